Background: an optimization exercise with open tools, aiming at small area, a short achievable clock period and few clock cycles per item. Do not read the settings as production practice.
At most, simulation tests tie the RTL to the original design; equivalence was not proved.
The runs stand in the order in which they began. Some may have run side by side, so a run need not build on the results above it, and the first need not be the original design.
The series may have gaps, and a smaller design here may also do less where the tests do not look.
For runs 1 to 3, only the layout was checked, not whether the RTL still works.
Power and IR drop assume default switching activity.

==> design/flow/design.v <==
module tinker_exec_unit #(
    parameter int W     = 64,
    parameter int LIT_W = 12,
    parameter int TAG_W = 5
) (
    input  logic             clk,
    input  logic             rst_n,
    input  logic             in_valid,
    output logic             in_ready,
    input  logic [4:0]       in_opcode,
    input  logic [W-1:0]     in_a,
    input  logic [W-1:0]     in_b,
    input  logic [LIT_W-1:0] in_lit,
    input  logic [TAG_W-1:0] in_tag,
    output logic             out_valid,
    input  logic             out_ready,
    output logic [W-1:0]     out_result,
    output logic [TAG_W-1:0] out_tag,
    output logic             out_err
);
    localparam logic [4:0] OP_ADD   = 5'b11000;
    localparam logic [4:0] OP_SUB   = 5'b11010;
    localparam logic [4:0] OP_MUL   = 5'b11100;
    localparam logic [4:0] OP_DIV   = 5'b11101;
    localparam logic [4:0] OP_AND   = 5'b00000;
    localparam logic [4:0] OP_OR    = 5'b00001;
    localparam logic [4:0] OP_XOR   = 5'b00010;
    localparam logic [4:0] OP_NOT   = 5'b00011;
    localparam logic [4:0] OP_SHR   = 5'b00100;
    localparam logic [4:0] OP_SHL   = 5'b00110;
    localparam logic [4:0] OP_MOV   = 5'b10001;
    localparam logic [4:0] OP_MOVL  = 5'b10010;
    logic             s1_v;       
    logic             own_q;      
    logic             c_add, c_sub, c_log, c_shr, c_shl, c_mul, c_div;
    logic             dprep_q;    
    logic             dz_q;       
    logic [3:0]       lut_q;      
    logic             err1_q;
    logic [TAG_W-1:0] tag1_q;
    logic [W-1:0]     a_q, b_q;
    logic [5:0]       rot_q;      
    logic [6:0]       len_q;      
    logic [6:0]       cnt_q;      
    logic [W-1:0]     res_q;
    logic [TAG_W-1:0] otag_q;
    logic             oerr_q;
    logic             ovalid_q;
    logic is_add, is_sub, is_mul, is_div, is_shr, is_shl, is_movl, is_log;
    logic [3:0] lut_d;
    logic       ill_d;
    always_comb begin
        is_add = 1'b0; is_sub = 1'b0; is_mul = 1'b0; is_div = 1'b0;
        is_shr = 1'b0; is_shl = 1'b0; is_movl = 1'b0; is_log = 1'b0;
        lut_d  = 4'b0000; ill_d = 1'b0;
        case (in_opcode)
            OP_ADD:  is_add = 1'b1;
            OP_SUB:  is_sub = 1'b1;
            OP_MUL:  is_mul = 1'b1;
            OP_DIV:  is_div = 1'b1;
            OP_SHR:  is_shr = 1'b1;
            OP_SHL:  is_shl = 1'b1;
            OP_AND:  begin is_log = 1'b1; lut_d = 4'b1000; end
            OP_OR:   begin is_log = 1'b1; lut_d = 4'b1110; end
            OP_XOR:  begin is_log = 1'b1; lut_d = 4'b0110; end
            OP_NOT:  begin is_log = 1'b1; lut_d = 4'b0011; end
            OP_MOV:  begin is_log = 1'b1; lut_d = 4'b1100; end
            OP_MOVL: begin is_log = 1'b1; lut_d = 4'b1100; is_movl = 1'b1; end
            default: begin is_log = 1'b1; lut_d = 4'b0000; ill_d = 1'b1; end
        endcase
    end
    function automatic logic [6:0] clz64(input logic [W-1:0] x);
        logic [6:0] n;
        n = 7'd64;
        for (int i = 0; i < W; i++)
            if (x[i]) n = W - 1 - i;
        clz64 = n;
    endfunction
    logic [6:0] clz_a, clz_b;
    assign clz_a = clz64(in_a);
    assign clz_b = clz64(in_b);
    logic [7:0] dn_raw;
    logic [6:0] dn;
    logic       b_zero;
    assign b_zero = (in_b == '0);
    assign dn_raw = {1'b0, clz_b} - {1'b0, clz_a} + 8'd1;
    assign dn     = (dn_raw[7] || dn_raw == 8'd0) ? 7'd0 : dn_raw[6:0];
    logic [7:0] nza, nzb;
    logic       swap;
    always_comb begin
        for (int j = 0; j < 8; j++) begin
            nza[j] = |in_a[8*j +: 8];
            nzb[j] = |in_b[8*j +: 8];
        end
        swap = 1'b0;
        for (int j = 0; j < 8; j++)
            if (nzb[j] && !(|(nza >> j))) swap = 1'b1;
    end
    logic       sh_big;
    assign sh_big = |in_b[W-1:6];
    logic [5:0] rot_d;
    logic [6:0] len_d;
    always_comb begin
        rot_d = 6'd0;
        len_d = 7'd0;
        if (is_shr) begin
            rot_d = in_b[5:0];
            len_d = sh_big ? 7'd0 : 7'd64 - {1'b0, in_b[5:0]};
        end else if (is_shl) begin
            rot_d = 6'd0 - in_b[5:0];
            len_d = sh_big ? 7'd64 : {1'b0, in_b[5:0]};
        end else begin
            rot_d = dn[5:0];
            len_d = 7'd64 - dn;
        end
    end
    logic [W-1:0] rot;
    logic [W-1:0] mask;    
    logic [W-1:0] rot_t;
    always_comb begin
        rot_t = a_q;
        for (int s = 0; s < 6; s++)
            if (rot_q[s]) rot_t = {rot_t, rot_t} >> (1 << s);
        rot = rot_t;
        for (int i = 0; i < W; i++)
            mask[i] = (i < len_q);
    end
    logic [W-1:0] logic_res;
    always_comb
        for (int i = 0; i < W; i++)
            logic_res[i] = lut_q[{a_q[i], b_q[i]}];
    logic [W-1:0] mul_acc, pp0, pp1, csa_s, csa_c;
    logic [W-1:0] add_x, add_y;
    logic         add_ci;
    logic [W:0]   add_sum;
    assign mul_acc = own_q ? res_q : '0;
    assign pp0     = b_q[0] ? a_q : '0;
    assign pp1     = b_q[1] ? {a_q[W-2:0], 1'b0} : '0;
    assign csa_s   = mul_acc ^ pp0 ^ pp1;
    assign csa_c   = (mul_acc & pp0) | (mul_acc & pp1) | (pp0 & pp1);
    always_comb begin
        if (c_mul) begin
            add_x  = csa_s;
            add_y  = {csa_c[W-2:0], 1'b0};
            add_ci = 1'b0;
        end else if (c_div) begin
            add_x  = {a_q[W-2:0], res_q[W-1]};
            add_y  = ~b_q;
            add_ci = 1'b1;
        end else begin
            add_x  = a_q;
            add_y  = c_sub ? ~b_q : b_q;
            add_ci = c_sub;
        end
    end
    assign add_sum = {1'b0, add_x} + {1'b0, add_y} + {{W{1'b0}}, add_ci};
    logic div_ge;
    assign div_ge = a_q[W-1] | add_sum[W];
    logic r_free, step, last, step_last, accept;
    logic mul_last;
    assign mul_last = ~|b_q[W-1:2];
    assign r_free   = ~ovalid_q | out_ready;
    assign step     = s1_v & (own_q | r_free);
    always_comb begin
        if (c_mul)      last = mul_last;
        else if (c_div) last = dprep_q ? (dz_q | (cnt_q == 7'd0)) : (cnt_q == 7'd1);
        else            last = 1'b1;
    end
    assign step_last = step & last;
    assign in_ready  = ~s1_v | step_last;
    assign accept    = in_valid & in_ready;
    always_ff @(posedge clk or negedge rst_n) begin
        if (!rst_n) begin
            s1_v     <= 1'b0;
            own_q    <= 1'b0;
            ovalid_q <= 1'b0;
        end else begin
            if (accept)         s1_v <= 1'b1;
            else if (step_last) s1_v <= 1'b0;
            if (step)           own_q <= ~last;
            if (step_last)      ovalid_q <= 1'b1;
            else if (out_ready) ovalid_q <= 1'b0;
        end
    end
    always_ff @(posedge clk) begin
        if (accept) begin
            c_add   <= is_add;
            c_sub   <= is_sub;
            c_log   <= is_log;
            c_shr   <= is_shr;
            c_shl   <= is_shl;
            c_mul   <= is_mul;
            c_div   <= is_div;
            dprep_q <= 1'b1;
            dz_q    <= b_zero;
            lut_q   <= lut_d;
            err1_q  <= ill_d | (is_div & b_zero);
            tag1_q  <= in_tag;
            rot_q   <= rot_d;
            len_q   <= len_d;
            cnt_q   <= dn;
            if (is_movl)
                a_q <= {{(W-LIT_W){1'b0}}, in_lit};
            else if (is_mul & swap)
                a_q <= in_b;
            else
                a_q <= in_a;
            b_q <= (is_mul & swap) ? in_a : in_b;
        end else if (step) begin
            if (c_mul) begin
                a_q <= {a_q[W-3:0], 2'b00};
                b_q <= {2'b00, b_q[W-1:2]};
            end else if (c_div) begin
                dprep_q <= 1'b0;
                if (dprep_q) begin
                    a_q <= rot & mask;
                end else begin
                    cnt_q <= cnt_q - 7'd1;
                    a_q   <= div_ge ? add_sum[W-1:0] : {a_q[W-2:0], res_q[W-1]};
                end
            end
        end
    end
    always_ff @(posedge clk) begin
        if (step) begin
            if (c_mul)
                res_q <= add_sum[W-1:0];
            else if (c_div) begin
                if (dprep_q) res_q <= dz_q ? '1 : (rot & ~mask);
                else         res_q <= {res_q[W-2:0], div_ge};
            end else if (c_add | c_sub)
                res_q <= add_sum[W-1:0];
            else if (c_shr)
                res_q <= rot & mask;
            else if (c_shl)
                res_q <= rot & ~mask;
            else
                res_q <= logic_res;
        end
        if (step_last) begin
            otag_q <= tag1_q;
            oerr_q <= err1_q;
        end
    end
    assign out_valid  = ovalid_q;
    assign out_result = res_q;
    assign out_tag    = otag_q;
    assign out_err    = oerr_q;
endmodule
==> design/flow/run.sh <==
#!/bin/bash
# synth_recipe.tcl (not shown) runs the flow's synth.tcl, then flattens the netlist and writes it again
# the make line also repeats each setting of config.mk as NAME=value (left out here)
make -C /OpenROAD-flow-scripts/flow DESIGN_CONFIG=/design/flow/config.mk WORK_HOME=/design/flow/orfs CLKGATE_MAP_FILE= SYNTH_SCRIPT=/design/flow/synth_recipe.tcl finish
==> design/flow/config.mk <==
export PLATFORM = sky130hd
export DESIGN_NAME = tinker_exec_unit
export DESIGN_NICKNAME = tinker_exec_unit
export VERILOG_FILES = /design/flow/design.v
export SDC_FILE = /design/flow/constraint.sdc
export NUM_CORES = 4
export LEC_CHECK = 0
export CAP_MARGIN = 20
export CORE_MARGIN = 2
export CORE_UTILIZATION = 40
export SLEW_MARGIN = 20
==> design/flow/constraint.sdc <==
create_clock -name core_clock -period 7.0 [get_ports {clk}]
set_input_delay 1.4000 -clock core_clock [delete_from_list [all_inputs] [get_ports {clk}]]
set_output_delay 1.4000 -clock core_clock [all_outputs]
set_load 0.01 [all_outputs]
==> impl_metrics.env, run 1 <==
export IMPL_met1_length_um=56900
export IMPL_dp_hpwl_um=110000
export IMPL_vias=32629
export IMPL_finalNetCount=4105
export IMPL_rsz0062_at_grt="true"
export IMPL_grt_first_pass_wirelength_um=212000
export IMPL_drcViolationCount=0
export IMPL_drv_slew=0
export IMPL_grt_pass1_vias=30458
export IMPL_wl_per_cell_um=29.9
export IMPL_syn_inst=3738
export IMPL_maxCapViolCount=0
export IMPL_coreArea_um2=81800
export IMPL_clock_path_buffers=3
export IMPL_die_width_um=291
export IMPL_synth_area_um2=33000
export IMPL_wl_met2_um=65700
export IMPL_fin_worst_skew_ns=0.0167
export IMPL_ys_types=93
export IMPL_num_fill_cells=7918
export IMPL_antenna_found_initial=2
export IMPL_vias_per_cell=6.67
export IMPL_num_rows=105
export IMPL_worst_path_max_delay_cell="fa_2"
export IMPL_hold_class="flip-flop to flip-flop"
export IMPL_cts_sinks=239
export IMPL_worstReg2RegStart="b_q[0]"
export IMPL_drive_gt1_frac=0.144
export IMPL_topRoutingLayerUsed="met5"
export IMPL_setup_viol=0
export IMPL_synth_edf_count=235
export IMPL_cts_buffers=30
export IMPL_power_density_nw_per_um2=471
export IMPL_ys_seq_elements=239
export IMPL_worst_hold_path_endpoint="otag_q[4]"
export IMPL_avgSynthCellArea_um2=8.83
export IMPL_worst_slew_pin_slew_ns=1.13
export IMPL_clockRootBuffer="clkbuf_16"
export IMPL_die_h_um=291
export IMPL_io_pins=226
export IMPL_hold_depth=0
export IMPL_first_pass_iters=6
export IMPL_synth_fp_nets=4044
export IMPL_dpl_instance_area_um2=36500
export IMPL_place_congestion=1.00
export IMPL_hold_start="tag1_q[4]"
export IMPL_wl_um=147000
export IMPL_path_max_fanout=2
export IMPL_max_stage_delay_ns=0.53
export IMPL_overflow=0
export IMPL_rr_worst_depth=18
export IMPL_final_area_um2=37500
export IMPL_finalHoldViolCount=0
export IMPL_critPathCaptureType="flip-flop"
export IMPL_worstPathRequired_ns=7.36
export IMPL_ant_nets=0
export IMPL_status="no timing/DRC/antenna violations"
export IMPL_leakage_nw=14.1
export IMPL_design_die_area_um2=84800
export IMPL_initial_core_util=0.403
export IMPL_multi_input_area_um2=24200
export IMPL_track_usage=0.333
export IMPL_cp_arrival_ns=7.03
export IMPL_met3_length_um=16900
export IMPL_drtIter0Drc=4129
export IMPL_seq_area_frac_synth=0.217
export IMPL_synthFlopType="edfxtp_1"
export IMPL_finalCritPeriodShare=0.953
export IMPL_placedCellCount=4835
export IMPL_utilization=0.459
export IMPL_async_flop_share=0.0126
export IMPL_grt_max_degree=112
export IMPL_max_freq_ghz=0.150
export IMPL_ir_drop_mv=0.265
export IMPL_area_delta_synth_final_pct=13.8
export IMPL_portBuffers=225
export IMPL_cp_start_kind="input pin"
export IMPL_worst_r2r_endpoint="a_q[55]"
export IMPL_cts_htree_levels=1
export IMPL_regToRegSetupSlack_ns=0.97
export IMPL_fin_cells=4893
export IMPL_clkTransAtPathRegs_ns=0.06
export IMPL_clk_latency_ns=0.61
export IMPL_period_needed_ns=6.67
export IMPL_maxSlewHeadroom=0.248
export IMPL_cts_tree="built"
export IMPL_seq_area_um2=7150
export IMPL_critPathKind="input pin to flip-flop"
export IMPL_yosys_warnings=1
critical path, delay by kind of cell:
family | cells | cell delay, ns
buf+inv | 6 | 0.55
simple gates | 7 | 1.27
xor+xnor | 1 | 0.19
compound gates | 11 | 2.16
fa+ha+maj | 6 | 1.45
metal layers:
metal / vias to the layer above / track usage
li1: 14187 / -
met1: 16047 / 0.434
met2: 2064 / 0.525
met3: 329 / 0.0890
met4: 2 / 0.131
met5: - / 0
layout make-up:
class,instances,area share
Multi-Input combinational cell,3058,0.645
Sequential cell,239,0.191
Timing Repair Buffer,392,0.0956
Tap cell,1070,0.0357
Clock buffer,33,0.0209
Inverter,78,0.00780
Clock inverter,22,0.00473
Antenna cell,1,0.0000667
flip-flops by register name (all words and copies together), names as in the netlist:
| name | cells |
|---|---|
| c_add | 1 |
| own_q | 1 |
| len_q | 7 |
| b_q | 64 |
| c_div | 1 |
| rot_q | 6 |
| otag_q | 5 |
| dprep_q | 1 |
| c_shr | 1 |
| dz_q | 1 |
| s1_v | 1 |
| lut_q | 4 |
| c_shl | 1 |
| ovalid_q | 1 |
| res_q | 64 |
| a_q | 64 |
| tag1_q | 5 |
| c_mul | 1 |
| err1_q | 1 |
| cnt_q | 7 |
| oerr_q | 1 |
| c_sub | 1 |
cells by family after synthesis:
group,after synthesis,synth area share
compound gates,1027,0.195
xor+xnor,136,0.0361
fa+ha+maj,152,0.0724
buf+inv,441,0.0538
flops,239,0.217
mux,624,0.264
simple gates,1119,0.162
power breakdown:
group          total, mW  leakage (nW)  switching [mW]  internal, mW
clock network       1.59         0.463           0.712         0.879
registers           3.96          2.40            1.46          2.50
logic               12.1          11.2            6.88          5.24
total               17.7          14.1            9.05          8.62
worst max path at each step:
stage | startpoint | to | slack [ns] | cells after the start
6_report | in_b[0] | len_q[6] | 0.33 | 31
5_1_grt | in_b[0] | len_q[6] | -0.04 | 31
4_1_cts | in_b[0] | len_q[6] | 0.07 | 33
3_5_place_dp | in_b[0] | len_q[6] | -0.54 | 33
3_3_place_gp | in_b[0] | len_q[6] | -0.43 | 31
2_1_floorplan | in_b[1] | len_q[6] | 0.72 | 29
through the flow:
step / total power, mW / hold slack (ns) / worst slack, ns / setup TNS [ns]
after CTS: 17.3 / 0.420 / 0.0714 / 0
after global placement: 15.6 / 0.402 / -0.432 / -1.76
after floorplan: 11.6 / 0.400 / 0.718 / 0
final: 17.7 / 0.419 / 0.327 / 0
after detailed placement: 15.7 / 0.406 / -0.535 / -3.24
after global routing: 18.6 / 0.426 / -0.0429 / -0.0429
repair_timing:
action | 4_1_cts | 5_1_grt
setup endpoints to repair | 0 | 10
hold buffers | 0 | 0
setup buffers | 0 | 2
resized for setup | 0 | 16
cell usage in the layout (no fill, tap or decap), types with 53 or more instances in the layout:
| cell type | instances |
|---|---|
| edfxtp_1 | 235 |
| buf_4 | 161 |
| nor4_1 | 53 |
| o21ai_0 | 355 |
| fa_1 | 64 |
| inv_1 | 73 |
| mux4_2 | 186 |
| a21oi_1 | 253 |
| mux2i_1 | 343 |
| and2_1 | 196 |
| ha_1 | 84 |
| clkdlybuf4s50_1 | 222 |
| mux2_2 | 93 |
| nor2_1 | 254 |
| xor2_1 | 89 |
| nor3_1 | 69 |
| nand2_1 | 349 |
| o221ai_1 | 81 |
cells in the mapped netlist (21+ instances only):
master,count,share of area
xnor2_1,47,0.012
nor2b_1,30,0.0057
nor3_1,69,0.010
a211oi_1,32,0.0073
nor4_1,54,0.010
nor2_1,256,0.029
and3_1,22,0.0042
ha_1,87,0.033
clkbuf_1,295,0.034
o221ai_1,81,0.021
nand2b_1,28,0.0053
and2_1,196,0.037
o22ai_1,51,0.0097
nand3_1,44,0.0067
edfxtp_1,235,0.21
a21o_1,38,0.0086
o21ai_0,355,0.054
xor2_1,89,0.024
a22oi_1,29,0.0066
buf_1,26,0.0030
buf_2,21,0.0032
inv_1,75,0.0085
nand2_1,356,0.040
mux4_2,186,0.13
mux2i_1,343,0.10
o31ai_1,21,0.0048
mux2_2,93,0.032
a21oi_1,253,0.038
fa_1,65,0.039
==> run 2, diff against run 1 <==
--- a/design/flow/config.mk
+++ b/design/flow/config.mk
@@ -8,4 +8,5 @@
 export CAP_MARGIN = 20
 export CORE_MARGIN = 2
 export CORE_UTILIZATION = 40
+export SETUP_SLACK_MARGIN = 3
 export SLEW_MARGIN = 20
==> run 2 against run 1 <==
  * Largest power group unchanged
  * Core utilization increased by 6.8 points
  * Clock power increased by 4%
  * Register-to-register slack improved by 1.1 ns
  * Critical endpoint unchanged
==> impl_metrics.env, run 2 <==
export IMPL_status="no timing/DRC/antenna violations"
export IMPL_seq_area_frac_synth=0.217
export IMPL_cts_sinks=239
export IMPL_overflow=0
export IMPL_track_usage=0.365
export IMPL_area_delta_synth_final_pct=30.7
export IMPL_synthFlopType="edfxtp_1"
export IMPL_num_rows=105
export IMPL_wl_per_cell_um=31.4
export IMPL_finalCritPeriodShare=0.924
export IMPL_clockPowerShare=0.075
export IMPL_final_area_um2=43100
export IMPL_drive_gt1_frac=0.285
export IMPL_cts_htree_levels=1
export IMPL_fin_worst_skew_ns=0.0258
export IMPL_intPower_mw=11.1
export IMPL_synth_common_cells="356 x nand2_1, 355 x o21ai_0, 343 x mux2i_1"
export IMPL_drtIter0Drc=4817
export IMPL_synth_top_area_share=0.214
export IMPL_yosys_warnings=1
export IMPL_drcViolationCount=0
export IMPL_cts_tree="built"
export IMPL_path_max_fanout=2
export IMPL_layout_setup_ws_ns=0.530
export IMPL_ir_drop_mv=0.216
export IMPL_cp_arrival_ns=6.81
export IMPL_antenna_found_initial=6
export IMPL_placedCellCount=4814
export IMPL_cp_start_kind="input pin"
export IMPL_portBuffers=225
export IMPL_async_flop_share=0.0126
export IMPL_synth_fp_nets=4044
export IMPL_critPathKind="input pin to flip-flop"
export IMPL_ys_seq_elements=239
export IMPL_post_place_ws_ns=-0.378
export IMPL_finalNetCount=4387
export IMPL_worst_path_max_delay_cell="fa_2"
export IMPL_grt_pass1_vias=33071
export IMPL_yosysMostFrequentCell="nand2_1"
export IMPL_setup_viol=0
export IMPL_pwr_share_comb=0.747
export IMPL_dpl_instance_area_um2=36600
export IMPL_clkTransAtPathRegs_ns=0.06
export IMPL_maxCapViolCount=0
export IMPL_reg_largest_list="a_q: 64 flops, b_q: 64 flops, res_q: 64 flops"
export IMPL_rsz0062_at_grt="true"
export IMPL_vias=35105
export IMPL_die_h_um=291
export IMPL_wl_um=162000
export IMPL_clk_latency_ns=0.60
export IMPL_synth_area_um2=33000
export IMPL_clock_path_buffers=3
export IMPL_syn_inst=3738
export IMPL_first_pass_iters=9
export IMPL_utilization=0.527
export IMPL_worstPathRequired_ns=7.34
export IMPL_vias_per_cell=6.78
export IMPL_design_die_area_um2=84800
export IMPL_dp_hpwl_um=110000
export IMPL_io_pins=226
export IMPL_hold_class="flip-flop to flip-flop"
export IMPL_ant_nets=0
export IMPL_switching_power_mw=10.7
export IMPL_final_cell_mix="337 x nand2_1, 314 x mux2i_1, 296 x buf_4, 261 x o21ai_0, 243 x nor2_1"
export IMPL_avgSynthCellArea_um2=8.83
export IMPL_die_width_um=291
export IMPL_pwr_share_seq=0.178
export IMPL_clockRootBuffer="clkbuf_16"
export IMPL_finalHoldViolCount=0
export IMPL_cts_hold_buffers=0
export IMPL_initial_core_util=0.403
export IMPL_total_power_mw=21.8
export IMPL_period_needed_ns=6.47
export IMPL_leakage_nw=16.6
export IMPL_fin_cells=5174
export IMPL_drv_slew=0
export IMPL_final_common_cell="nand2_1"
export IMPL_grt_max_degree=151
export IMPL_worst_slew_pin_slew_ns=1.36
export IMPL_cts_buffers=29
export IMPL_maxSlewHeadroom=0.0911
export IMPL_max_stage_delay_ns=0.52
export IMPL_power_density_nw_per_um2=506
export IMPL_ys_types=93
export IMPL_switching_share=0.491
export IMPL_synth_edf_count=235
export IMPL_coreArea_um2=81800
export IMPL_max_freq_ghz=0.155
export IMPL_synth_area_leaders="edfxtp_1 21%, mux4_2 13%, mux2i_1 10%, o21ai_0 5.4%, nand2_1 4.0%"
export IMPL_grt_first_pass_wirelength_um=230000
export IMPL_place_congestion=1.04
export IMPL_critPathCaptureType="flip-flop"
export IMPL_synth_largest_area_cell="edfxtp_1"
## run 2: cells by family (layout without fill, tap and decap cells)
family,Yosys count,count (layout),synth area share
AO/OA/AOI/OAI,1027,1032,0.195
multiplexers,624,624,0.264
XOR/XNOR,136,136,0.0361
other,0,2,0
adder cells (fa/ha/maj),152,152,0.0724
flip-flops,239,239,0.217
AND/OR/NAND/NOR,1119,1120,0.162
buffers and inverters,441,799,0.0538
## run 2: stage by stage
stage | hold WS [ns] | TNS [ns]
2_1_floorplan | 0.400 | 0
3_3_place_gp | 0.402 | -1.37
3_5_place_dp | 0.405 | -1.47
4_1_cts | 0.419 | 0
5_1_grt | 0.431 | 0
6_report | 0.417 | 0
## run 2: repair_timing
item,CTS,global route
pin swaps,179,159
resized for setup,377,247
cloned,22,1
setup buffers,205,78
hold endpoints to repair,0,0
endpoints found under the setup margin,375,336
## run 2: power groups by stage
stage / clock network [mW] / registers (mW) / logic [mW]
CTS: 1.63 / 3.78 / 14.6
global route: 1.68 / 3.90 / 17.2
global placement: 0 / 3.91 / 11.7
floorplan: 0 / 2.92 / 8.94
detailed placement: 0 / 3.92 / 11.8
finish: 1.65 / 3.88 / 16.3
## run 2: worst paths after layout
kind	from	to	slack [ns]	depth (start not counted)
max	in_b[1]	len_q[6]	0.53	34
min	tag1_q[4]	otag_q[4]	0.42	0
max reg2reg	own_q	a_q[20]	2.09	22
min reg2reg	tag1_q[4]	otag_q[4]	0.42	0
max in group asynchronous	rst_n	own_q	5.83	1
min in group asynchronous	rst_n	ovalid_q	0.99	1
## run 2: worst max-delay path, delay by kind of cell
kind / cells / cell delay, ns
adders and majority gates: 6 / 1.35
and+or+nand+nor: 7 / 1.18
AOI/OAI and AO/OA: 11 / 1.77
xor gates and xnor gates: 1 / 0.20
buffers and inverters: 9 / 0.90
## run 2: metal layers
layer	vias to the layer above	GRT usage	wire (µm)
li1	14757	-	-
met1	17231	0.447	58100
met2	2506	0.559	70700
met3	601	0.121	21100
met4	10	0.212	12400
met5	-	0	97
## run 2: cell type report
| class | count | area [µm²] |
|---|---|---|
| Antenna cell | 2 | 5.00 |
| Clock buffer | 32 | 737 |
| Clock inverter | 20 | 231 |
| Fill cell | 7335 | 38700 |
| Inverter | 78 | 314 |
| Multi-Input combinational cell | 3064 | 26500 |
| Sequential cell | 239 | 7160 |
| Tap cell | 1070 | 1340 |
| Timing Repair Buffer | 669 | 6800 |
==> run 3, diff against run 2 <==
--- a/design/flow/config.mk
+++ b/design/flow/config.mk
@@ -8,5 +8,5 @@
 export CAP_MARGIN = 20
 export CORE_MARGIN = 2
 export CORE_UTILIZATION = 40
-export SETUP_SLACK_MARGIN = 3
+export SETUP_SLACK_MARGIN = 4
 export SLEW_MARGIN = 20
==> run 3 against run 2 <==
  * Still clean on timing, DRC and antenna
  * Die area is the same
  * Via count grew 2.3%
  * First-iteration DRC count grew 12%
  * Critical path depth is the same
  * Critical endpoint unchanged
==> impl_metrics.env, run 3 <==
export IMPL_max_freq_ghz=0.155
export IMPL_drv_slew=0
export IMPL_ys_types=93
export IMPL_setup_viol=0
export IMPL_track_usage=0.375
export IMPL_clkTransAtPathRegs_ns=0.06
export IMPL_area_delta_synth_final_pct=33.6
export IMPL_synth_common_cells="356 x nand2_1, 355 x o21ai_0, 343 x mux2i_1"
export IMPL_fin_worst_skew_ns=0.0383
export IMPL_worst_path_max_delay_cell="fa_2"
export IMPL_cts_sinks=239
export IMPL_worst_slew_pin_slew_ns=1.13
export IMPL_synth_area_leaders="edfxtp_1 21%, mux4_2 13%, mux2i_1 10%, o21ai_0 5.4%, nand2_1 4.0%"
export IMPL_grt_max_degree=120
export IMPL_coreArea_um2=81800
export IMPL_synth_largest_area_cell="edfxtp_1"
export IMPL_rsz0062_at_grt="true"
export IMPL_num_rows=105
export IMPL_die_h_um=291
export IMPL_num_fill_cells=7277
export IMPL_finalCritPeriodShare=0.924
export IMPL_yosysMostFrequentCell="nand2_1"
export IMPL_finalNetCount=4446
export IMPL_hold_class="flip-flop to flip-flop"
export IMPL_synthFlopType="edfxtp_1"
export IMPL_place_congestion=1.03
export IMPL_critPathKind="input pin to flip-flop"
export IMPL_vias_per_cell=6.86
export IMPL_antenna_found_initial=15
export IMPL_multi_input_area_um2=27000
export IMPL_drcViolationCount=0
export IMPL_cts_buffers=30
export IMPL_synth_top_area_share=0.214
export IMPL_final_common_cell="nand2_1"
export IMPL_avgSynthCellArea_um2=8.83
export IMPL_async_flop_share=0.0126
export IMPL_worstPathRequired_ns=7.36
export IMPL_wl_um=170000
export IMPL_setup_tns_final_ns=0
export IMPL_cp_start_kind="input pin"
export IMPL_critPathCaptureType="flip-flop"
export IMPL_reg_largest_list="a_q: 64 flops, b_q: 64 flops, res_q: 64 flops"
export IMPL_seq_area_frac_synth=0.217
export IMPL_seq_area_um2=7160
export IMPL_syn_inst=3738
export IMPL_dpl_instance_area_um2=37000
export IMPL_clk_latency_ns=0.63
export IMPL_wl_per_cell_um=32.5
export IMPL_utilization=0.539
export IMPL_dp_hpwl_um=112000
export IMPL_cts_htree_levels=1
export IMPL_portBuffers=225
export IMPL_synth_area_um2=33000
export IMPL_design_die_area_um2=84800
export IMPL_final_cell_mix="335 x nand2_1, 334 x buf_4, 306 x mux2i_1, 242 x nor2_1, 235 x edfxtp_1"
export IMPL_vias=35912
export IMPL_grt_pass1_vias=33026
export IMPL_die_width_um=291
export IMPL_io_pins=226
export IMPL_max_stage_delay_ns=0.52
export IMPL_ir_drop_mv=0.285
export IMPL_power_density_nw_per_um2=509
export IMPL_drtIter0Drc=5406
export IMPL_leakage_nw=17.0
export IMPL_ant_nets=0
export IMPL_ys_seq_elements=239
export IMPL_synth_fp_nets=4044
export IMPL_first_pass_iters=9
export IMPL_cts_hold_buffers=0
export IMPL_grt_first_pass_wirelength_um=235000
export IMPL_finalHoldViolCount=0
export IMPL_initial_core_util=0.403
export IMPL_cts_tree="built"
export IMPL_drive_gt1_frac=0.302
export IMPL_clock_path_buffers=3
export IMPL_yosys_warnings=1
export IMPL_status="no timing/DRC/antenna violations"
export IMPL_path_max_fanout=2
export IMPL_cp_arrival_ns=6.83
export IMPL_overflow=0
export IMPL_maxCapViolCount=0
export IMPL_period_needed_ns=6.47
export IMPL_synth_edf_count=235
export IMPL_clockRootBuffer="clkbuf_16"
export IMPL_maxSlewHeadroom=0.250
export IMPL_final_area_um2=44100
[run 3: through the flow]
stage	cells	setup WS, ns	total power, mW	hold WS, ns
global route	5235	0.298	23.2	0.425
CTS	5120	0.526	20.0	0.422
global placement	4826	-0.437	15.9	0.403
detailed placement	4826	-0.495	16.0	0.408
floorplan	3738	0.832	12.1	0.400
finish	5237	0.531	22.4	0.421
[run 3: metal layers]
layer | GRT usage | share of wire | routed length (µm) | up-vias
met2 | 0.565 | 0.43 | 72500 | 2778
met3 | 0.147 | 0.14 | 24700 | 741
met5 | 0.000567 | 0.00075 | 127 | -
met4 | 0.223 | 0.083 | 14100 | 18
met1 | 0.451 | 0.35 | 58800 | 17485
li1 | - | - | - | 14890
[run 3: power by group]
part | leakage, nW | internal [mW] | switching, mW | total [mW]
logic | 14.2 | 7.69 | 9.35 | 17.0
clock network | 0.482 | 0.953 | 0.727 | 1.68
registers | 2.40 | 2.49 | 1.23 | 3.73
total | 17.0 | 11.1 | 11.3 | 22.4
[run 3: logic make-up (layout without fill, tap and decap cells)]
group | after synthesis | after routing | synth area share
and+or+nand+nor | 1119 | 1128 | 0.162
AOI/OAI and AO/OA | 1027 | 1033 | 0.195
muxes | 624 | 624 | 0.264
buffers and inverters | 441 | 852 | 0.0538
DFF | 239 | 239 | 0.217
adders and majority gates | 152 | 152 | 0.0724
xor gates and xnor gates | 136 | 136 | 0.0361
other | 0 | 3 | 0
[run 3: layout make-up]
type | count | share of cell area
multi-input combinational | 3073 | 0.612
timing repair buffer | 718 | 0.165
sequential | 239 | 0.162
tap | 1070 | 0.0304
clock buffer | 35 | 0.0179
inverter | 78 | 0.00726
clock inverter | 21 | 0.00499
antenna | 3 | 0.000170
[run 3: worst paths after layout]
check	from	end	slack, ns	cells past startpoint
max in group asynchronous	rst_n	own_q	5.86	1
min in group asynchronous	rst_n	ovalid_q	0.97	1
worst min register to register	tag1_q[4]	otag_q[4]	0.42	0
worst min-delay path	tag1_q[4]	otag_q[4]	0.42	0
worst max register to register	own_q	res_q[42]	1.84	26
worst max-delay path	in_b[1]	len_q[6]	0.53	34
[run 3: critical path: cells and delay by family]
| family | cells | cell delay, ns |
|---|---|---|
| compound gates | 11 | 1.75 |
| xor+xnor | 1 | 0.19 |
| fa+ha+maj | 6 | 1.37 |
| simple gates | 7 | 1.20 |
| buf+inv | 9 | 0.90 |
[run 3: timing repair]
action / in CTS / in global routing
setup buffers: 212 / 99
gates resized for setup: 410 / 270
setup endpoints to repair: 448 / 312
gates cloned: 26 / 14
pin swaps: 139 / 150
==> run 4, diff against run 3 <==
==> design/flow/design.v (replaced) <==
module tinker_exec_unit #(
    parameter int W     = 64,
    parameter int LIT_W = 12,
    parameter int TAG_W = 5
) (
    input  logic             clk,
    input  logic             rst_n,
    input  logic             in_valid,
    output logic             in_ready,
    input  logic [4:0]       in_opcode,
    input  logic [W-1:0]     in_a,
    input  logic [W-1:0]     in_b,
    input  logic [LIT_W-1:0] in_lit,
    input  logic [TAG_W-1:0] in_tag,
    output logic             out_valid,
    input  logic             out_ready,
    output logic [W-1:0]     out_result,
    output logic [TAG_W-1:0] out_tag,
    output logic             out_err
);
    localparam logic [4:0] OP_ADD   = 5'b11000;
    localparam logic [4:0] OP_SUB   = 5'b11010;
    localparam logic [4:0] OP_MUL   = 5'b11100;
    localparam logic [4:0] OP_DIV   = 5'b11101;
    localparam logic [4:0] OP_AND   = 5'b00000;
    localparam logic [4:0] OP_OR    = 5'b00001;
    localparam logic [4:0] OP_XOR   = 5'b00010;
    localparam logic [4:0] OP_NOT   = 5'b00011;
    localparam logic [4:0] OP_SHR   = 5'b00100;
    localparam logic [4:0] OP_SHL   = 5'b00110;
    localparam logic [4:0] OP_MOV   = 5'b10001;
    localparam logic [4:0] OP_MOVL  = 5'b10010;
    localparam logic [3:0] LUT_A    = 4'b1100;
    localparam logic [3:0] LUT_B    = 4'b1010;
    logic             s1_v;       
    logic             own_q;      
    logic             last_q;     
    logic             k_mul, k_div, k_rot;
    logic             y_use_q;    
    logic             y_inv_q;    
    logic             minv_q;     
    logic             dclz_q;     
    logic             dprep_q;    
    logic             dz_q;
    logic             rs_q;       
    logic [5:0]       bd_q;       
    logic             err1_q;
    logic [TAG_W-1:0] tag1_q;
    logic [W-1:0]     a_q, b_q;
    logic [5:0]       rot_q;      
    logic [6:0]       len_q;      
    logic [6:0]       cnt_q;      
    logic [W-1:0]     res_q;
    logic [TAG_W-1:0] otag_q;
    logic             oerr_q;
    logic             ovalid_q;
    logic       is_add, is_sub, is_mul, is_div, is_shr, is_shl, is_movl, ill_d;
    logic [3:0] lut_d;
    always_comb begin
        is_add = 1'b0; is_sub = 1'b0; is_mul = 1'b0; is_div = 1'b0;
        is_shr = 1'b0; is_shl = 1'b0; is_movl = 1'b0; ill_d = 1'b0;
        lut_d  = LUT_A;
        case (in_opcode)
            OP_ADD:  is_add = 1'b1;
            OP_SUB:  is_sub = 1'b1;
            OP_MUL:  is_mul = 1'b1;
            OP_DIV:  is_div = 1'b1;
            OP_SHR:  is_shr = 1'b1;
            OP_SHL:  is_shl = 1'b1;
            OP_AND:  lut_d = 4'b1000;
            OP_OR:   lut_d = 4'b1110;
            OP_XOR:  lut_d = 4'b0110;
            OP_NOT:  lut_d = 4'b0011;
            OP_MOV:  lut_d = LUT_A;
            OP_MOVL: begin is_movl = 1'b1; lut_d = 4'b0000; end
            default: begin ill_d = 1'b1;   lut_d = 4'b0000; end
        endcase
    end
    logic [7:0] nza, nzb;
    logic       swap;
    always_comb begin
        for (int j = 0; j < 8; j++) begin
            nza[j] = |in_a[8*j +: 8];
            nzb[j] = |in_b[8*j +: 8];
        end
        swap = 1'b0;
        for (int j = 0; j < 8; j++)
            if (nzb[j] && !(|(nza >> j))) swap = 1'b1;
    end
    logic [W-1:0] mplr;           
    logic [3:0]   a_lut;
    logic [W-1:0] a_d;
    always_comb begin
        mplr  = swap ? in_a : in_b;
        a_lut = is_mul ? (swap ? LUT_B : LUT_A) : lut_d;
        for (int i = 0; i < W; i++)
            a_d[i] = a_lut[{in_a[i], in_b[i]}];
        if (is_movl)
            a_d[LIT_W-1:0] = in_lit;
    end
    function automatic logic [5:0] booth(input logic [3:0] x, input logic xp);
        logic one0, two0, neg0, one1, two1, neg1;
        one0 = x[0] ^ xp;
        two0 = (x[1] & ~x[0] & ~xp) | (~x[1] & x[0] & xp);
        neg0 = x[1] & ~(x[0] & xp);
        one1 = x[2] ^ x[1];
        two1 = (x[3] & ~x[2] & ~x[1]) | (~x[3] & x[2] & x[1]);
        neg1 = x[3] & ~(x[2] & x[1]);
        booth = {neg1, two1, one1, neg0, two0, one0};
    endfunction
    logic b_zero, sh_big;
    assign b_zero = ~|in_b;
    assign sh_big = |in_b[W-1:6];
    logic [5:0] rot_d;
    logic [6:0] len_d;
    always_comb begin
        if (is_shl) begin
            rot_d = 6'd0 - in_b[5:0];
            len_d = sh_big ? 7'd64 : {1'b0, in_b[5:0]};
        end else begin
            rot_d = in_b[5:0];
            len_d = sh_big ? 7'd0 : 7'd64 - {1'b0, in_b[5:0]};
        end
    end
    logic [W-1:0] rot_t, rot, mask, rot_lo, rot_sel;
    always_comb begin
        rot_t = a_q;
        for (int s = 0; s < 6; s++)
            if (rot_q[s]) rot_t = {rot_t, rot_t} >> (1 << s);
        rot = rot_t;
        for (int i = 0; i < W; i++)
            mask[i] = (len_q[6] | ((i / 8) < len_q[5:3])) |
                      ((i / 8) == len_q[5:3] && (i % 8) < len_q[2:0]);
        rot_lo  = rot & mask;
        rot_sel = rot & (mask ^ {W{minv_q}});
    end
    logic [W-1:0] mul_acc, pp0, pp1, csa_s, csa_c;
    always_comb begin
        pp0 = {W{bd_q[2]}} ^ (({W{bd_q[0]}} & a_q) | ({W{bd_q[1]}} & {a_q[W-2:0], 1'b0}));
        pp1 = {W{bd_q[5]}} ^ (({W{bd_q[3]}} & {a_q[W-3:0], 2'b00}) |
                              ({W{bd_q[4]}} & {a_q[W-4:0], 3'b000}));
        mul_acc = own_q ? res_q : '0;
        csa_s = mul_acc ^ pp0 ^ pp1;
        csa_c = (mul_acc & pp0) | (mul_acc & pp1) | (pp0 & pp1);
    end
    logic [W-1:0] add_x, add_y;
    logic         add_ci;
    logic         y_sub;
    assign y_sub = y_inv_q & ~(k_div & rs_q);
    logic [W:0]   add_sum;
    always_comb begin
        if (k_mul) begin
            add_x  = csa_s;
            add_y  = {csa_c[W-2:0], bd_q[2]};
            add_ci = bd_q[5];
        end else begin
            add_x  = k_div ? {a_q[W-2:0], res_q[W-1]} : a_q;
            add_y  = (b_q & {W{y_use_q}}) ^ {W{y_sub}};
            add_ci = y_sub;
        end
    end
    assign add_sum = {1'b0, add_x} + {1'b0, add_y} + {{W{1'b0}}, add_ci};
    function automatic logic [6:0] clz64(input logic [63:0] x);
        logic [15:0] nz;
        logic [1:0]  nc [16];
        logic [3:0]  hi;
        logic        found;
        for (int j = 0; j < 16; j++) begin
            nz[j] = |x[4*j +: 4];
            nc[j] = x[4*j+3] ? 2'd0 : x[4*j+2] ? 2'd1 : x[4*j+1] ? 2'd2 : 2'd3;
        end
        hi = 4'd0;
        found = 1'b0;
        for (int j = 15; j >= 0; j--)
            if (nz[j] && !found) begin
                hi = 15 - j;
                found = 1'b1;
            end
        clz64 = (nz == 16'd0) ? 7'd64 : {1'b0, hi, nc[15 - hi]};
    endfunction
    logic [6:0] clz_a, clz_b;
    logic [7:0] dn_raw;
    logic       dn_zero;
    assign clz_a   = clz64(a_q);
    assign clz_b   = clz64(b_q);
    assign dn_raw  = {1'b0, clz_b} - {1'b0, clz_a} + 8'd1;
    assign dn_zero = dn_raw[7] | (dn_raw == 8'd0);
    logic div_neg;
    assign div_neg = a_q[W-1] ^ y_sub ^ add_sum[W];
    logic r_free, step, step_last, accept;
    assign r_free    = ~ovalid_q | out_ready;
    assign step      = s1_v & (own_q | r_free);
    assign step_last = step & last_q;
    assign in_ready  = ~s1_v | step_last;
    assign accept    = in_valid & in_ready;
    always_ff @(posedge clk or negedge rst_n) begin
        if (!rst_n) begin
            s1_v     <= 1'b0;
            own_q    <= 1'b0;
            ovalid_q <= 1'b0;
        end else begin
            if (accept)         s1_v <= 1'b1;
            else if (step_last) s1_v <= 1'b0;
            if (step)           own_q <= ~last_q;
            if (step_last)      ovalid_q <= 1'b1;
            else if (out_ready) ovalid_q <= 1'b0;
        end
    end
    always_ff @(posedge clk) begin
        if (accept) begin
            k_mul   <= is_mul;
            k_div   <= is_div;
            k_rot   <= is_shr | is_shl;
            y_use_q <= is_add | is_sub | is_div;
            y_inv_q <= is_sub | is_div;
            minv_q  <= ~is_shr;
            dclz_q  <= 1'b1;
            dprep_q <= 1'b1;
            dz_q    <= b_zero;
            err1_q  <= ill_d | (is_div & b_zero);
            tag1_q  <= in_tag;
            rot_q   <= rot_d;
            len_q   <= len_d;
            bd_q    <= booth(mplr[3:0], 1'b0);
            last_q  <= is_mul ? ~|mplr[W-1:3] : is_div ? b_zero : 1'b1;
            a_q     <= a_d;
            b_q     <= mplr;
            if (!is_mul) b_q <= in_b;
        end else if (step) begin
            if (k_mul) begin
                a_q    <= {a_q[W-5:0], 4'b0000};
                b_q    <= {4'b0000, b_q[W-1:4]};
                bd_q   <= booth(b_q[7:4], b_q[3]);
                last_q <= ~|b_q[W-1:7];
            end else if (k_div) begin
                dclz_q <= 1'b0;
                if (dclz_q) begin
                    rot_q  <= dn_raw[5:0];
                    len_q  <= 7'd64 - dn_raw[6:0];
                    cnt_q  <= dn_raw[6:0];
                    last_q <= dn_zero;
                end else if (dprep_q) begin
                    dprep_q <= 1'b0;
                    a_q     <= rot_lo;
                    rs_q    <= 1'b0;
                    last_q  <= (cnt_q == 7'd1);
                end else begin
                    cnt_q  <= cnt_q - 7'd1;
                    a_q    <= add_sum[W-1:0];
                    rs_q   <= div_neg;
                    last_q <= (cnt_q == 7'd2);
                end
            end
        end
    end
    always_ff @(posedge clk) begin
        if (step) begin
            if (k_div) begin
                if (dclz_q)       res_q <= '1;
                else if (dprep_q) res_q <= rot_sel;
                else              res_q <= {res_q[W-2:0], ~div_neg};
            end else if (k_rot)
                res_q <= rot_sel;
            else
                res_q <= add_sum[W-1:0];
        end
        if (step_last) begin
            otag_q <= tag1_q;
            oerr_q <= err1_q;
        end
    end
    assign out_valid  = ovalid_q;
    assign out_result = res_q;
    assign out_tag    = otag_q;
    assign out_err    = oerr_q;
endmodule
--- a/design/flow/config.mk
+++ b/design/flow/config.mk
@@ -8,5 +8,5 @@
 export CAP_MARGIN = 20
 export CORE_MARGIN = 2
 export CORE_UTILIZATION = 40
-export SETUP_SLACK_MARGIN = 4
+export SETUP_SLACK_MARGIN = 2.5
 export SLEW_MARGIN = 20
==> run 4 against run 3 <==
  * Highest routed layer unchanged
  * Non-clock buffer count is 56 lower
  * Sequential cell count is 4 higher
  * Core utilization is 1.4 points lower
  * Clock skew is 0.0053 ns lower
  * Cell count is 2.3% higher
  * Global-route usage is 2.6 points higher
  * Hold slack better by 0.0040 ns
==> impl_metrics.env, run 4 <==
export IMPL_period_needed_ns=5.11
export IMPL_area_delta_synth_final_pct=29.9
export IMPL_clock_path_buffers=3
export IMPL_setup_tns_final_ns=0
export IMPL_grt_first_pass_wirelength_um=250000
export IMPL_drtIter0Drc=5136
export IMPL_die_h_um=294
export IMPL_antenna_found_initial=14
export IMPL_synth_edf_count=238
export IMPL_seq_area_frac_synth=0.215
export IMPL_die_width_um=294
export IMPL_ys_seq_elements=243
export IMPL_drive_gt1_frac=0.273
export IMPL_rsz0062_at_grt="true"
export IMPL_synth_fp_nets=4244
export IMPL_vias=36059
export IMPL_worstReg2RegStart="bd_q[0]"
export IMPL_synth_top_area_share=0.212
export IMPL_coreArea_um2=83600
export IMPL_syn_inst=3934
export IMPL_path_max_fanout=5
export IMPL_track_usage=0.400
export IMPL_finalNetCount=4552
export IMPL_async_flop_share=0.0123
export IMPL_grt_busiest_layer="met2"
export IMPL_grt_max_degree=127
export IMPL_cts_tree="built"
export IMPL_cts_hold_buffers=0
export IMPL_first_pass_iters=6
export IMPL_drcViolationCount=0
export IMPL_synth_area_leaders="edfxtp_1 21%, mux4_2 12%, o21ai_0 6.4%, mux2i_1 5.9%, nand2_1 5.5%"
export IMPL_critPathKind="flip-flop to flip-flop"
export IMPL_num_fill_cells=7763
export IMPL_worst_hold_path_endpoint="oerr_q"
export IMPL_critPathTopFamily="compound AO/OA/AOI/OAI gates"
export IMPL_regToRegSetupSlack_ns=1.89
export IMPL_final_cell_mix="470 x nand2_1, 375 x o21ai_0, 346 x buf_4, 238 x edfxtp_1, 223 x clkdlybuf4s50_1"
export IMPL_ys_types=95
export IMPL_layout_setup_ws_ns=1.89
export IMPL_max_freq_ghz=0.196
export IMPL_portBuffers=225
export IMPL_grt_pass1_vias=33369
export IMPL_wl_per_cell_um=33.5
export IMPL_ant_nets=0
export IMPL_design_die_area_um2=86700
export IMPL_clockRootBuffer="clkbuf_16"
export IMPL_clkTransAtPathRegs_ns=0.07
export IMPL_setup_viol=0
export IMPL_met3_usage=0.155
export IMPL_synth_area_um2=33700
export IMPL_clk_latency_ns=0.59
export IMPL_wl_um=179000
export IMPL_maxSlewHeadroom=0.152
export IMPL_maxCapViolCount=0
export IMPL_drv_slew=0
export IMPL_cp_cell_sequence="buf_12 -> buf_8 -> a22oi_2 -> xnor2_2 -> fa_1 -> nand2_1 -> o21ai_1 -> ha_1 -> nand4_1 -> or3_4 -> a21oi_4 -> buf_6 -> buf_6 -> nor3_4 -> buf_6 -> or4_4 -> a21oi_4 -> o211ai_1 -> a31oi_2 -> mux2i_1 -> a21oi_1"
export IMPL_cp_start_kind="flip-flop"
export IMPL_max_stage_delay_ns=0.55
export IMPL_vias_per_cell=6.73
export IMPL_finalCritPeriodShare=0.730
export IMPL_hold_start="err1_q"
export IMPL_overflow=0
export IMPL_cts_htree_levels=2
export IMPL_final_common_cell="nand2_1"
export IMPL_worst_r2r_endpoint="res_q[61]"
export IMPL_path_common_cell="buf_6"
export IMPL_avgSynthCellArea_um2=8.58
export IMPL_status="no timing/DRC/antenna violations"
export IMPL_rr_worst_depth=21
export IMPL_hold_class="flip-flop to flip-flop"
export IMPL_critPathCaptureType="flip-flop"
export IMPL_yosysMostFrequentCell="nand2_1"
export IMPL_dp_hpwl_um=130000
export IMPL_hold_depth=0
export IMPL_place_congestion=1.08
export IMPL_initial_core_util=0.404
export IMPL_post_place_ws_ns=0.943
export IMPL_worst_path_max_delay_cell="or4_4"
export IMPL_yosys_warnings=3
export IMPL_reg_largest_list="a_q: 64 flops, b_q: 64 flops, res_q: 64 flops"
export IMPL_cts_sinks=243
export IMPL_synth_largest_area_cell="edfxtp_1"
export IMPL_critPathBufInv=5
export IMPL_crit_start="bd_q[0]"
export IMPL_cp_arrival_ns=5.43
export IMPL_worst_slew_pin_slew_ns=1.27
export IMPL_grt_util_met2=0.595
export IMPL_io_pins=226
export IMPL_fin_worst_skew_ns=0.0330
export IMPL_cts_buffers=34
export IMPL_finalHoldViolCount=0
export IMPL_synthFlopType="edfxtp_1"
export IMPL_worstPathRequired_ns=7.31
export IMPL_num_rows=106
export IMPL_synth_common_cells="493 x nand2_1, 430 x o21ai_0, 310 x clkbuf_1"
export IMPL_met1_usage=0.510
## run 4: changes by cell type after synthesis, sizes merged, moves of 22 or more
cell	delta
xnor2	+155
mux2i	-144
nand2	+136
and2	-120
a22oi	+103
o21ai	+88
o221ai	-65
xor2	+45
mux2	-31
nor2	-23
nand4	+22
## run 4: cells by family after synthesis
logic type / Yosys count / share of synthesized area
and+or+nand+nor: 1145 / 0.159
DFF: 243 / 0.215
buffers and inverters: 470 / 0.0546
AOI/OAI and AO/OA: 1132 / 0.205
adders and majority gates: 156 / 0.0725
xor gates and xnor gates: 336 / 0.0872
muxes: 452 / 0.207
## run 4: routing by layer
metal / wire (µm) / vias up
met5: 116 / -
met2: 76200 / 2620
met4: 10800 / 14
li1: - / 15229
met3: 25400 / 493
met1: 66900 / 17703
## run 4: worst max path at each step
| stage | to | cells past startpoint |
|---|---|---|
| floorplan | res_q[56] | 20 |
| global placement | len_q[6] | 18 |
| detailed placement | len_q[6] | 18 |
| CTS | len_q[6] | 19 |
| global route | res_q[61] | 21 |
| finish | res_q[61] | 21 |
## run 4: repair_timing
action | 4_1_cts | 5_1_grt
setup buffers | 204 | 119
gates cloned | 8 | 1
gates resized for setup | 396 | 181
pin swaps | 158 | 150
endpoints found under the setup margin | 189 | 222
## run 4: layout make-up
type	count	area [µm²]	area share
Clock buffer	38	887	0.0202
Inverter	78	293	0.00668
Antenna cell	9	22.5	0.000514
Tap cell	1080	1350	0.0308
Clock inverter	23	288	0.00657
Multi-Input combinational cell	3223	27400	0.625
Sequential cell	243	7270	0.166
Timing Repair Buffer	662	6310	0.144
## run 4: metrics by stage
| step | util | instances | hold slack, ns | cell area, µm² |
|---|---|---|---|---|
| final | 0.524 | 5356 | 0.425 | 43800 |
| after global routing | 0.524 | 5352 | 0.432 | 43800 |
| after CTS | 0.502 | 5227 | 0.426 | 42000 |
| after detailed placement | 0.442 | 4954 | 0.407 | 36900 |
| after global placement | 0.442 | 4954 | 0.401 | 36900 |
| after floorplan | - | 3934 | 0.400 | 33900 |
Testbench counts for the RTL of run 4, summed over its fixed seeds: cycles 9,719, items 3,200.
Power of run 4 is left out: the tool's default activity adds up to more than one toggle a clock period on the data nets, which glitch-free logic cannot reach.
==> run 5, diff against run 4 <==
--- a/design/flow/config.mk
+++ b/design/flow/config.mk
@@ -8,5 +8,5 @@
 export CAP_MARGIN = 20
 export CORE_MARGIN = 2
 export CORE_UTILIZATION = 40
-export SETUP_SLACK_MARGIN = 2.5
+export SETUP_SLACK_MARGIN = 1.5
 export SLEW_MARGIN = 20
==> run 5 against run 4 <==
  * Highest routed layer unchanged
  * Die area unchanged
  * Sequential cell count unchanged
  * Wire length decreased by 9.0%
  * Non-clock buffer count decreased by 232
  * Maximum frequency decreased by 8.3%
  * Area after synthesis unchanged
==> impl_metrics.env, run 5 <==
export IMPL_synth_common_cells="493 x nand2_1, 430 x o21ai_0, 310 x clkbuf_1"
export IMPL_vias=34356
export IMPL_finalHoldViolCount=0
export IMPL_final_cell_mix="488 x nand2_1, 423 x o21ai_0, 243 x a21oi_1, 238 x edfxtp_1, 226 x nor2_1"
export IMPL_reg_largest_list="a_q: 64 flops, b_q: 64 flops, res_q: 64 flops"
export IMPL_synth_fp_nets=4244
export IMPL_syn_inst=3934
export IMPL_synth_comb_area_leader="multiplexers"
export IMPL_synth_compound_area_frac=0.205
export IMPL_worstReg2RegStart="a_q[56]"
export IMPL_grt_first_pass_wirelength_um=230000
export IMPL_place_congestion=1.05
export IMPL_seq_area_frac_synth=0.215
export IMPL_yosys_area_share_adder=0.0725
export IMPL_worstPathRequired_ns=7.51
export IMPL_final_common_cell="nand2_1"
export IMPL_synth_largest_area_cell="edfxtp_1"
export IMPL_cts_buffers=31
export IMPL_rsz0062_at_grt="true"
export IMPL_crit_start="in_a[38]"
export IMPL_clock_path_buffers=3
export IMPL_worst_r2r_endpoint="len_q[6]"
export IMPL_cts_sinks=243
export IMPL_vias_per_cell=6.72
export IMPL_drv_slew=0
export IMPL_worst_slew_pin_slew_ns=1.27
export IMPL_ys_types=95
export IMPL_clockRootBuffer="clkbuf_16"
export IMPL_path_max_fanout=14
export IMPL_synth_edf_count=238
export IMPL_synthFlopType="edfxtp_1"
export IMPL_die_width_um=294
export IMPL_finalNetCount=4315
export IMPL_wl_per_cell_um=31.9
export IMPL_async_flop_share=0.0123
export IMPL_synth_top_area_share=0.212
export IMPL_maxCapViolCount=0
export IMPL_maxSlewHeadroom=0.152
export IMPL_initial_core_util=0.404
export IMPL_portBuffers=225
export IMPL_setup_tns_final_ns=0
export IMPL_cp_arrival_ns=6.08
export IMPL_ant_nets=0
export IMPL_drive_gt1_frac=0.151
export IMPL_area_delta_synth_final_pct=15.8
export IMPL_clkTransAtPathRegs_ns=0.07
export IMPL_utilization=0.468
export IMPL_critPathBufInv=1
export IMPL_synthXorXnorAreaFrac=0.0872
export IMPL_cp_cell_sequence="clkdlybuf4s50_1 -> nor4_1 -> nand4_1 -> nor3_1 -> a31oi_4 -> nor2_4 -> nor2b_2 -> mux4_2 -> o21ai_0 -> a22o_1"
export IMPL_setup_viol=0
export IMPL_track_usage=0.365
export IMPL_coreArea_um2=83600
export IMPL_drcViolationCount=0
export IMPL_fin_worst_skew_ns=0.0211
export IMPL_hold_class="flip-flop to flip-flop"
export IMPL_path_depth=10
export IMPL_synthMuxAreaShare=0.207
export IMPL_cp_endpoint="a_q[3]"
export IMPL_design_die_area_um2=86700
export IMPL_critPathKind="input pin to flip-flop"
export IMPL_rr_worst_depth=21
export IMPL_cts_tree="built"
export IMPL_grt_pass1_vias=31439
export IMPL_synth_area_um2=33700
export IMPL_die_h_um=294
export IMPL_yosysMostFrequentCell="nand2_1"
export IMPL_num_rows=106
export IMPL_io_pins=226
export IMPL_avgSynthCellArea_um2=8.58
export IMPL_status="no timing/DRC/antenna violations"
export IMPL_cp_start_kind="input pin"
export IMPL_critPathTopFamily="simple AND/OR/NAND/NOR gates"
export IMPL_overflow=0
export IMPL_grt_max_degree=206
export IMPL_wl_um=163000
export IMPL_max_stage_delay_ns=0.85
export IMPL_period_needed_ns=5.57
export IMPL_drtIter0Drc=4723
export IMPL_ys_seq_elements=243
export IMPL_critPathCaptureType="flip-flop"
export IMPL_max_freq_ghz=0.179
export IMPL_first_pass_iters=5
export IMPL_worst_path_max_delay_cell="nor4_1"
export IMPL_regToRegSetupSlack_ns=1.47
export IMPL_clk_latency_ns=0.64
export IMPL_yosys_warnings=3
export IMPL_finalCritPeriodShare=0.796
export IMPL_synthSimpleGateAreaFrac=0.159
export IMPL_synth_area_leaders="edfxtp_1 21%, mux4_2 12%, o21ai_0 6.4%, mux2i_1 5.9%, nand2_1 5.5%"
export IMPL_dp_hpwl_um=125000
export IMPL_antenna_found_initial=10
export IMPL_cts_htree_levels=1
## run 5: routing by layer
metal,GRT usage,wire length (µm)
met5,0.00340,111
met2,0.538,68800
met1,0.475,61400
met4,0.150,8370
met3,0.144,24500
## run 5: final cells by class
cell class	instances	area (µm²)
Fill cell	8108	44500
Multi-Input combinational cell	3221	25000
Sequential cell	243	7270
Timing Repair Buffer	430	4030
Tap cell	1080	1350
Clock buffer	37	828
Inverter	78	293
Clock inverter	20	272
Antenna cell	7	17.5
## run 5: repair_timing
action                                 in CTS  in global routing
setup endpoints to repair                  35                 48
setup buffers                              45                 57
gates cloned                                1                  0
hold buffers                                0                  0
resized for setup                          16                 58
pin swaps                                   2                 10
endpoints found under the hold margin       0                  0
## run 5: how the worst min path moves through the flow
stage	from	end	slack, ns	cells past startpoint
2_1_floorplan	err1_q	oerr_q	0.40	0
3_3_place_gp	tag1_q[0]	otag_q[0]	0.40	0
3_5_place_dp	tag1_q[2]	otag_q[2]	0.40	0
4_1_cts	tag1_q[2]	otag_q[2]	0.42	0
5_1_grt	tag1_q[2]	otag_q[2]	0.42	0
6_report	tag1_q[1]	otag_q[1]	0.42	0
## run 5: cell families after synthesis
| family | count (synthesis) |
|---|---|
| AO/OA/AOI/OAI | 1132 |
| AND/OR/NAND/NOR | 1145 |
| flip-flops | 243 |
| multiplexers | 452 |
| XOR/XNOR | 336 |
| buffers and inverters | 470 |
| adder cells (fa/ha/maj) | 156 |
## run 5: worst reg2reg max path, stage by stage (launching register included)
cell,delay (ns)
edfxtp_1,0.49
nor4_4,0.44
nand4_1,0.26
buf_4,0.22
nor2_1,0.28
nand3_1,0.23
nand2_1,0.14
nor3_1,0.08
or2b_4,0.25
mux2i_1,0.21
o221ai_1,0.13
and3_1,0.25
ha_1,0.28
inv_1,0.04
ha_1,0.21
fa_1,0.46
xor2_1,0.21
or3b_2,0.54
nor3_1,0.21
xor2_1,0.10
nor2_1,0.13
a31oi_1,0.05
## run 5: stage by stage
| stage | setup WS [ns] | cell area (µm²) | hold slack [ns] | instances |
|---|---|---|---|---|
| after floorplan | 1.92 | 33700 | 0.400 | 3934 |
| after CTS | 1.40 | 38300 | 0.418 | 5052 |
| after global routing | 1.37 | 39100 | 0.424 | 5112 |
| final | 1.43 | 39100 | 0.418 | 5116 |
| after detailed placement | 0.857 | 36700 | 0.405 | 4949 |
| after global placement | 0.921 | 36700 | 0.402 | 4948 |
Power of run 5 is left out for the same reason.
==> run 6, diff against run 5 <==
--- a/design/flow/design.v
+++ b/design/flow/design.v
@@ -39,7 +39,6 @@
     logic             y_use_q;    
     logic             y_inv_q;    
     logic             minv_q;     
-    logic             dclz_q;     
     logic             dprep_q;    
     logic             dz_q;
     logic             rs_q;       
@@ -111,10 +110,33 @@
     logic b_zero, sh_big;
     assign b_zero = ~|in_b;
     assign sh_big = |in_b[W-1:6];
+    function automatic logic [6:0] clz64(input logic [63:0] x);
+        logic [63:0] v;
+        logic [5:0]  c [64];
+        for (int i = 0; i < 64; i++) begin
+            v[i] = x[i];
+            c[i] = 6'd0;
+        end
+        for (int k = 0; k < 6; k++)
+            for (int i = 0; i < (32 >> k); i++) begin
+                c[i] = v[2*i+1] ? c[2*i+1] : (c[2*i] | 6'(1 << k));
+                v[i] = v[2*i+1] | v[2*i];
+            end
+        clz64 = v[0] ? {1'b0, c[0]} : 7'd64;
+    endfunction
+    logic [6:0] clz_a, clz_b;
+    logic [6:0] dn, dlen;
+    assign clz_a = clz64(in_a);
+    assign clz_b = clz64(in_b);
+    assign dn    = clz_b - clz_a + 7'd1;      
+    assign dlen  = clz_a - clz_b + 7'd63;     
     logic [5:0] rot_d;
     logic [6:0] len_d;
     always_comb begin
-        if (is_shl) begin
+        if (is_div) begin
+            rot_d = dn[5:0];
+            len_d = dlen;
+        end else if (is_shl) begin
             rot_d = 6'd0 - in_b[5:0];
             len_d = sh_big ? 7'd64 : {1'b0, in_b[5:0]};
         end else begin
@@ -159,32 +181,21 @@
             add_ci = y_sub;
         end
     end
-    assign add_sum = {1'b0, add_x} + {1'b0, add_y} + {{W{1'b0}}, add_ci};
-    function automatic logic [6:0] clz64(input logic [63:0] x);
-        logic [15:0] nz;
-        logic [1:0]  nc [16];
-        logic [3:0]  hi;
-        logic        found;
-        for (int j = 0; j < 16; j++) begin
-            nz[j] = |x[4*j +: 4];
-            nc[j] = x[4*j+3] ? 2'd0 : x[4*j+2] ? 2'd1 : x[4*j+1] ? 2'd2 : 2'd3;
-        end
-        hi = 4'd0;
-        found = 1'b0;
-        for (int j = 15; j >= 0; j--)
-            if (nz[j] && !found) begin
-                hi = 15 - j;
-                found = 1'b1;
+    always_comb begin
+        logic [W-1:0] g, p, gk, pk, cy;
+        g = add_x & add_y;
+        p = add_x ^ add_y;
+        gk = g;
+        pk = p;
+        gk[0] = g[0] | (p[0] & add_ci);
+        for (int k = 1; k < W; k = k * 2)
+            for (int i = W - 1; i >= k; i--) begin
+                gk[i] = gk[i] | (pk[i] & gk[i-k]);
+                pk[i] = pk[i] & pk[i-k];
             end
-        clz64 = (nz == 16'd0) ? 7'd64 : {1'b0, hi, nc[15 - hi]};
-    endfunction
-    logic [6:0] clz_a, clz_b;
-    logic [7:0] dn_raw;
-    logic       dn_zero;
-    assign clz_a   = clz64(a_q);
-    assign clz_b   = clz64(b_q);
-    assign dn_raw  = {1'b0, clz_b} - {1'b0, clz_a} + 8'd1;
-    assign dn_zero = dn_raw[7] | (dn_raw == 8'd0);
+        cy = {gk[W-2:0], add_ci};
+        add_sum = {gk[W-1], p ^ cy};
+    end
     logic div_neg;
     assign div_neg = a_q[W-1] ^ y_sub ^ add_sum[W];
     logic r_free, step, step_last, accept;
@@ -214,7 +225,6 @@
             y_use_q <= is_add | is_sub | is_div;
             y_inv_q <= is_sub | is_div;
             minv_q  <= ~is_shr;
-            dclz_q  <= 1'b1;
             dprep_q <= 1'b1;
             dz_q    <= b_zero;
             err1_q  <= ill_d | (is_div & b_zero);
@@ -222,7 +232,8 @@
             rot_q   <= rot_d;
             len_q   <= len_d;
             bd_q    <= booth(mplr[3:0], 1'b0);
-            last_q  <= is_mul ? ~|mplr[W-1:3] : is_div ? b_zero : 1'b1;
+            cnt_q   <= dn;
+            last_q  <= is_mul ? ~|mplr[W-1:3] : is_div ? (b_zero | dlen[6]) : 1'b1;
             a_q     <= a_d;
             b_q     <= mplr;
             if (!is_mul) b_q <= in_b;
@@ -233,13 +244,7 @@
                 bd_q   <= booth(b_q[7:4], b_q[3]);
                 last_q <= ~|b_q[W-1:7];
             end else if (k_div) begin
-                dclz_q <= 1'b0;
-                if (dclz_q) begin
-                    rot_q  <= dn_raw[5:0];
-                    len_q  <= 7'd64 - dn_raw[6:0];
-                    cnt_q  <= dn_raw[6:0];
-                    last_q <= dn_zero;
-                end else if (dprep_q) begin
+                if (dprep_q) begin
                     dprep_q <= 1'b0;
                     a_q     <= rot_lo;
                     rs_q    <= 1'b0;
@@ -256,8 +261,7 @@
     always_ff @(posedge clk) begin
         if (step) begin
             if (k_div) begin
-                if (dclz_q)       res_q <= '1;
-                else if (dprep_q) res_q <= rot_sel;
+                if (dprep_q)      res_q <= rot_sel | {W{dz_q}};
                 else              res_q <= {res_q[W-2:0], ~div_neg};
             end else if (k_rot)
                 res_q <= rot_sel;
--- a/design/flow/config.mk
+++ b/design/flow/config.mk
@@ -8,5 +8,5 @@
 export CAP_MARGIN = 20
 export CORE_MARGIN = 2
 export CORE_UTILIZATION = 40
-export SETUP_SLACK_MARGIN = 1.5
+export SETUP_SLACK_MARGIN = 2.2
 export SLEW_MARGIN = 20
==> run 6 against run 5 <==
  * Setup slack better by 0.71 ns
  * Synthesized cell count rose by 1.7%
  * Sequential share of layout area shrank 0.66 points
  * Wire length up 3.3%
  * Hold slack improved by 0.0091 ns
  * Cell count increased by 1.6%
  * Clock-buffer cell count rose by 8
  * Highest routed layer unchanged
  * Critical path type is now flip-flop to flip-flop
  * Critical path depth is 9 higher
  * Sequential cell count stayed put
  * Critical endpoint is now a_q[60]
==> impl_metrics.env, run 6 <==
export IMPL_status="no timing/DRC/antenna violations"
export IMPL_critPathKind="flip-flop to flip-flop"
export IMPL_yosysMostFrequentCell="nand2_1"
export IMPL_hold_depth=0
export IMPL_worst_path_max_delay_cell="fa_2"
export IMPL_coreArea_um2=83400
export IMPL_worstReg2RegStart="bd_q[0]"
export IMPL_rsz0062_at_grt="true"
export IMPL_synth_largest_area_cell="edfxtp_1"
export IMPL_syn_inst=4000
export IMPL_die_h_um=294
export IMPL_area_delta_synth_final_pct=20.6
export IMPL_regToRegSetupSlack_ns=2.14
export IMPL_antenna_found_initial=11
export IMPL_hold_class="flip-flop to flip-flop"
export IMPL_ant_nets=0
export IMPL_ys_types=84
export IMPL_max_freq_ghz=0.206
export IMPL_worst_slew_pin_slew_ns=1.19
export IMPL_max_stage_delay_ns=0.46
export IMPL_critPathTopFamily="compound AO/OA/AOI/OAI gates"
export IMPL_cts_sinks=243
export IMPL_portBuffers=225
export IMPL_final_cell_mix="483 x nand2_1, 330 x o21ai_0, 249 x nor2_1, 240 x a21oi_1, 239 x edfxtp_1"
export IMPL_cp_cell_sequence="buf_6 -> buf_12 -> a22oi_2 -> xnor2_2 -> fa_1 -> nand2_1 -> o21ai_2 -> fa_2 -> a211oi_4 -> nor3_2 -> o211ai_1 -> nand3_2 -> a31oi_1 -> buf_4 -> a21oi_2 -> buf_6 -> a21oi_4 -> mux2i_2 -> o221ai_2"
export IMPL_wl_um=169000
export IMPL_die_width_um=294
export IMPL_io_pins=226
export IMPL_clockRootBuffer="clkbuf_16"
export IMPL_setup_viol=0
export IMPL_maxSlewHeadroom=0.207
export IMPL_grt_first_pass_wirelength_um=238000
export IMPL_place_congestion=1.04
export IMPL_grt_max_degree=181
export IMPL_fin_worst_skew_ns=0.0391
export IMPL_design_die_area_um2=86500
export IMPL_cp_start_kind="flip-flop"
export IMPL_async_flop_share=0.0123
export IMPL_final_area_um2=40600
export IMPL_path_max_fanout=6
export IMPL_vias=35716
export IMPL_cts_buffers=35
export IMPL_critPathBufInv=4
export IMPL_num_fill_cells=7873
export IMPL_synth_top_area_share=0.213
export IMPL_dpl_instance_area_um2=36700
export IMPL_synth_fp_nets=4317
export IMPL_clock_path_buffers=3
export IMPL_rr_worst_depth=19
export IMPL_avgSynthCellArea_um2=8.41
export IMPL_seq_area_frac_synth=0.216
export IMPL_cp_endpoint="a_q[60]"
export IMPL_drive_gt1_frac=0.199
export IMPL_dp_hpwl_um=123000
export IMPL_synth_common_cells="499 x nand2_1, 356 x o21ai_0, 327 x clkbuf_1"
export IMPL_worst_r2r_endpoint="a_q[60]"
export IMPL_clkTransAtPathRegs_ns=0.06
export IMPL_track_usage=0.375
export IMPL_crit_start="bd_q[0]"
export IMPL_path_depth=19
export IMPL_cp_arrival_ns=5.16
export IMPL_setup_tns_final_ns=0
export IMPL_reg_largest_list="a_q: 64 flops, b_q: 64 flops, res_q: 64 flops"
export IMPL_grt_pass1_vias=32785
export IMPL_synth_edf_count=239
export IMPL_initial_core_util=0.403
export IMPL_synthFlopType="edfxtp_1"
export IMPL_synth_area_um2=33700
export IMPL_wl_per_cell_um=32.4
export IMPL_clk_latency_ns=0.60
export IMPL_num_rows=106
export IMPL_drtIter0Drc=5140
export IMPL_finalCritPeriodShare=0.694
export IMPL_worstPathRequired_ns=7.30
export IMPL_ys_seq_elements=243
export IMPL_cts_htree_levels=2
export IMPL_drv_slew=0
export IMPL_yosys_warnings=3
export IMPL_critPathCaptureType="flip-flop"
export IMPL_synth_area_leaders="edfxtp_1 21%, mux4_2 12%, nand2_1 5.6%, o21ai_0 5.3%, xor2_1 4.8%"
export IMPL_period_needed_ns=4.86
export IMPL_cts_hold_buffers=0
export IMPL_vias_per_cell=6.87
export IMPL_overflow=0
export IMPL_finalNetCount=4406
export IMPL_final_common_cell="nand2_1"
export IMPL_finalHoldViolCount=0
export IMPL_cts_tree="built"
export IMPL_first_pass_iters=7
export IMPL_path_common_cell="buf_6"
export IMPL_drcViolationCount=0
export IMPL_maxCapViolCount=0
[run 6: kinds of logic (layout without fill, tap and decap cells)]
| logic type | Yosys count | after routing | synth area share |
|---|---|---|---|
| mux | 390 | 390 | 0.182 |
| fa+ha+maj | 163 | 163 | 0.0755 |
| xor+xnor | 334 | 334 | 0.0869 |
| buf+inv | 480 | 592 | 0.0541 |
| compound gates | 1215 | 1215 | 0.226 |
| simple gates | 1175 | 1176 | 0.159 |
| flops | 243 | 243 | 0.216 |
| other cells | 0 | 4 | 0 |
[run 6: how the worst min path moves through the flow]
stage                 to  slack, ns      start
6_report       otag_q[0]       0.43  tag1_q[0]
4_1_cts        otag_q[0]       0.43  tag1_q[0]
3_3_place_gp   otag_q[2]       0.40  tag1_q[2]
5_1_grt        otag_q[1]       0.43  tag1_q[1]
3_5_place_dp   otag_q[0]       0.42  tag1_q[0]
2_1_floorplan     oerr_q       0.40     err1_q
[run 6: cell type report]
class	instances	area, µm²	area share
Clock inverter	16	100	0.00247
Timing Repair Buffer	442	4200	0.104
Antenna cell	4	10.0	0.000247
Sequential cell	243	7280	0.179
Tap cell	1080	1350	0.0333
Inverter	89	339	0.00836
Clock buffer	45	935	0.0230
Multi-Input combinational cell	3278	26400	0.650
[run 6: stage by stage]
stage / cells / setup WS (ns) / hold slack [ns] / utilization
after floorplan: 4000 / 2.03 / 0.400 / -
after global placement: 5011 / 0.642 / 0.404 / 0.440
after detailed placement: 5011 / 0.704 / 0.415 / 0.440
after CTS: 5140 / 2.18 / 0.429 / 0.467
after global routing: 5195 / 2.02 / 0.432 / 0.486
final: 5197 / 2.14 / 0.427 / 0.486
[run 6: per-layer routing]
layer / vias up / share of wire / GRT usage
met5: - / 0.00027 / 0
met4: 8 / 0.063 / 0.176
met3: 522 / 0.13 / 0.105
met2: 2607 / 0.43 / 0.573
met1: 17508 / 0.38 / 0.489
li1: 15071 / - / -
[run 6: timing repair]
item                       CTS  global route
setup endpoints to repair  167            84
resized for setup          268           264
gates cloned                 2             4
pin swaps                   62           103
setup buffers               66            49
[run 6: worst reg2reg max path: cells and delay by family (launching register included)]
| family | cells | cell delay (ns) |
|---|---|---|
| AOI/OAI and AO/OA | 8 | 1.75 |
| xor gates and xnor gates | 1 | 0.14 |
| adders and majority gates | 2 | 0.88 |
| buffers and inverters | 4 | 0.67 |
| DFF | 1 | 0.44 |
| muxes | 1 | 0.30 |
| and+or+nand+nor | 3 | 0.42 |
Testbench counts for the RTL of run 6, summed over its fixed seeds: cycles 9,348, items 3,200.
Power of run 6 is not shown: the default activity estimate is doubtful for this run.
==> run 7, diff against run 6 <==
--- a/design/flow/design.v
+++ b/design/flow/design.v
@@ -49,6 +49,7 @@
     logic [5:0]       rot_q;      
     logic [6:0]       len_q;      
     logic [6:0]       cnt_q;      
+    logic [6:0]       cza_q;      
     logic [W-1:0]     res_q;
     logic [TAG_W-1:0] otag_q;
     logic             oerr_q;
@@ -125,17 +126,22 @@
         clz64 = v[0] ? {1'b0, c[0]} : 7'd64;
     endfunction
     logic [6:0] clz_a, clz_b;
-    logic [6:0] dn, dlen;
-    assign clz_a = clz64(in_a);
-    assign clz_b = clz64(in_b);
-    assign dn    = clz_b - clz_a + 7'd1;      
-    assign dlen  = clz_a - clz_b + 7'd63;     
+    logic       q_zero;
+    assign clz_a  = clz64(in_a);
+    assign clz_b  = clz64(in_b);
+    logic [W-1:0] b_smear;
+    always_comb begin
+        b_smear = in_b;
+        for (int k = 1; k < W; k = k * 2)
+            b_smear = b_smear | (b_smear >> k);
+    end
+    assign q_zero = ~|(in_a & ~{1'b0, b_smear[W-1:1]});
     logic [5:0] rot_d;
     logic [6:0] len_d;
     always_comb begin
         if (is_div) begin
-            rot_d = dn[5:0];
-            len_d = dlen;
+            rot_d = 6'd0;
+            len_d = clz_b;
         end else if (is_shl) begin
             rot_d = 6'd0 - in_b[5:0];
             len_d = sh_big ? 7'd64 : {1'b0, in_b[5:0]};
@@ -144,65 +150,64 @@
             len_d = sh_big ? 7'd0 : 7'd64 - {1'b0, in_b[5:0]};
         end
     end
+    logic [6:0] dv_n, dv_len, rot_amt, len_sel;
+    assign dv_n    = len_q - cza_q + 7'd1;
+    assign dv_len  = cza_q - len_q + 7'd63;
+    assign rot_amt = k_div ? dv_n : {1'b0, rot_q};
+    assign len_sel = k_div ? dv_len : len_q;
     logic [W-1:0] rot_t, rot, mask, rot_lo, rot_sel;
     always_comb begin
         rot_t = a_q;
         for (int s = 0; s < 6; s++)
-            if (rot_q[s]) rot_t = {rot_t, rot_t} >> (1 << s);
+            if (rot_amt[s]) rot_t = {rot_t, rot_t} >> (1 << s);
         rot = rot_t;
         for (int i = 0; i < W; i++)
-            mask[i] = (len_q[6] | ((i / 8) < len_q[5:3])) |
-                      ((i / 8) == len_q[5:3] && (i % 8) < len_q[2:0]);
+            mask[i] = (len_sel[6] | ((i / 8) < len_sel[5:3])) |
+                      ((i / 8) == len_sel[5:3] && (i % 8) < len_sel[2:0]);
         rot_lo  = rot & mask;
         rot_sel = rot & (mask ^ {W{minv_q}});
     end
-    logic [W-1:0] mul_acc, pp0, pp1, csa_s, csa_c;
+    localparam int WA = W + 1;
+    function automatic logic [WA-1:0] ks_add(input logic [WA-1:0] x, input logic [WA-1:0] y,
+                                             input logic ci);
+        logic [WA-1:0] g, p, gk, pk, cy;
+        g = x & y;
+        p = x ^ y;
+        gk = g;
+        pk = p;
+        gk[0] = g[0] | (p[0] & ci);
+        for (int k = 1; k < WA; k = k * 2)
+            for (int i = WA - 1; i >= k; i--) begin
+                gk[i] = gk[i] | (pk[i] & gk[i-k]);
+                pk[i] = pk[i] & pk[i-k];
+            end
+        cy = {gk[WA-2:0], ci};
+        ks_add = p ^ cy;
+    endfunction
+    logic          y_sub;
+    logic [W-1:0]  mul_acc, pp0, pp1;
+    logic [WA-1:0] cs_p, cs_q, cs_z, csa_s, csa_c, add_sum;
+    assign y_sub = y_inv_q & ~(k_div & rs_q);
     always_comb begin
         pp0 = {W{bd_q[2]}} ^ (({W{bd_q[0]}} & a_q) | ({W{bd_q[1]}} & {a_q[W-2:0], 1'b0}));
         pp1 = {W{bd_q[5]}} ^ (({W{bd_q[3]}} & {a_q[W-3:0], 2'b00}) |
                               ({W{bd_q[4]}} & {a_q[W-4:0], 3'b000}));
-        mul_acc = own_q ? res_q : '0;
-        csa_s = mul_acc ^ pp0 ^ pp1;
-        csa_c = (mul_acc & pp0) | (mul_acc & pp1) | (pp0 & pp1);
-    end
-    logic [W-1:0] add_x, add_y;
-    logic         add_ci;
-    logic         y_sub;
-    assign y_sub = y_inv_q & ~(k_div & rs_q);
-    logic [W:0]   add_sum;
-    always_comb begin
-        if (k_mul) begin
-            add_x  = csa_s;
-            add_y  = {csa_c[W-2:0], bd_q[2]};
-            add_ci = bd_q[5];
-        end else begin
-            add_x  = k_div ? {a_q[W-2:0], res_q[W-1]} : a_q;
-            add_y  = (b_q & {W{y_use_q}}) ^ {W{y_sub}};
-            add_ci = y_sub;
-        end
-    end
-    always_comb begin
-        logic [W-1:0] g, p, gk, pk, cy;
-        g = add_x & add_y;
-        p = add_x ^ add_y;
-        gk = g;
-        pk = p;
-        gk[0] = g[0] | (p[0] & add_ci);
-        for (int k = 1; k < W; k = k * 2)
-            for (int i = W - 1; i >= k; i--) begin
-                gk[i] = gk[i] | (pk[i] & gk[i-k]);
-                pk[i] = pk[i] & pk[i-k];
-            end
-        cy = {gk[W-2:0], add_ci};
-        add_sum = {gk[W-1], p ^ cy};
+        mul_acc = (own_q & k_mul) ? res_q : '0;
+        cs_p  = {1'b0, mul_acc} | (k_div ? {a_q, res_q[W-1]} : '0) |
+                ((k_mul | k_div) ? '0 : {1'b0, a_q});
+        cs_q  = {1'b0, pp0} | (({1'b0, b_q} & {WA{y_use_q}}) ^ {WA{y_sub}});
+        cs_z  = {1'b0, pp1};
+        csa_s = cs_p ^ cs_q ^ cs_z;
+        csa_c = (cs_p & cs_q) | (cs_p & cs_z) | (cs_q & cs_z);
+        add_sum = ks_add(csa_s, {csa_c[WA-2:0], bd_q[2]}, bd_q[5] | y_sub);
     end
     logic div_neg;
-    assign div_neg = a_q[W-1] ^ y_sub ^ add_sum[W];
+    assign div_neg = add_sum[W];
     logic r_free, step, step_last, accept;
     assign r_free    = ~ovalid_q | out_ready;
     assign step      = s1_v & (own_q | r_free);
     assign step_last = step & last_q;
-    assign in_ready  = ~s1_v | step_last;
+    assign in_ready  = ~s1_v | (last_q & (own_q | ~ovalid_q)) | (last_q & out_ready);
     assign accept    = in_valid & in_ready;
     always_ff @(posedge clk or negedge rst_n) begin
         if (!rst_n) begin
@@ -231,9 +236,9 @@
             tag1_q  <= in_tag;
             rot_q   <= rot_d;
             len_q   <= len_d;
-            bd_q    <= booth(mplr[3:0], 1'b0);
-            cnt_q   <= dn;
-            last_q  <= is_mul ? ~|mplr[W-1:3] : is_div ? (b_zero | dlen[6]) : 1'b1;
+            bd_q    <= is_mul ? booth(mplr[3:0], 1'b0) : 6'd0;
+            cza_q   <= clz_a;
+            last_q  <= is_mul ? ~|mplr[W-1:3] : is_div ? (b_zero | q_zero) : 1'b1;
             a_q     <= a_d;
             b_q     <= mplr;
             if (!is_mul) b_q <= in_b;
@@ -248,7 +253,8 @@
                     dprep_q <= 1'b0;
                     a_q     <= rot_lo;
                     rs_q    <= 1'b0;
-                    last_q  <= (cnt_q == 7'd1);
+                    cnt_q   <= dv_n;
+                    last_q  <= (dv_n == 7'd1);
                 end else begin
                     cnt_q  <= cnt_q - 7'd1;
                     a_q    <= add_sum[W-1:0];
==> design/flow/flow/run.sh (new file) <==
#!/bin/bash
# Own layout flow: the standard ORFS flow (standard.sh, unchanged synthesis
# and steps), except that the I/O port buffers inserted before global placement
# use the smallest plain buffer cell (sky130_fd_sc_hd__buf_1) instead of the
# delay-buffer cell the flow picks by default. Every port still gets a buffer;
# the resizer later upsizes any that timing needs.
set -euo pipefail
export BUFFER_PORTS_ARGS="-buffer_cell sky130_fd_sc_hd__buf_1"
bash standard.sh > standard.log 2>&1
==> design/flow/standard.sh (new file) <==
#!/bin/bash
# synth_recipe.tcl (not shown) runs the flow's synth.tcl, then flattens the netlist and writes it again
# the make line also repeats each setting of config.mk as NAME=value (left out here)
make -C /OpenROAD-flow-scripts/flow DESIGN_CONFIG=/design/flow/config.mk WORK_HOME=/design/flow/orfs CLKGATE_MAP_FILE= SYNTH_SCRIPT=/design/flow/synth_recipe.tcl "${@:-finish}"
removed: design/flow/run.sh
==> run 7 against run 6 <==
  * Still clean
  * Setup slack got worse by 0.090 ns
  * Maximum frequency fell by 1.8%
  * Register-to-register slack got worse by 0.09 ns
  * Clock-buffer cell count fell by 4
  * Wire length fell by 2.9%
  * Non-clock buffer count fell by 67
  * Cell count barely moved
  * Largest cell class unchanged
  * Highest routed layer unchanged
==> impl_metrics.env, run 7 <==
export IMPL_status="no timing/DRC/antenna violations"
export IMPL_drtIter0Drc=5111
export IMPL_finalHoldViolCount=0
export IMPL_cp_start_kind="flip-flop"
export IMPL_synthFlopType="edfxtp_1"
export IMPL_setup_viol=0
export IMPL_die_h_um=295
export IMPL_design_die_area_um2=87000
export IMPL_coreArea_um2=83700
export IMPL_cts_hold_buffers=0
export IMPL_yosysMostFrequentCell="mux2i_1"
export IMPL_worstPathRequired_ns=7.27
export IMPL_worst_slew_pin_slew_ns=1.26
export IMPL_cp_arrival_ns=5.23
export IMPL_synth_fp_nets=4306
export IMPL_placedCellCount=5057
export IMPL_hold_class="flip-flop to flip-flop"
export IMPL_final_common_cell="nand2_1"
export IMPL_initial_core_util=0.405
export IMPL_finalNetCount=4351
export IMPL_path_max_fanout=4
export IMPL_setup_tns_final_ns=0
export IMPL_grt_max_degree=148
export IMPL_seq_area_frac_synth=0.221
export IMPL_period_needed_ns=4.95
export IMPL_first_pass_iters=10
export IMPL_critPathCaptureType="flip-flop"
export IMPL_reg_largest_list="a_q: 64 flops, b_q: 64 flops, res_q: 64 flops"
export IMPL_wl_um=164000
export IMPL_synth_largest_area_cell="edfxtp_1"
export IMPL_fin_worst_skew_ns=0.0259
export IMPL_synth_area_um2=33900
export IMPL_final_cell_mix="345 x nand2_1, 343 x mux2i_1, 271 x nor2_1, 269 x o21ai_0, 250 x a21oi_1"
export IMPL_met1_usage=0.477
export IMPL_num_fill_cells=8286
export IMPL_finalCritPeriodShare=0.707
export IMPL_drv_slew=0
export IMPL_grt_pass1_vias=32565
export IMPL_cts_sinks=250
export IMPL_antenna_found_initial=10
export IMPL_rsz0062_at_grt="true"
export IMPL_drcViolationCount=0
export IMPL_drive_gt1_frac=0.126
export IMPL_portBuffers=225
export IMPL_clkTransAtPathRegs_ns=0.06
export IMPL_multi_input_area_um2=25200
export IMPL_num_rows=106
export IMPL_grt_busiest_layer="met2"
export IMPL_max_freq_ghz=0.202
export IMPL_seq_area_um2=7490
export IMPL_synth_area_leaders="edfxtp_1 22%, mux2i_1 11%, mux4_2 7.4%, xnor2_1 4.6%, o21ai_0 4.3%"
export IMPL_die_width_um=295
export IMPL_grt_first_pass_wirelength_um=231000
export IMPL_clk_latency_ns=0.58
export IMPL_clockRootBuffer="clkbuf_16"
export IMPL_async_flop_share=0.0120
export IMPL_yosys_warnings=3
export IMPL_vias_per_cell=6.78
export IMPL_overflow=0
export IMPL_ys_types=97
export IMPL_syn_inst=3989
export IMPL_cts_tree="built"
export IMPL_cts_htree_levels=2
export IMPL_ant_nets=0
export IMPL_synth_top_area_share=0.218
export IMPL_utilization=0.459
export IMPL_synth_edf_count=246
export IMPL_synth_common_cells="356 x mux2i_1, 355 x nand2_1, 290 x clkbuf_1"
export IMPL_dp_hpwl_um=122000
export IMPL_ys_seq_elements=250
export IMPL_grt_util_met2=0.543
export IMPL_place_congestion=1.06
export IMPL_maxSlewHeadroom=0.156
export IMPL_maxCapViolCount=0
export IMPL_cts_buffers=35
export IMPL_met3_usage=0.0965
export IMPL_track_usage=0.362
export IMPL_fin_cells=5196
export IMPL_vias=35206
export IMPL_wl_per_cell_um=31.5
export IMPL_avgSynthCellArea_um2=8.49
export IMPL_area_delta_synth_final_pct=13.3
export IMPL_clock_path_buffers=3
export IMPL_critPathKind="flip-flop to flip-flop"
export IMPL_io_pins=226
## run 7: cell count changes after synthesis, sizes merged, moves of 34 or more
cell	change
a222oi	+58
a211oi	-57
clkbuf	-37
inv	+106
mux4	-60
o21ai	-68
mux2	-59
a21o	+38
nor2b	-34
nand2	-144
mux2i	+203
## run 7: kinds of logic after synthesis
| kind of cell | share of synthesized area |
|---|---|
| compound gates | 0.237 |
| fa+ha+maj | 0.0753 |
| simple gates | 0.133 |
| buf+inv | 0.0661 |
| flops | 0.221 |
| mux | 0.182 |
| xor+xnor | 0.0861 |
## run 7: critical path, stage by stage (launching register included)
cell and delay, ns:
edfxtp_1 0.40, buf_6 0.16, buf_12 0.12, a222oi_1 0.33, inv_1 0.10, fa_1 0.49
fa_2 0.38, fa_2 0.39, a21oi_4 0.20, o21ai_2 0.10, a21oi_4 0.25, buf_4 0.17
o31ai_4 0.07, a41o_4 0.32, a31o_4 0.27, a21o_4 0.26, a221oi_4 0.32, xnor2_2 0.20
a211oi_1 0.13
## run 7: path summary, 6_finish.rpt
| check | start | end | slack, ns | cells past startpoint |
|---|---|---|---|---|
| min in group asynchronous | rst_n | s1_v | 0.65 | 1 |
| max reg2reg | k_div | a_q[56] | 2.05 | 18 |
| min reg2reg | err1_q | oerr_q | 0.41 | 0 |
| min | err1_q | oerr_q | 0.41 | 0 |
| max | k_div | a_q[56] | 2.05 | 18 |
| max in group asynchronous | rst_n | own_q | 6.16 | 1 |
## run 7: layout make-up
type | instances | area share
sequential | 250 | 0.195
inverter | 196 | 0.0192
timing repair buffer | 375 | 0.0626
antenna | 2 | 0.000130
clock buffer | 41 | 0.0240
clock inverter | 22 | 0.00522
multi-input combinational | 3176 | 0.657
tap | 1134 | 0.0370
## run 7: routing by layer
layer	wire length, µm	part of all wire	vias to the layer above
met3	20100	0.12	486
met2	70100	0.43	2519
met4	10200	0.062	12
met5	86	0.00053	-
met1	63300	0.39	17205
li1	-	-	14984
## run 7: metrics by stage
stage	hold slack (ns)	instance area (µm²)	worst slack (ns)
floorplan	0.400	34000	2.03
global placement	0.401	35500	0.980
detailed placement	0.406	35500	0.880
CTS	0.411	37400	2.15
global route	0.416	38400	1.94
finish	0.410	38400	2.05
## run 7: what timing repair did
item	CTS	global route
endpoints found under the setup margin	98	100
resized for setup	85	134
gates cloned	4	6
pin swaps	27	34
setup buffers	35	29
Testbench counts for the RTL of run 7, summed over its fixed seeds: cycles 9,348, items 3,200.
Power of run 7 is left out: the tool's default activity adds up to more than one toggle a clock period on the data nets, which glitch-free logic cannot reach.

re-timing with driven ports:
How much do the figures lean on ideal ports? The routed layouts below were timed once more, with nothing changed but the port constraints.
Step 1 (the two cells are an assumption about what drives the block):
set clk [get_ports {clk}]
set_driving_cell -lib_cell sky130_fd_sc_hd__clkbuf_16 $clk
set_driving_cell -lib_cell sky130_fd_sc_hd__buf_2 [delete_from_list [all_inputs] $clk]
Step 2 also shifts input and output timing later by t, the mid clock arrival at the registers, as if the neighbouring blocks saw the same clock.
Three values: ideal, step 1, step 2; two values: the first two.
| run | shift t [ns] | setup slack, ns | worst data-port slew with drivers (ns) |
|---|---|---|---|
| run 1 | 0.661 | 0.327 / 0.371 / -0.290 | 0.08 |
| run 2 | 0.651 | 0.530 / 0.562 / -0.089 | 0.06 |
| run 3 | 0.685 | 0.531 / 0.571 / -0.114 | 0.08 |
| run 4 | 0.645 | 1.888 / 1.888 / 1.810 | 0.09 |
| run 5 | 0.704 | 1.425 / 1.460 / 0.756 | 0.09 |
| run 6 | 0.645 | 2.139 / 2.139 / 1.683 | 0.09 |
| run 7 | 0.638 | 2.049 / 2.049 / 1.681 | 0.06 |
With both steps, setup timing fails in run 1, run 2 and run 3, where it was met with ideal ports. For run 5, which loses most, drivers alone change the setup slack by +0.035 ns; drivers and shift together by -0.669 ns.
